This design comes from an exercise in tuning for small area on the open sky130 flow, not from production work. At most, simulation tests tie the RTL to the original design; equivalence was not proved. Order is by start time. A run may have started before the one above it ended, and the first run may already hold edits. The series may have gaps, and a smaller design here may also do less where the tests do not look. The RTL of run 3 was laid out without a check of its function. No activity file was given, so power comes from the tool's default toggle rates.

[design/flow/design.v]
package rvvi_trace_pkg;
    function automatic integer rec_w(input int ilen, input int xlen);
        rec_w = 4 * xlen + ilen + 39;
    endfunction
    localparam int X_WDATA_LSB = 0;
    function automatic integer x_wb_lsb(input int xlen);
        x_wb_lsb = xlen;
    endfunction
    function automatic integer mode_lsb(input int xlen);
        mode_lsb = xlen + 32;
    endfunction
    function automatic integer halt_lsb(input int xlen);
        halt_lsb = xlen + 34;
    endfunction
    function automatic integer trap_lsb(input int xlen);
        trap_lsb = xlen + 35;
    endfunction
    function automatic integer isize_lsb(input int xlen);
        isize_lsb = xlen + 36;
    endfunction
    function automatic integer insn_lsb(input int xlen);
        insn_lsb = xlen + 39;
    endfunction
    function automatic integer pc_wdata_lsb(input int ilen, input int xlen);
        pc_wdata_lsb = xlen + 39 + ilen;
    endfunction
    function automatic integer pc_rdata_lsb(input int ilen, input int xlen);
        pc_rdata_lsb = 2 * xlen + 39 + ilen;
    endfunction
    function automatic integer order_lsb(input int ilen, input int xlen);
        order_lsb = 3 * xlen + 39 + ilen;
    endfunction
    function automatic integer hart_w(input int nhart);
        hart_w = (nhart > 1) ? $clog2(nhart) : 1;
    endfunction
endpackage
module rvvi_retire_hart_fifo
#(
    parameter int ILEN  = 32,
    parameter int XLEN  = 32,
    parameter int NRET  = 2,
    parameter int DEPTH = 8
) (
    input  logic                                 clk,
    input  logic                                 rst_n,
    input  logic                                 clr_err,
    input  logic [NRET-1:0]                      ret_valid,
    input  logic [NRET*rvvi_trace_pkg::rec_w(ILEN, XLEN)-1:0]    ret_rec,
    input  logic                                 pop,
    output logic [$clog2(DEPTH+1)-1:0]           count,
    output logic [rvvi_trace_pkg::rec_w(ILEN, XLEN)-1:0]         head,
    output logic                                 ovf,
    output logic                                 order_err
);
    localparam int REC_W     = rvvi_trace_pkg::rec_w(ILEN, XLEN);
    localparam int ORDER_LSB = rvvi_trace_pkg::order_lsb(ILEN, XLEN);
    localparam int PW        = $clog2(DEPTH);
    localparam int CW        = $clog2(DEPTH + 1);
    logic [REC_W-1:0] r_mem [DEPTH];
    logic [PW-1:0]    r_wr_ptr;
    logic [PW-1:0]    r_rd_ptr;
    logic [CW-1:0]    r_count;
    logic             r_synced;
    logic [XLEN-1:0]  r_expected;
    logic             r_ovf;
    logic             r_order_err;
    logic [CW-1:0]    w_k;
    logic [CW-1:0]    w_free;
    logic             w_accept;
    logic             w_drop;
    logic [PW-1:0]    w_slot_idx [NRET];
    logic             w_synced_n;
    logic [XLEN-1:0]  w_expected_n;
    logic [XLEN-1:0]  w_order;
    logic             w_gap;
    always_comb begin
        w_k = '0;
        for (int s = 0; s < NRET; s++) begin
            w_slot_idx[s] = w_k[PW-1:0];
            if (ret_valid[s]) begin
                w_k = w_k + CW'(1);
            end
        end
    end
    assign w_free   = CW'(DEPTH) - r_count;
    assign w_accept = (w_k != '0) && (w_free >= w_k);
    assign w_drop   = (w_k != '0) && !w_accept;
    always_comb begin
        w_synced_n   = r_synced && !clr_err;
        w_expected_n = r_expected;
        w_gap        = 1'b0;
        w_order      = '0;
        if (w_accept) begin
            for (int s = 0; s < NRET; s++) begin
                if (ret_valid[s]) begin
                    w_order = ret_rec[s*REC_W + ORDER_LSB +: XLEN];
                    if (w_synced_n && (w_order != w_expected_n)) begin
                        w_gap = 1'b1;
                    end
                    w_expected_n = w_order + XLEN'(1);
                    w_synced_n   = 1'b1;
                end
            end
        end
    end
    always_ff @(posedge clk or negedge rst_n) begin
        if (!rst_n) begin
            r_wr_ptr    <= '0;
            r_rd_ptr    <= '0;
            r_count     <= '0;
            r_synced    <= 1'b0;
            r_expected  <= '0;
            r_ovf       <= 1'b0;
            r_order_err <= 1'b0;
        end else begin
            if (w_accept) begin
                r_wr_ptr <= r_wr_ptr + w_k[PW-1:0];
            end
            if (pop) begin
                r_rd_ptr <= r_rd_ptr + PW'(1);
            end
            r_count     <= r_count + (w_accept ? w_k : '0) - CW'(pop);
            r_synced    <= w_synced_n;
            r_expected  <= w_expected_n;
            r_ovf       <= !clr_err && (r_ovf || w_drop);
            r_order_err <= !clr_err && (r_order_err || w_gap);
        end
    end
    always_ff @(posedge clk) begin
        if (w_accept) begin
            for (int s = 0; s < NRET; s++) begin
                if (ret_valid[s]) begin
                    r_mem[r_wr_ptr + w_slot_idx[s]] <= ret_rec[s*REC_W +: REC_W];
                end
            end
        end
    end
    assign count     = r_count;
    assign head      = r_mem[r_rd_ptr];
    assign ovf       = r_ovf;
    assign order_err = r_order_err;
endmodule
module rvvi_retire_buffer
#(
    parameter int ILEN  = 32,
    parameter int XLEN  = 32,
    parameter int NHART = 2,
    parameter int NRET  = 2,
    parameter int DEPTH = 8
) (
    input  logic                                      clk,
    input  logic                                      rst_n,
    input  logic [NHART*NRET-1:0]                     ret_valid,
    input  logic [NHART*NRET*rvvi_trace_pkg::rec_w(ILEN, XLEN)-1:0]   ret_rec,
    output logic                                      out_valid,
    input  logic                                      out_ready,
    output logic [rvvi_trace_pkg::hart_w(NHART)-1:0]                  out_hart,
    output logic [rvvi_trace_pkg::rec_w(ILEN, XLEN)-1:0]              out_rec,
    output logic [NHART-1:0]                          ovf,
    output logic [NHART-1:0]                          order_err,
    input  logic                                      clr_err
);
    localparam int REC_W = rvvi_trace_pkg::rec_w(ILEN, XLEN);
    localparam int HW    = rvvi_trace_pkg::hart_w(NHART);
    localparam int CW    = $clog2(DEPTH + 1);
    logic [CW-1:0]    w_count [NHART];
    logic [REC_W-1:0] w_head  [NHART];
    logic [NHART-1:0] w_elig;
    logic [NHART-1:0] w_pop;
    logic [HW-1:0]    w_lo;
    logic [HW-1:0]    w_hi;
    logic             w_hi_found;
    logic [HW-1:0]    w_arb;
    logic [HW-1:0]    w_sel;
    logic [HW-1:0]    r_rr;
    logic [HW-1:0]    r_hold_hart;
    logic             r_hold;
    for (genvar h = 0; h < NHART; h++) begin : g_hart
        rvvi_retire_hart_fifo #(
            .ILEN  (ILEN),
            .XLEN  (XLEN),
            .NRET  (NRET),
            .DEPTH (DEPTH)
        ) u_fifo (
            .clk       (clk),
            .rst_n     (rst_n),
            .clr_err   (clr_err),
            .ret_valid (ret_valid[h*NRET +: NRET]),
            .ret_rec   (ret_rec[h*NRET*REC_W +: NRET*REC_W]),
            .pop       (w_pop[h]),
            .count     (w_count[h]),
            .head      (w_head[h]),
            .ovf       (ovf[h]),
            .order_err (order_err[h])
        );
        assign w_elig[h] = (w_count[h] != '0);
        assign w_pop[h]  = out_valid && out_ready && (w_sel == HW'(h));
    end
    always_comb begin
        w_lo       = '0;
        w_hi       = '0;
        w_hi_found = 1'b0;
        for (int i = NHART - 1; i >= 0; i--) begin
            if (w_elig[i]) begin
                w_lo = HW'(i);
                if (HW'(i) >= r_rr) begin
                    w_hi       = HW'(i);
                    w_hi_found = 1'b1;
                end
            end
        end
        w_arb = w_hi_found ? w_hi : w_lo;
    end
    assign w_sel     = r_hold ? r_hold_hart : w_arb;
    assign out_valid = |w_elig;
    assign out_hart  = w_sel;
    assign out_rec   = out_valid ? w_head[w_sel] : '0;
    always_ff @(posedge clk or negedge rst_n) begin
        if (!rst_n) begin
            r_rr        <= '0;
            r_hold      <= 1'b0;
            r_hold_hart <= '0;
        end else begin
            r_hold      <= out_valid && !out_ready;
            r_hold_hart <= w_sel;
            if (out_valid && out_ready) begin
                r_rr <= (w_sel == HW'(NHART - 1)) ? '0 : w_sel + HW'(1);
            end
        end
    end
endmodule
[design/flow/run.sh]
#!/bin/bash
# synth_recipe.tcl (not shown) runs the flow's synth.tcl, then flattens the netlist and writes it again
# the make line also repeats each setting of config.mk as NAME=value (left out here)
make -C /OpenROAD-flow-scripts/flow DESIGN_CONFIG=/design/flow/config.mk WORK_HOME=/design/flow/orfs CLKGATE_MAP_FILE= SYNTH_SCRIPT=/design/flow/synth_recipe.tcl finish
[design/flow/config.mk]
export PLATFORM = sky130hd
export DESIGN_NAME = rvvi_retire_buffer
export DESIGN_NICKNAME = rvvi_retire_buffer
export VERILOG_FILES = /design/flow/design.v
export SDC_FILE = /design/flow/constraint.sdc
export NUM_CORES = 4
export LEC_CHECK = 0
export CAP_MARGIN = 20
export CORE_MARGIN = 2
export CORE_UTILIZATION = 40
export SLEW_MARGIN = 20
[design/flow/constraint.sdc]
create_clock -name core_clock -period 7.0 [get_ports {clk}]
set_input_delay 1.4000 -clock core_clock [delete_from_list [all_inputs] [get_ports {clk}]]
set_output_delay 1.4000 -clock core_clock [all_outputs]
set_load 0.01 [all_outputs]
==> impl_metrics.env, run 1 <==
export IMPL_place_area_um2=188000
export IMPL_clock_latency_ns=0.96
export IMPL_grt_util_all_layers_pct=26.2
export IMPL_multiInputGateArea_um2=68000
export IMPL_synth_cells=10300
export IMPL_final_util_pct=47.5
export IMPL_design_core_area_um2=420000
export IMPL_grt_pass1_wl_um=807000
export IMPL_ir_worst_vdd_v=0.000288
export IMPL_start_util_pct=40.2
export IMPL_end_kind="output port"
export IMPL_synth_top_flop_cell="edfxtp_1"
export IMPL_synth_seq_cells=3277
export IMPL_cts_path_max_buffers=4
export IMPL_pin_count=1009
export IMPL_drtIter0Drc=10800
export IMPL_area_growth_pct=18.3
export IMPL_synth_top_area_share_pct=56.6
export IMPL_required_ns=5.60
export IMPL_outcome="timing/DRC/antenna clean"
export IMPL_cts_setup_buffers=0
export IMPL_leakage_nw=65.4
export IMPL_hold_class="primary input to asynchronous set/reset pin"
export IMPL_nNetsFinal=12000
export IMPL_dpl_hpwl_um=361000
export IMPL_finalHoldViolCount=0
export IMPL_max_slew_margin_pct=20.3
export IMPL_fin_cells=17200
export IMPL_drc_errors=0
export IMPL_skew_ns=0.0321
export IMPL_wirelength_um=575000
export IMPL_power_mw=83.0
export IMPL_synth_seq_area_share_pct=57.9
export IMPL_cap_violations=0
export IMPL_via_count=104000
export IMPL_fp_row_count=238
export IMPL_fin_crit_sh_pct=96.4
export IMPL_antenna_found_initial=238
export IMPL_grt_max_degree=108
export IMPL_gp_congestion=0.926
export IMPL_period_minus_slack_ns=6.75
export IMPL_synth_distinct_cells=67
export IMPL_cts_sinks=3277
export IMPL_die_x_um=654
export IMPL_cts_made_buffers=378
export IMPL_clk_pin_slew_ns=0.07
export IMPL_r2r_cells=13
export IMPL_tightest_slew_ns=1.20
export IMPL_finalSetupViolCount=0
export IMPL_cts_tree="built"
export IMPL_final_area_um2=200000
export IMPL_fmax_mhz=148
export IMPL_cellPowerDensity_nw_per_um2=415
export IMPL_clockRootBuffer="clkbuf_16"
export IMPL_avgSynthCellArea_um2=16.5
export IMPL_worstReg2RegStart="g_hart[0].u_fifo.r_count[0]"
export IMPL_first_pass_iters=6
export IMPL_die_area_um2=428000
export IMPL_die_h_um=654
export IMPL_path_class="flop to output port"
export IMPL_fillers=35900
export IMPL_drive_gt1_share_pct=42.1
export IMPL_detail_route_antenna_nets=0
export IMPL_dp_cells=16400
export IMPL_startpoint="g_hart[0].u_fifo.r_count[0]"
export IMPL_startpoint_type="flop"
export IMPL_ctsResizeCount=0
export IMPL_grt_overflow=0
export IMPL_yosysTopAreaCell="edfxtp_1"
export IMPL_vias_per_cell=6.02
export IMPL_cp_max_fo=60
export IMPL_cts_htree_levels=5
export IMPL_port_buffers=1008
export IMPL_netlist_area_um2=169000
export IMPL_synth_nets=11100
export IMPL_rsz0062_at_grt="no"
export IMPL_synth_area_leaders="edfxtp_1 57%, mux2_2 20%, mux4_2 11%"
export IMPL_cts_hold_buf=0
export IMPL_regArea_um2=98000
export IMPL_wl_per_cell_um=33.3
export IMPL_synth_edff_count=3184
export IMPL_async_flop_share_pct=2.84
export IMPL_grt_pass1_vias=107000
export IMPL_cp_arrival_ns=5.35
export IMPL_maxSlewViolCount=0
export IMPL_synth_warning_count=5
==> cell usage in the layout (no fill, tap or decap), types with 187 or more instances in the layout <==
| cell | synthesis | routed |
|---|---|---|
| a211oi_1 | 415 | 402 |
| buf_4 | 5 | 212 |
| clkbuf_16 | 0 | 382 |
| clkdlybuf4s50_1 | 0 | 1005 |
| edfxtp_1 | 3184 | 3184 |
| mux2_2 | 3077 | 3077 |
| mux2i_1 | 207 | 207 |
| mux4_2 | 796 | 796 |
| nand2_1 | 216 | 209 |
| nor2b_1 | 204 | 204 |
| xnor2_1 | 187 | 187 |
==> state kept, by name (all words and copies together), names as in the netlist <==
signal	count
g_hart.u_fifo.r_mem	3184
g_hart.u_fifo.r_expected	64
g_hart.u_fifo.r_count	8
g_hart.u_fifo.r_rd_ptr	6
g_hart.u_fifo.r_wr_ptr	6
g_hart.u_fifo.r_order_err	2
g_hart.u_fifo.r_ovf	2
g_hart.u_fifo.r_synced	2
r_hold	1
r_hold_hart	1
r_rr	1
==> area by class of cell <==
class / instances / area share [%]
antenna: 166 / 0.208
clock buffer: 481 / 5.01
clock inverter: 208 / 0.876
inverter: 64 / 0.122
multi-input combinational: 6048 / 34.0
sequential: 3277 / 49.0
tap: 5640 / 3.53
timing repair buffer: 1358 / 7.24
==> power breakdown <==
group	switching [mW]	total (mW)	internal [mW]
clock	8.31	19.2	10.9
sequential	1.62	29.6	27.9
combinational	19.4	34.2	14.8
total	29.3	83.0	53.6
==> per-layer routing <==
| metal | global-route usage (%) | up-vias | part of all wire, % |
|---|---|---|---|
| li1 | - | 43400 | - |
| met1 | 33.6 | 54800 | 39 |
| met2 | 43.3 | 4397 | 49 |
| met3 | 5.17 | 1023 | 7.7 |
| met4 | 11.4 | 92 | 3.8 |
| met5 | 0 | - | 0.10 |
==> worst max-delay path, stage by stage, from the launching register on <==
cell and delay, ns:
dfrtp_1 0.38, inv_1 0.15, ha_1 0.37, a21oi_1 0.11, a211oi_1 0.27, a21o_4 0.78
buf_12 0.46, buf_4 0.37, a211oi_1 0.14, a211oi_1 0.55, clkdlybuf4s50_1 0.66
==> cell families (layout without fill, tap and decap cells) <==
logic type	Yosys count	count (layout)	share of synthesized area (%)
compound gates	835	835	3.33
simple gates	827	827	2.57
buf+inv	950	2111	2.13
flops	3277	3277	57.9
fa+ha+maj	38	38	0.299
other cells	0	166	0
mux	4080	4080	32.3
xor+xnor	268	268	1.40
==> final timing paths <==
check	to	slack, ns
worst min register to register	g_hart[1].u_fifo.r_ovf	0.51
worst max-delay path	out_rec[84]	0.25
min in group core_clock	g_hart[1].u_fifo.r_ovf	0.51
worst max register to register	g_hart[1].u_fifo.r_count[2]	2.66
worst min-delay path	g_hart[0].u_fifo.r_expected[4]	0.44
max in group asynchronous	g_hart[1].u_fifo.r_rd_ptr[2]	5.09
==> synth_stat cells (5+ instances only) <==
master and number:
a221oi_1 5, mux4_2 796, nor2_1 111, nor3b_1 6
nand4_1 60, clkbuf_1 703, a21o_1 8, and4_1 16
o31ai_1 13, xnor2_1 187, nor3_1 37, or4_1 7
ha_1 34, a211oi_1 415, buf_4 5, a21oi_1 79
o21ai_0 175, nor4_1 26, nand3b_1 8, inv_1 60
mux2_2 3077, nand2_1 216, xor2_1 79, nand3_1 70
buf_1 163, o221ai_1 5, o2bb2ai_1 6, nor2b_1 204
nand2b_1 9, or3_1 14, edfxtp_1 3184, a31oi_1 21
and3_1 18, o22ai_1 57, mux2i_1 207, dfrtp_1 93
and2_1 14, buf_2 15
==> per-stage QoR <==
stage / TNS [ns] / setup WS (ns) / hold WS [ns]
finish: 0 / 0.251 / 0.443
global route: 0 / 0.0989 / 0.422
CTS: 0 / 0.188 / 0.374
detailed placement: 0 / 1.06 / 0.491
global placement: 0 / 1.02 / 0.489
floorplan: -5682.75 / -2.81 / 0.451
==> run 2, diff against run 1 <==
==> design/flow/design.v (replaced) <==
package rvvi_trace_pkg;
    function automatic integer rec_w(input int ilen, input int xlen);
        rec_w = 4 * xlen + ilen + 39;
    endfunction
    localparam int X_WDATA_LSB = 0;
    function automatic integer x_wb_lsb(input int xlen);
        x_wb_lsb = xlen;
    endfunction
    function automatic integer mode_lsb(input int xlen);
        mode_lsb = xlen + 32;
    endfunction
    function automatic integer halt_lsb(input int xlen);
        halt_lsb = xlen + 34;
    endfunction
    function automatic integer trap_lsb(input int xlen);
        trap_lsb = xlen + 35;
    endfunction
    function automatic integer isize_lsb(input int xlen);
        isize_lsb = xlen + 36;
    endfunction
    function automatic integer insn_lsb(input int xlen);
        insn_lsb = xlen + 39;
    endfunction
    function automatic integer pc_wdata_lsb(input int ilen, input int xlen);
        pc_wdata_lsb = xlen + 39 + ilen;
    endfunction
    function automatic integer pc_rdata_lsb(input int ilen, input int xlen);
        pc_rdata_lsb = 2 * xlen + 39 + ilen;
    endfunction
    function automatic integer order_lsb(input int ilen, input int xlen);
        order_lsb = 3 * xlen + 39 + ilen;
    endfunction
    function automatic integer hart_w(input int nhart);
        hart_w = (nhart > 1) ? $clog2(nhart) : 1;
    endfunction
endpackage
module rvvi_retire_hart_fifo
#(
    parameter int ILEN  = 32,
    parameter int XLEN  = 32,
    parameter int NRET  = 2,
    parameter int DEPTH = 8
) (
    input  logic                                                 clk,
    input  logic                                                 rst_n,
    input  logic                                                 clr_err,
    input  logic [NRET-1:0]                                      ret_valid,
    input  logic [NRET*rvvi_trace_pkg::rec_w(ILEN, XLEN)-1:0]    ret_rec,
    input  logic                                                 pop,
    input  logic                                                 rsel,
    output logic                                                 elig,
    output logic [rvvi_trace_pkg::rec_w(ILEN, XLEN)-1:0]         head,
    output logic                                                 ovf,
    output logic                                                 order_err
);
    localparam int REC_W     = rvvi_trace_pkg::rec_w(ILEN, XLEN);
    localparam int ORDER_LSB = rvvi_trace_pkg::order_lsb(ILEN, XLEN);
    localparam int PW        = $clog2(DEPTH);
    localparam int CW        = $clog2(DEPTH + 1);
    logic [REC_W-1:0] r_mem [DEPTH];
    logic [PW-1:0]    r_wr_ptr;
    logic [PW-1:0]    r_rd_ptr;
    logic [CW-1:0]    r_count;
    logic             r_synced;
    logic [XLEN-1:0]  r_last;        
    logic             r_ovf;
    logic             r_order_err;
    logic             v0, v1;
    logic [REC_W-1:0] rec0, rec1;
    logic [XLEN-1:0]  o0, o1;
    logic             w_accept;
    logic             w_drop;
    logic             w_syn;
    logic             w_gap;
    logic [PW-1:0]    w_wp1;
    logic [DEPTH-1:0] w_we;
    logic [REC_W-1:0] w_d_even, w_d_odd;
    assign v0   = ret_valid[0];
    assign v1   = ret_valid[1];
    assign rec0 = ret_rec[0 +: REC_W];
    assign rec1 = ret_rec[REC_W +: REC_W];
    assign o0   = rec0[ORDER_LSB +: XLEN];
    assign o1   = rec1[ORDER_LSB +: XLEN];
    assign w_accept = (v0 || v1) && ((v0 && v1) ? (r_count <= CW'(DEPTH - 2)) : (r_count != CW'(DEPTH)));
    assign w_drop   = (v0 || v1) && !w_accept;
    assign w_syn = r_synced && !clr_err;
    assign w_gap = w_accept && ((v0 && w_syn && (o0 != r_last + XLEN'(1))) ||
                                (v1 && (v0 ? (o1 != o0 + XLEN'(1)) : (w_syn && (o1 != r_last + XLEN'(1))))));
    assign w_wp1 = r_wr_ptr + PW'(v0);
    for (genvar i = 0; i < DEPTH; i++) begin : g_we
        assign w_we[i] = w_accept && ((v0 && r_wr_ptr == PW'(i)) || (v1 && w_wp1 == PW'(i)));
    end
    assign w_d_even = (v0 && !r_wr_ptr[0]) ? rec0 : rec1;
    assign w_d_odd  = (v0 &&  r_wr_ptr[0]) ? rec0 : rec1;
    always_ff @(posedge clk or negedge rst_n) begin
        if (!rst_n) begin
            r_wr_ptr    <= '0;
            r_rd_ptr    <= '0;
            r_count     <= '0;
            r_synced    <= 1'b0;
            r_ovf       <= 1'b0;
            r_order_err <= 1'b0;
        end else begin
            if (w_accept) begin
                r_wr_ptr <= r_wr_ptr + PW'(v0) + PW'(v1);
            end
            if (pop) begin
                r_rd_ptr <= r_rd_ptr + PW'(1);
            end
            r_count     <= r_count + (w_accept ? CW'(v0) + CW'(v1) : '0) - CW'(pop);
            r_synced    <= w_syn || w_accept;
            r_ovf       <= !clr_err && (r_ovf || w_drop);
            r_order_err <= !clr_err && (r_order_err || w_gap);
        end
    end
    always_ff @(posedge clk) begin
        if (w_accept) begin
            r_last <= v1 ? o1 : o0;
        end
    end
    for (genvar i = 0; i < DEPTH; i++) begin : g_mem
        always_ff @(posedge clk) begin
            if (w_we[i]) begin
                r_mem[i] <= (i % 2 == 0) ? w_d_even : w_d_odd;
            end
        end
    end
    always_comb begin
        head = '0;
        for (int i = 0; i < DEPTH; i++) begin
            head = head | ({REC_W{rsel && (r_rd_ptr == PW'(i))}} & r_mem[i]);
        end
    end
    assign elig      = (r_count != '0);
    assign ovf       = r_ovf;
    assign order_err = r_order_err;
endmodule
module rvvi_retire_buffer
#(
    parameter int ILEN  = 32,
    parameter int XLEN  = 32,
    parameter int NHART = 2,
    parameter int NRET  = 2,
    parameter int DEPTH = 8
) (
    input  logic                                      clk,
    input  logic                                      rst_n,
    input  logic [NHART*NRET-1:0]                     ret_valid,
    input  logic [NHART*NRET*rvvi_trace_pkg::rec_w(ILEN, XLEN)-1:0]   ret_rec,
    output logic                                      out_valid,
    input  logic                                      out_ready,
    output logic [rvvi_trace_pkg::hart_w(NHART)-1:0]                  out_hart,
    output logic [rvvi_trace_pkg::rec_w(ILEN, XLEN)-1:0]              out_rec,
    output logic [NHART-1:0]                          ovf,
    output logic [NHART-1:0]                          order_err,
    input  logic                                      clr_err
);
    localparam int REC_W = rvvi_trace_pkg::rec_w(ILEN, XLEN);
    logic [REC_W-1:0] w_head [2];
    logic [1:0]       w_elig;
    logic [1:0]       w_rsel;
    logic             w_arb;
    logic             w_sel;
    logic             r_rr;
    logic             r_hold_hart;
    logic             r_hold;
    for (genvar h = 0; h < 2; h++) begin : g_hart
        rvvi_retire_hart_fifo #(
            .ILEN  (ILEN),
            .XLEN  (XLEN),
            .NRET  (NRET),
            .DEPTH (DEPTH)
        ) u_fifo (
            .clk       (clk),
            .rst_n     (rst_n),
            .clr_err   (clr_err),
            .ret_valid (ret_valid[h*NRET +: NRET]),
            .ret_rec   (ret_rec[h*NRET*REC_W +: NRET*REC_W]),
            .pop       (w_rsel[h] && out_ready),
            .rsel      (w_rsel[h]),
            .elig      (w_elig[h]),
            .head      (w_head[h]),
            .ovf       (ovf[h]),
            .order_err (order_err[h])
        );
    end
    assign w_arb     = w_elig[1] && (r_rr || !w_elig[0]);
    assign w_sel     = r_hold ? r_hold_hart : w_arb;
    assign out_valid = |w_elig;
    assign w_rsel[0] = out_valid && !w_sel;
    assign w_rsel[1] = w_sel;
    assign out_hart  = w_sel;
    assign out_rec   = w_head[0] | w_head[1];
    always_ff @(posedge clk or negedge rst_n) begin
        if (!rst_n) begin
            r_rr        <= 1'b0;
            r_hold      <= 1'b0;
            r_hold_hart <= 1'b0;
        end else begin
            r_hold      <= out_valid && !out_ready;
            r_hold_hart <= w_sel;
            if (out_valid && out_ready) begin
                r_rr <= !w_sel;
            end
        end
    end
endmodule
==> run 2 against run 1 <==
Net effect: final cell count shrank 21%; flip-flop and latch count is the same; utilization grew 1.4 points; worst setup slack gained 0.099 ns; highest routed layer unchanged.
==> impl_metrics.env, run 2 <==
export IMPL_synth_edff_count=3248
export IMPL_synth_nets=8600
export IMPL_finalHoldViolCount=0
export IMPL_top_layer_used="met5"
export IMPL_port_buffers=1008
export IMPL_drive_gt1_share_pct=20.6
export IMPL_die_h_um=578
export IMPL_detail_route_antenna_nets=0
export IMPL_cp_num_buf_inv=5
export IMPL_maxSlewViolCount=0
export IMPL_synth_cells=7748
export IMPL_hold_class="flop to flop"
export IMPL_fmax_mhz=150
export IMPL_finalSetupViolCount=0
export IMPL_die_x_um=578
export IMPL_worstPathCellList="inv_1, ha_1, and3_1, o21ai_0, o21ai_0, buf_4, nor2b_1, and3_4, buf_12, buf_4, a222oi_1, nand4_1, or2_2, clkdlybuf4s50_1"
export IMPL_combPwrFrac_pct=32.6
export IMPL_whs_ns=0.484
export IMPL_regArea_um2=98300
export IMPL_design_core_area_um2=328000
export IMPL_cpLargestDelayFamily="simple AND/OR/NAND/NOR gates"
export IMPL_skew_ns=0.0475
export IMPL_cts_sinks=3277
export IMPL_setup_slack_ns=0.350
export IMPL_synth_seq_area_share_pct=74.5
export IMPL_synth_top_flop_cell="edfxtp_1"
export IMPL_first_pass_iters=10
export IMPL_grt_max_degree=98
export IMPL_synth_area_leaders="edfxtp_1 74%, mux2_2 7.1%, a222oi_1 4.5%"
export IMPL_wl_per_cell_um=35.8
export IMPL_r2r_cells=9
export IMPL_fp_row_count=210
export IMPL_p_clk_share_pct=26.1
export IMPL_max_stage_delay_ns=0.87
export IMPL_ctsResizeCount=0
export IMPL_crit_end="out_rec[131]"
export IMPL_synth_most_common_cell="edfxtp_1"
export IMPL_area_growth_pct=21.7
export IMPL_r2r_end="g_hart[0].u_fifo.r_order_err"
export IMPL_synth_distinct_cells=82
export IMPL_synth_top_area_share_pct=74.0
export IMPL_switchingPower_mw=23.1
export IMPL_drt_met1_wl_um=184000
export IMPL_wirelength_um=485000
export IMPL_grt_pass1_wl_um=664000
export IMPL_fillers=27000
export IMPL_via_count=85900
export IMPL_tns_ns=0
export IMPL_startpoint_type="flop"
export IMPL_cts_tree="built"
export IMPL_place_ws_ns=1.33
export IMPL_drtIter0Drc=13600
export IMPL_netlist_area_um2=132000
export IMPL_startpoint="g_hart[0].u_fifo.r_count[3]"
export IMPL_cp_arrival_ns=5.25
export IMPL_critical_path_depth=14
export IMPL_cts_made_buffers=345
export IMPL_path_class="flop to output port"
export IMPL_rsz0062_at_grt="no"
export IMPL_clock_latency_ns=0.91
export IMPL_p_int_mw=45.6
export IMPL_cts_setup_buffers=0
export IMPL_avgSynthCellArea_um2=17.0
export IMPL_nNetsFinal=9723
export IMPL_grt_pass1_vias=84800
export IMPL_routed_wl_met3_um=53800
export IMPL_clockRootBuffer="clkbuf_16"
export IMPL_die_area_um2=334000
export IMPL_final_common_cell="edfxtp_1"
export IMPL_fin_crit_sh_pct=95.0
export IMPL_start_util_pct=40.2
export IMPL_tightest_slew_ns=1.18
export IMPL_p_sw_share_pct=33.7
export IMPL_cellPowerDensity_nw_per_um2=428
export IMPL_outcome="timing/DRC/antenna clean"
export IMPL_cts_path_max_buffers=4
export IMPL_vias_per_cell=6.33
export IMPL_cts_hold_buf=0
export IMPL_synth_commonest_cells="3248 x edfxtp_1, 836 x mux2_2, 600 x a22oi_1"
export IMPL_layout_common_cells="3248 x edfxtp_1, 1005 x clkdlybuf4s50_1, 836 x mux2_2"
export IMPL_largest_reg_flops=3184
export IMPL_drc_errors=0
export IMPL_async_flop_share_pct=0.885
export IMPL_cap_violations=0
export IMPL_yosysTopAreaCell="edfxtp_1"
export IMPL_wl_met2_um=228000
export IMPL_max_slew_margin_pct=21.5
export IMPL_cts_htree_levels=5
export IMPL_multiInputGateArea_um2=31500
export IMPL_synth_seq_cells=3277
export IMPL_clk_pin_slew_ns=0.06
export IMPL_worstReg2RegStart="g_hart[0].u_fifo.r_last[4]"
export IMPL_antenna_found_initial=77
export IMPL_synth_warning_count=4
export IMPL_dpl_hpwl_um=302000
export IMPL_cp_max_fo=32
export IMPL_end_kind="output port"
export IMPL_gp_congestion=0.905
export IMPL_grt_util_all_layers_pct=28.2
export IMPL_grt_overflow=0
export IMPL_rrSetupSlack_ns=3.11
export IMPL_period_minus_slack_ns=6.65
export IMPL_seq_power_share_pct=41.4
export IMPL_leakage_nw=51.5
export IMPL_required_ns=5.60
export IMPL_ir_worst_vdd_v=0.000280
export IMPL_pin_count=1009
export IMPL_cpMaxStageDelayCell="and3_4"
[run 2: worst min-delay path by stage]
stage / start / endpoint / slack [ns] / depth (start not counted)
final: r_rr / r_rr / 0.48 / 2
after global routing: r_rr / r_rr / 0.51 / 2
after CTS: r_rr / r_rr / 0.48 / 2
after detailed placement: r_rr / r_rr / 0.46 / 2
after global placement: r_rr / r_rr / 0.46 / 2
after floorplan: r_rr / r_rr / 0.44 / 2
[run 2: cell type report]
cell class	count	share of cell area (%)
clock inverter	202	1.24
antenna	71	0.111
tap	4346	3.39
timing repair buffer	1318	8.62
inverter	70	0.164
multi-input combinational	3859	19.6
sequential	3277	61.2
clock buffer	412	5.62
[run 2: per-stage QoR]
step           util (%)  cell area (µm²)  power, mW  cells
5_1_grt            48.9           160000       70.7  13500
3_5_place_dp       45.6           149000       50.9  12900
4_1_cts            48.9           160000       68.7  13500
3_3_place_gp       45.5           149000       50.6  12900
6_report           49.0           160000       68.7  13600
2_1_floorplan         -           132000       39.1   7748
[run 2: power by group through the flow]
stage          clock [mW]  sequential [mW]  combinational [mW]
2_1_floorplan           0             29.2                9.92
3_3_place_gp            0             28.6                22.0
3_5_place_dp            0             28.8                22.1
4_1_cts              18.1             28.4                22.2
5_1_grt              18.8             28.7                23.1
6_report             17.9             28.4                22.4
[run 2: worst min-delay path, delay by kind of cell (launching register included)]
family,cells,cell delay [ns]
flip-flops,1,0.35
AND/OR/NAND/NOR,2,0.10
[run 2: logic make-up (layout without fill, tap and decap cells)]
kind of cell    after synthesis  after routing  synth area share (%)
flops                      3277           3277                  74.5
compound gates             1399           1399                  8.99
simple gates               1305           1305                  5.25
mux                         844            844                  7.20
buf+inv                     612           2002                  1.78
xor+xnor                    263            263                  1.76
fa+ha+maj                    48             48                 0.467
other cells                   0             71                     0
[run 2: per-layer routing]
metal / GRT usage, % / vias to the layer above
li1: - / 34600
met1: 37.6 / 44500
met2: 45.4 / 5895
met3: 5.36 / 838
met4: 11.4 / 36
met5: 0 / -
==> run 3, diff against run 2 <==
--- a/design/flow/design.v
+++ b/design/flow/design.v
@@ -121,14 +121,14 @@
     for (genvar i = 0; i < DEPTH; i++) begin : g_mem
         always_ff @(posedge clk) begin
             if (w_we[i]) begin
-                r_mem[i] <= (i % 2 == 0) ? w_d_even : w_d_odd;
+                r_mem[i] <= ~((i % 2 == 0) ? w_d_even : w_d_odd);
             end
         end
     end
     always_comb begin
         head = '0;
         for (int i = 0; i < DEPTH; i++) begin
-            head = head | ({REC_W{rsel && (r_rd_ptr == PW'(i))}} & r_mem[i]);
+            head = head | ({REC_W{rsel && (r_rd_ptr == PW'(i))}} & ~r_mem[i]);
         end
     end
     assign elig      = (r_count != '0);
==> design/flow/flow/run.sh (new file) <==
#!/bin/bash
# Standard ORFS layout; only the port buffers use the smallest buffer cell.
set -euo pipefail
bash standard.sh "BUFFER_PORTS_ARGS=-buffer_cell sky130_fd_sc_hd__buf_1" finish > standard.log 2>&1
==> design/flow/standard.sh (new file) <==
#!/bin/bash
# synth_recipe.tcl (not shown) runs the flow's synth.tcl, then flattens the netlist and writes it again
# the make line also repeats each setting of config.mk as NAME=value (left out here)
make -C /OpenROAD-flow-scripts/flow DESIGN_CONFIG=/design/flow/config.mk WORK_HOME=/design/flow/orfs CLKGATE_MAP_FILE= SYNTH_SCRIPT=/design/flow/synth_recipe.tcl "${@:-finish}"
--- a/design/flow/config.mk
+++ b/design/flow/config.mk
@@ -7,5 +7,7 @@
 export LEC_CHECK = 0
 export CAP_MARGIN = 20
 export CORE_MARGIN = 2
-export CORE_UTILIZATION = 40
+export CORE_UTILIZATION = 70
+export CTS_BUF_LIST = sky130_fd_sc_hd__clkbuf_4 sky130_fd_sc_hd__clkbuf_8
+export PLACE_DENSITY = 0.8
 export SLEW_MARGIN = 20
removed: design/flow/run.sh
==> run 3 against run 2 <==
Net effect: synthesized cell count is 11% higher; maximum frequency shrank 2.4%; flip-flop and latch count did not move; sequential share of layout area increased by 4.6 points; power shrank 8.4%; die area decreased by 43%; first-iteration DRC count grew 11%; final cell count decreased by 5.8%; clock power decreased by 16%; non-clock buffer count shrank 75; critical path type unchanged; highest routed layer unchanged.
==> impl_metrics.env, run 3 <==
export IMPL_fmax_mhz=147
export IMPL_grt_max_degree=105
export IMPL_synth_seq_cells=3277
export IMPL_startpoint_type="flop"
export IMPL_period_minus_slack_ns=6.81
export IMPL_tns_ns=0
export IMPL_final_common_cell="edfxtp_1"
export IMPL_cts_made_buffers=491
export IMPL_dpl_hpwl_um=279000
export IMPL_fillers=9982
export IMPL_cts_tree="built"
export IMPL_synth_area_leaders="edfxtp_1 74%, mux2i_1 6.1%, o22ai_1 5.7%"
export IMPL_wirelength_um=454000
export IMPL_ir_worst_vdd_v=0.000413
export IMPL_path_class="flop to output port"
export IMPL_cellPowerDensity_nw_per_um2=422
export IMPL_cap_violations=0
export IMPL_clock_latency_ns=1.20
export IMPL_die_h_um=437
export IMPL_antenna_found_initial=113
export IMPL_maxSlewViolCount=0
export IMPL_setup_slack_ns=0.188
export IMPL_crit_path_frequent_cell="buf_4"
export IMPL_yosysTopAreaCell="edfxtp_1"
export IMPL_cts_path_max_buffers=4
export IMPL_detail_route_antenna_nets=0
export IMPL_largest_reg_flops=3184
export IMPL_synth_nets=9470
export IMPL_place_ws_ns=1.48
export IMPL_die_x_um=437
export IMPL_whs_ns=0.404
export IMPL_drc_errors=0
export IMPL_async_flop_share_pct=0.885
export IMPL_design_core_area_um2=187000
export IMPL_cts_setup_buffers=0
export IMPL_clockRootBuffer="clkbuf_8"
export IMPL_cp_arrival_ns=5.41
export IMPL_fp_row_count=159
export IMPL_synth_most_common_cell="edfxtp_1"
export IMPL_grt_pass1_wl_um=635000
export IMPL_cts_htree_levels=5
export IMPL_synth_edff_count=3248
export IMPL_cp_max_fo=39
export IMPL_synth_top_flop_cell="edfxtp_1"
export IMPL_finalSetupViolCount=0
export IMPL_wl_per_cell_um=35.6
export IMPL_grt_util_all_layers_pct=46.8
export IMPL_start_util_pct=70.2
export IMPL_synth_seq_area_share_pct=74.7
export IMPL_synth_distinct_cells=87
export IMPL_r2r_cells=9
export IMPL_cts_sinks=3277
export IMPL_ctsResizeCount=0
export IMPL_cpMaxStageDelayCell="nand2_4"
export IMPL_max_slew_margin_pct=25.6
export IMPL_rsz0062_at_grt="no"
export IMPL_first_pass_iters=7
export IMPL_netlist_area_um2=131000
export IMPL_end_kind="output port"
export IMPL_grt_pass1_vias=92500
export IMPL_synth_cells=8618
export IMPL_synth_top_area_share_pct=74.2
export IMPL_skew_ns=0.0664
export IMPL_max_stage_delay_ns=0.67
export IMPL_gp_congestion=0.990
export IMPL_synth_warning_count=4
export IMPL_fin_crit_sh_pct=97.3
export IMPL_clk_pin_slew_ns=0.06
export IMPL_area_growth_pct=13.5
export IMPL_avgSynthCellArea_um2=15.3
export IMPL_pin_count=1009
export IMPL_synth_commonest_cells="3248 x edfxtp_1, 1200 x o22ai_1, 1070 x nor2_1"
export IMPL_outcome="timing/DRC/antenna clean"
export IMPL_vias_per_cell=7.31
export IMPL_grt_overflow=0
export IMPL_layout_common_cells="3248 x edfxtp_1, 1200 x o22ai_1, 1059 x nor2_1"
export IMPL_leakage_nw=49.0
export IMPL_finalHoldViolCount=0
export IMPL_cts_hold_buf=0
export IMPL_hold_class="primary input to asynchronous set/reset pin"
export IMPL_port_buffers=1008
export IMPL_tightest_slew_ns=1.09
export IMPL_worstPathCellList="inv_1, ha_1, and3_1, nor2_1, o31ai_2, buf_4, nor2_1, buf_4, nand2_4, buf_4, o22ai_1, nor4_1, nand3_1, buf_1"
export IMPL_via_count=93300
export IMPL_drive_gt1_share_pct=10.6
export IMPL_nNetsFinal=10600
export IMPL_required_ns=5.60
export IMPL_drtIter0Drc=15000
export IMPL_die_area_um2=191000
-- run 3: cell types whose count changed in the layout (fill, tap and decap cells not counted), moves of 500 or more --
cell | before | now
a222oi_1 | 597 | 1
o22ai_1 | 3 | 1200
clkbuf_8 | 2 | 502
mux2i_1 | 8 | 805
buf_1 | 0 | 1005
nor2_1 | 66 | 1059
a22oi_1 | 600 | 6
clkdlybuf4s50_1 | 1005 | 0
mux2_2 | 836 | 57
-- run 3: worst paths after layout --
check                                                     to  slack (ns)                   startpoint
worst max register to register  g_hart[1].u_fifo.r_order_err        3.06   g_hart[1].u_fifo.r_last[4]
worst min register to register                          r_rr        0.49                         r_rr
min in group core_clock                                 r_rr        0.49                         r_rr
worst max-delay path                            out_rec[193]        0.19  g_hart[0].u_fifo.r_count[2]
worst min-delay path             g_hart[0].u_fifo.r_count[1]        0.40                        rst_n
max in group asynchronous       g_hart[0].u_fifo.r_rd_ptr[2]        5.92                        rst_n
-- run 3: stage by stage --
step / cells / instance area [µm²] / power (mW) / utilization, %
final: 12800 / 149000 / 62.9 / 79.7
after global routing: 12700 / 149000 / 64.0 / 79.7
after CTS: 12700 / 149000 / 61.9 / 79.6
after detailed placement: 11800 / 140000 / 47.3 / 74.7
after global placement: 11800 / 140000 / 46.7 / 74.6
after floorplan: 8618 / 132000 / 38.6 / -
-- run 3: cell type report --
cell class	count	area, µm²	area share [%]
repair buffers	1243	7030	4.71
flip-flops and latches	3277	98300	65.8
multi-input cells	4704	31100	20.8
well taps	2495	3120	2.09
diodes	117	293	0.196
clock buffers	658	8080	5.41
clock inverters	201	1090	0.731
inverters	75	282	0.189
-- run 3: critical path, delay by kind of cell (launching register included) --
family	cells	cell delay [ns]
flip-flops	1	0.39
AND/OR/NAND/NOR	6	2.02
AO/OA/AOI/OAI	2	0.33
adder cells (fa/ha/maj)	1	0.16
buffers and inverters	5	1.33
-- run 3: logic make-up after synthesis --
group / count (synthesis) / share of synthesized area [%]
AOI/OAI and AO/OA: 1419 / 6.86
muxes: 862 / 6.62
DFF: 3277 / 74.7
and+or+nand+nor: 2140 / 7.80
adders and majority gates: 50 / 0.484
xor gates and xnor gates: 233 / 1.63
buffers and inverters: 637 / 1.86
-- run 3: where the power goes --
group	switching [mW]	internal (mW)
Combinational	14.4	4.96
Sequential	1.28	27.3
Clock	7.25	7.73
Total	23.0	40.0
-- run 3: metal layers --
| metal | share of wire, % | global-route usage [%] | up-vias |
|---|---|---|---|
| met3 | 15 | 13.0 | 1914 |
| li1 | - | - | 36800 |
| met2 | 44 | 69.5 | 9459 |
| met4 | 8.5 | 33.0 | 28 |
| met1 | 32 | 60.4 | 45100 |
| met5 | 0.050 | 0.176 | - |
==> run 4, diff against run 3 <==
--- a/design/flow/design.v
+++ b/design/flow/design.v
@@ -47,8 +47,9 @@
     input  logic [NRET-1:0]                                      ret_valid,
     input  logic [NRET*rvvi_trace_pkg::rec_w(ILEN, XLEN)-1:0]    ret_rec,
     input  logic                                                 pop,
-    input  logic                                                 rsel,
-    output logic                                                 elig,
+    input  logic [DEPTH-1:0]                                     rd_oh,       
+    output logic [$clog2(DEPTH)-1:0]                             rd_ptr_n,    
+    output logic                                                 elig_n,      
     output logic [rvvi_trace_pkg::rec_w(ILEN, XLEN)-1:0]         head,
     output logic                                                 ovf,
     output logic                                                 order_err
@@ -75,6 +76,7 @@
     logic [PW-1:0]    w_wp1;
     logic [DEPTH-1:0] w_we;
     logic [REC_W-1:0] w_d_even, w_d_odd;
+    logic [CW-1:0]    w_count_n;
     assign v0   = ret_valid[0];
     assign v1   = ret_valid[1];
     assign rec0 = ret_rec[0 +: REC_W];
@@ -92,6 +94,9 @@
     end
     assign w_d_even = (v0 && !r_wr_ptr[0]) ? rec0 : rec1;
     assign w_d_odd  = (v0 &&  r_wr_ptr[0]) ? rec0 : rec1;
+    assign w_count_n = r_count + (w_accept ? CW'(v0) + CW'(v1) : '0) - CW'(pop);
+    assign rd_ptr_n  = r_rd_ptr + PW'(pop);
+    assign elig_n    = (w_count_n != '0);
     always_ff @(posedge clk or negedge rst_n) begin
         if (!rst_n) begin
             r_wr_ptr    <= '0;
@@ -104,10 +109,8 @@
             if (w_accept) begin
                 r_wr_ptr <= r_wr_ptr + PW'(v0) + PW'(v1);
             end
-            if (pop) begin
-                r_rd_ptr <= r_rd_ptr + PW'(1);
-            end
-            r_count     <= r_count + (w_accept ? CW'(v0) + CW'(v1) : '0) - CW'(pop);
+            r_rd_ptr    <= rd_ptr_n;
+            r_count     <= w_count_n;
             r_synced    <= w_syn || w_accept;
             r_ovf       <= !clr_err && (r_ovf || w_drop);
             r_order_err <= !clr_err && (r_order_err || w_gap);
@@ -128,10 +131,9 @@
     always_comb begin
         head = '0;
         for (int i = 0; i < DEPTH; i++) begin
-            head = head | ({REC_W{rsel && (r_rd_ptr == PW'(i))}} & ~r_mem[i]);
-        end
-    end
-    assign elig      = (r_count != '0);
+            head = head | ({REC_W{rd_oh[i]}} & ~r_mem[i]);
+        end
+    end
     assign ovf       = r_ovf;
     assign order_err = r_order_err;
 endmodule
@@ -156,14 +158,20 @@
     input  logic                                      clr_err
 );
     localparam int REC_W = rvvi_trace_pkg::rec_w(ILEN, XLEN);
-    logic [REC_W-1:0] w_head [2];
-    logic [1:0]       w_elig;
-    logic [1:0]       w_rsel;
-    logic             w_arb;
-    logic             w_sel;
+    localparam int PW    = $clog2(DEPTH);
+    logic [REC_W-1:0] w_head   [2];
+    logic [PW-1:0]    w_rd_ptr_n [2];
+    logic [1:0]       w_elig_n;
+    logic [1:0]       w_pop;
+    logic             w_rr_n;
+    logic             w_hold_n;
+    logic             w_arb_n;
+    logic             w_sel_n;
+    logic             w_valid_n;
     logic             r_rr;
-    logic             r_hold_hart;
-    logic             r_hold;
+    logic             r_sel;      
+    logic             r_valid;    
+    logic [DEPTH-1:0] r_rd_oh  [2];
     for (genvar h = 0; h < 2; h++) begin : g_hart
         rvvi_retire_hart_fifo #(
             .ILEN  (ILEN),
@@ -176,32 +184,40 @@
             .clr_err   (clr_err),
             .ret_valid (ret_valid[h*NRET +: NRET]),
             .ret_rec   (ret_rec[h*NRET*REC_W +: NRET*REC_W]),
-            .pop       (w_rsel[h] && out_ready),
-            .rsel      (w_rsel[h]),
-            .elig      (w_elig[h]),
+            .pop       (w_pop[h]),
+            .rd_oh     (r_rd_oh[h]),
+            .rd_ptr_n  (w_rd_ptr_n[h]),
+            .elig_n    (w_elig_n[h]),
             .head      (w_head[h]),
             .ovf       (ovf[h]),
             .order_err (order_err[h])
         );
     end
-    assign w_arb     = w_elig[1] && (r_rr || !w_elig[0]);
-    assign w_sel     = r_hold ? r_hold_hart : w_arb;
-    assign out_valid = |w_elig;
-    assign w_rsel[0] = out_valid && !w_sel;
-    assign w_rsel[1] = w_sel;
-    assign out_hart  = w_sel;
-    assign out_rec   = w_head[0] | w_head[1];
+    assign w_pop[0] = r_valid && !r_sel && out_ready;
+    assign w_pop[1] = r_sel && out_ready;
+    assign w_hold_n  = r_valid && !out_ready;
+    assign w_rr_n    = (r_valid && out_ready) ? !r_sel : r_rr;
+    assign w_arb_n   = w_elig_n[1] && (w_rr_n || !w_elig_n[0]);
+    assign w_sel_n   = w_hold_n ? r_sel : w_arb_n;
+    assign w_valid_n = |w_elig_n;
     always_ff @(posedge clk or negedge rst_n) begin
         if (!rst_n) begin
-            r_rr        <= 1'b0;
-            r_hold      <= 1'b0;
-            r_hold_hart <= 1'b0;
+            r_rr       <= 1'b0;
+            r_sel      <= 1'b0;
+            r_valid    <= 1'b0;
+            r_rd_oh[0] <= '0;
+            r_rd_oh[1] <= '0;
         end else begin
-            r_hold      <= out_valid && !out_ready;
-            r_hold_hart <= w_sel;
-            if (out_valid && out_ready) begin
-                r_rr <= !w_sel;
+            r_rr    <= w_rr_n;
+            r_sel   <= w_sel_n;
+            r_valid <= w_valid_n;
+            for (int i = 0; i < DEPTH; i++) begin
+                r_rd_oh[0][i] <= w_valid_n && !w_sel_n && (w_rd_ptr_n[0] == PW'(i));
+                r_rd_oh[1][i] <= w_sel_n && (w_rd_ptr_n[1] == PW'(i));
             end
         end
     end
+    assign out_valid = r_valid;
+    assign out_hart  = r_sel;
+    assign out_rec   = w_head[0] | w_head[1];
 endmodule
==> design/flow/flow/run.sh (replaced) <==
#!/bin/bash
# Standard ORFS layout; port buffers use the smallest buffer, CTS uses small leaf clusters without dummy loads.
set -euo pipefail
bash standard.sh "BUFFER_PORTS_ARGS=-buffer_cell sky130_fd_sc_hd__buf_1" \
  "CTS_ARGS=-sink_clustering_enable -repair_clock_nets -dont_use_dummy_load -buf_list {sky130_fd_sc_hd__clkbuf_4 sky130_fd_sc_hd__clkbuf_8} -sink_clustering_size 20 -sink_clustering_max_diameter 50" \
  finish > standard.log 2>&1
==> run 4 against run 3 <==
Net effect: clock-buffer cell count down 436; worst setup slack better by 1.4 ns; largest power group unchanged; clock power down 43%; clock skew up 0.063 ns; critical path depth down 8; first-iteration DRC count up 1.9%.
==> impl_metrics.env, run 4 <==
export IMPL_clk_pin_slew_ns=0.11
export IMPL_finalSetupViolCount=0
export IMPL_port_buffers=1008
export IMPL_max_stage_delay_ns=0.62
export IMPL_startpoint="r_rd_oh[1][0]"
export IMPL_r2r_end="r_rd_oh[1][4]"
export IMPL_crit_end="out_rec[51]"
export IMPL_synth_edff_count=3248
export IMPL_clock_latency_ns=1.07
export IMPL_leakage_nw=43.5
export IMPL_via_count=89300
export IMPL_power_mw=63.8
export IMPL_cts_hold_buf=0
export IMPL_place_ws_ns=1.10
export IMPL_synth_seq_area_share_pct=75.3
export IMPL_period_minus_slack_ns=5.38
export IMPL_design_core_area_um2=186000
export IMPL_r2r_cells=25
export IMPL_drtIter0Drc=15300
export IMPL_cts_setup_buffers=0
export IMPL_rrSetupSlack_ns=2.54
export IMPL_grt_pass1_wl_um=631000
export IMPL_yosysTopAreaCell="edfxtp_1"
export IMPL_maxSlewViolCount=0
export IMPL_path_class="flop to output port"
export IMPL_detail_route_antenna_nets=0
export IMPL_layout_common_cells="3248 x edfxtp_1, 1598 x o22ai_1, 1005 x buf_1"
export IMPL_hold_class="primary input to asynchronous set/reset pin"
export IMPL_final_util_pct=76.2
export IMPL_max_slew_margin_pct=9.92
export IMPL_skew_ns=0.130
export IMPL_grt_overflow=0
export IMPL_cellPowerDensity_nw_per_um2=450
export IMPL_first_pass_iters=6
export IMPL_largest_reg_flops=3184
export IMPL_end_kind="output port"
export IMPL_synth_distinct_cells=82
export IMPL_wl_per_cell_um=38.9
export IMPL_synth_warning_count=7
export IMPL_fin_crit_sh_pct=76.9
export IMPL_synth_cells=8182
export IMPL_die_h_um=437
export IMPL_cts_htree_levels=4
export IMPL_cts_path_max_buffers=3
export IMPL_grt_pass1_vias=88300
export IMPL_setup_slack_ns=1.62
export IMPL_synth_top_area_share_pct=74.4
export IMPL_die_x_um=437
export IMPL_clockRootBuffer="clkbuf_8"
export IMPL_drc_errors=0
export IMPL_pin_count=1009
export IMPL_synth_commonest_cells="3248 x edfxtp_1, 1598 x o22ai_1, 806 x mux2i_1"
export IMPL_final_common_cell="edfxtp_1"
export IMPL_synth_most_common_cell="edfxtp_1"
export IMPL_synth_top_flop_cell="edfxtp_1"
export IMPL_cts_tree="built"
export IMPL_rsz0062_at_grt="no"
export IMPL_grt_util_all_layers_pct=47.0
export IMPL_dpl_hpwl_um=270000
export IMPL_worstPathCellList="inv_8, buf_4, o22ai_1, nor2_1, nand4_1, buf_1"
export IMPL_drive_gt1_share_pct=5.47
export IMPL_die_area_um2=191000
export IMPL_grt_max_degree=106
export IMPL_async_flop_share_pct=1.37
export IMPL_synth_seq_cells=3293
export IMPL_worstReg2RegStart="g_hart[0].u_fifo.r_count[3]"
export IMPL_netlist_area_um2=131000
export IMPL_cts_made_buffers=222
export IMPL_gp_congestion=0.998
export IMPL_start_util_pct=70.5
export IMPL_cpMaxStageDelayCell="buf_4"
export IMPL_outcome="timing/DRC/antenna clean"
export IMPL_synth_nets=9024
export IMPL_cp_arrival_ns=3.98
export IMPL_avgSynthCellArea_um2=16.0
export IMPL_place_area_um2=138000
export IMPL_finalHoldViolCount=0
export IMPL_fmax_mhz=186
export IMPL_startpoint_type="flop"
export IMPL_antenna_found_initial=186
export IMPL_cap_violations=0
export IMPL_tightest_slew_ns=1.31
export IMPL_cp_max_fo=83
export IMPL_nNetsFinal=9858
export IMPL_area_growth_pct=8.08
export IMPL_vias_per_cell=7.65
export IMPL_wirelength_um=454000
export IMPL_ir_worst_vdd_v=0.000621
export IMPL_cts_sinks=3293
export IMPL_fp_row_count=158
export IMPL_required_ns=5.60
export IMPL_synth_area_leaders="edfxtp_1 74%, o22ai_1 7.6%, mux2i_1 6.2%"
export IMPL_ctsResizeCount=0
export IMPL_final_area_um2=142000
## run 4: cell count changes after synthesis, moves of 16 or more
cell and change:
xnor2_1 +17, nor4_1 -282, o22ai_1 +398, clkbuf_1 -30, inv_2 +16, nand3_1 -208, dfrtp_1 +16, nand4_1 +81
inv_1 -17, nand4bb_1 +126, buf_1 +26, nor2_1 -547, nor3_1 +32
## run 4: logic make-up (layout without fill, tap and decap cells)
family	after synthesis	count (layout)	share of synthesized area (%)
DFF	3293	3293	75.3
AOI/OAI and AO/OA	1819	1819	8.80
and+or+nand+nor	1303	1303	5.47
muxes	863	863	6.64
buffers and inverters	629	1461	1.85
xor gates and xnor gates	237	237	1.59
adders and majority gates	38	38	0.374
other	0	181	0
## run 4: layer usage
layer | part of all wire, % | wire length (µm) | vias to the layer above | GRT usage (%)
met4 | 8.7 | 39500 | 54 | 34.0
li1 | - | - | 34800 | -
met5 | 0.074 | 336 | - | 0
met3 | 16 | 71200 | 1778 | 12.3
met2 | 44 | 202000 | 9426 | 69.9
met1 | 31 | 141000 | 43300 | 60.8
## run 4: report_power, final
| part | total, mW | switching [mW] | internal [mW] |
|---|---|---|---|
| Combinational | 26.5 | 19.8 | 6.73 |
| Clock | 8.48 | 5.66 | 2.82 |
| Sequential | 28.8 | 1.34 | 27.4 |
| Total | 63.8 | 26.8 | 37.0 |
## run 4: worst min path at each step
| stage | startpoint | to | slack [ns] | cells after the start |
|---|---|---|---|---|
| global placement | g_hart[0].u_fifo.r_rd_ptr[2] | g_hart[0].u_fifo.r_rd_ptr[2] | 0.47 | 1 |
| finish | rst_n | g_hart[0].u_fifo.r_rd_ptr[1] | 0.43 | 2 |
| detailed placement | g_hart[0].u_fifo.r_rd_ptr[2] | g_hart[0].u_fifo.r_rd_ptr[2] | 0.47 | 1 |
| global route | rst_n | g_hart[0].u_fifo.r_rd_ptr[1] | 0.46 | 2 |
| CTS | rst_n | g_hart[0].u_fifo.r_rd_ptr[1] | 0.40 | 2 |
| floorplan | g_hart[0].u_fifo.r_rd_ptr[2] | g_hart[0].u_fifo.r_rd_ptr[2] | 0.44 | 1 |
## run 4: area by class of cell
type | instances | area, µm²
Antenna cell | 181 | 453
Clock buffer | 222 | 3060
Fill cell | 10700 | 44200
Inverter | 74 | 398
Multi-Input combinational cell | 4260 | 30200
Sequential cell | 3293 | 98700
Tap cell | 2480 | 3100
Timing Repair Buffer | 1165 | 5780
## run 4: metrics by stage
stage / setup TNS (ns) / hold slack (ns) / std cells
after CTS: 0 / 0.403 / 11500
after global placement: 0 / 0.467 / 11300
final: 0 / 0.426 / 11700
after global routing: 0 / 0.459 / 11600
after detailed placement: 0 / 0.475 / 11300
after floorplan: -1518.05 / 0.441 / 8182
## run 4: worst max-delay path: cells and delay by family (launching register included)
family	cells	cell delay, ns
simple gates	2	0.60
compound gates	1	0.17
flops	1	0.46
buf+inv	3	1.50
==> run 5, diff against run 4 <==
==> design/flow/flow/run.sh (replaced) <==
#!/bin/bash
# Standard ORFS layout; port buffers use the smallest buffer, CTS uses small leaf clusters (16 sinks, 40 um) without dummy loads.
set -euo pipefail
bash standard.sh "BUFFER_PORTS_ARGS=-buffer_cell sky130_fd_sc_hd__buf_1" \
  "CTS_ARGS=-sink_clustering_enable -repair_clock_nets -dont_use_dummy_load -buf_list {sky130_fd_sc_hd__clkbuf_4 sky130_fd_sc_hd__clkbuf_8} -sink_clustering_size 16 -sink_clustering_max_diameter 40" \
  finish > standard.log 2>&1
==> run 5 against run 4 <==
Net effect: flip-flop and latch count unchanged; non-clock buffer count up 1; final cell count up 1.1%; via count up 1.2%; critical path type unchanged; critical endpoint unchanged; still clean; highest routed layer unchanged.
==> impl_metrics.env, run 5 <==
export IMPL_synth_distinct_cells=82
export IMPL_ir_worst_vdd_v=0.000622
export IMPL_drc_errors=0
export IMPL_layout_common_cells="3248 x edfxtp_1, 1598 x o22ai_1, 1005 x buf_1"
export IMPL_cp_arrival_ns=3.95
export IMPL_r2r_cells=25
export IMPL_cts_hold_buf=0
export IMPL_required_ns=5.60
export IMPL_die_x_um=437
export IMPL_finalHoldViolCount=0
export IMPL_async_flop_share_pct=1.37
export IMPL_drive_gt1_share_pct=6.94
export IMPL_skew_ns=0.123
export IMPL_grt_pass1_vias=89300
export IMPL_setup_slack_ns=1.65
export IMPL_synth_top_flop_cell="edfxtp_1"
export IMPL_pin_count=1009
export IMPL_synth_nets=9024
export IMPL_clk_pin_slew_ns=0.06
export IMPL_period_minus_slack_ns=5.35
export IMPL_grt_overflow=0
export IMPL_clockRootBuffer="clkbuf_8"
export IMPL_port_buffers=1008
export IMPL_synth_top_area_share_pct=74.4
export IMPL_cts_path_max_buffers=4
export IMPL_final_util_pct=77.3
export IMPL_synth_seq_cells=3293
export IMPL_maxSlewViolCount=0
export IMPL_cts_htree_levels=5
export IMPL_synth_seq_area_share_pct=75.3
export IMPL_r2r_end="r_rd_oh[1][4]"
export IMPL_wirelength_um=457000
export IMPL_cap_violations=0
export IMPL_regArea_um2=98700
export IMPL_nNetsFinal=10000
export IMPL_final_area_um2=144000
export IMPL_outcome="timing/DRC/antenna clean"
export IMPL_vias_per_cell=7.65
export IMPL_crit_end="out_rec[51]"
export IMPL_synth_warning_count=7
export IMPL_gp_congestion=0.998
export IMPL_clock_latency_ns=1.14
export IMPL_first_pass_iters=9
export IMPL_tightest_slew_ns=1.28
export IMPL_fmax_mhz=187
export IMPL_end_kind="output port"
export IMPL_synth_commonest_cells="3248 x edfxtp_1, 1598 x o22ai_1, 806 x mux2i_1"
export IMPL_cts_tree="built"
export IMPL_synth_most_common_cell="edfxtp_1"
export IMPL_startpoint_type="flop"
export IMPL_yosysTopAreaCell="edfxtp_1"
export IMPL_cts_setup_buffers=0
export IMPL_netlist_area_um2=131000
export IMPL_finalSetupViolCount=0
export IMPL_detail_route_antenna_nets=0
export IMPL_synth_edff_count=3248
export IMPL_startpoint="r_rd_oh[1][0]"
export IMPL_dpl_hpwl_um=270000
export IMPL_start_util_pct=70.5
export IMPL_cts_sinks=3293
export IMPL_via_count=90400
export IMPL_area_growth_pct=9.56
export IMPL_rsz0062_at_grt="no"
export IMPL_largest_reg_flops=3184
export IMPL_final_common_cell="edfxtp_1"
export IMPL_leakage_nw=44.5
export IMPL_max_slew_margin_pct=14.7
export IMPL_fin_crit_sh_pct=76.4
export IMPL_die_h_um=437
export IMPL_place_ws_ns=1.10
export IMPL_avgSynthCellArea_um2=16.0
export IMPL_design_core_area_um2=186000
export IMPL_synth_area_leaders="edfxtp_1 74%, o22ai_1 7.6%, mux2i_1 6.2%"
export IMPL_die_area_um2=191000
export IMPL_path_class="flop to output port"
export IMPL_fp_row_count=158
export IMPL_multiInputGateArea_um2=30200
export IMPL_place_area_um2=138000
export IMPL_wl_per_cell_um=38.7
export IMPL_antenna_found_initial=178
export IMPL_synth_cells=8182
export IMPL_worstReg2RegStart="g_hart[0].u_fifo.r_count[3]"
export IMPL_power_mw=66.1
export IMPL_grt_util_all_layers_pct=47.5
export IMPL_cellPowerDensity_nw_per_um2=461
export IMPL_drtIter0Drc=16000
export IMPL_ctsResizeCount=0
export IMPL_cp_max_fo=83
export IMPL_cts_made_buffers=365
export IMPL_grt_pass1_wl_um=637000
export IMPL_hold_class="primary input to asynchronous set/reset pin"
export IMPL_grt_max_degree=106
export IMPL_rrSetupSlack_ns=2.46
export IMPL_fillers=10400
export IMPL_whs_ns=0.435
run 5: how the worst min path moves through the flow:
stage                                             from                            to  slack (ns)
final                                            rst_n  g_hart[1].u_fifo.r_rd_ptr[0]        0.44
after global routing                             rst_n  g_hart[1].u_fifo.r_rd_ptr[0]        0.46
after CTS                                        rst_n  g_hart[1].u_fifo.r_rd_ptr[0]        0.41
after detailed placement  g_hart[0].u_fifo.r_rd_ptr[2]  g_hart[0].u_fifo.r_rd_ptr[2]        0.47
after global placement    g_hart[0].u_fifo.r_rd_ptr[2]  g_hart[0].u_fifo.r_rd_ptr[2]        0.47
after floorplan           g_hart[0].u_fifo.r_rd_ptr[2]  g_hart[0].u_fifo.r_rd_ptr[2]        0.44
run 5: where the power goes:
part | switching [mW] | total (mW) | internal (mW)
Sequential | 1.35 | 28.8 | 27.4
Clock | 6.15 | 10.8 | 4.63
Combinational | 19.8 | 26.6 | 6.73
Total | 27.3 | 66.1 | 38.8
run 5: cell families (layout without fill, tap and decap cells):
logic type / Yosys count / after routing / share of synthesized area (%)
DFF: 3293 / 3293 / 75.3
AOI/OAI and AO/OA: 1819 / 1819 / 8.80
and+or+nand+nor: 1303 / 1303 / 5.47
muxes: 863 / 863 / 6.64
buffers and inverters: 629 / 1605 / 1.85
xor gates and xnor gates: 237 / 237 / 1.59
adders and majority gates: 38 / 38 / 0.374
other: 0 / 169 / 0
run 5: worst max-delay path, stage by stage (launching register included):
cell and delay (ns):
dfrtp_1 0.44, inv_8 0.59, buf_4 0.62, o22ai_1 0.17, nor2_1 0.13, nand4_1 0.43, buf_1 0.27
run 5: final cells by class:
cell class	count	share of cell area (%)
Inverter	74	0.277
Clock buffer	365	3.50
Tap cell	2480	2.16
Sequential cell	3293	68.7
Multi-Input combinational cell	4260	21.0
Timing Repair Buffer	1166	4.03
Antenna cell	169	0.294
run 5: through the flow:
stage / setup TNS (ns) / instances
3_5_place_dp: 0 / 11300
4_1_cts: 0 / 11600
3_3_place_gp: 0 / 11300
2_1_floorplan: -1518.05 / 8182
5_1_grt: 0 / 11800
6_report: 0 / 11800
run 5: per-layer routing:
metal  GRT usage, %  share of wire, %
met4           34.5               8.6
met2           70.6                45
met5              0             0.090
met3           12.4                16
met1           61.3                31
==> run 6, diff against run 5 <==
==> design/flow/config.mk (replaced) <==
export PLATFORM = sky130hd
export DESIGN_NAME = rvvi_retire_buffer
export DESIGN_NICKNAME = rvvi_retire_buffer
export VERILOG_FILES = /design/flow/design.v
export SDC_FILE = /design/flow/constraint.sdc
export NUM_CORES = 4
export LEC_CHECK = 0
export CAP_MARGIN = 5
export CORE_MARGIN = 2
export CORE_UTILIZATION = 70
export PLACE_DENSITY = 0.8
export SLEW_MARGIN = 5
==> run 6 against run 5 <==
Net effect: still clean; flip-flop and latch count unchanged; combinational power hardly changed; critical path depth stayed put; non-clock buffer count fell by 1; design area barely moved; via count is 0.18% lower; routed wire length up 0.18%; synthesized cell count did not move; clock power is essentially flat; register-to-register slack about the same; global-route usage shrank 0.16 points; largest cell class unchanged.
==> impl_metrics.env, run 6 <==
export IMPL_cts_tree="built"
export IMPL_fmax_mhz=184
export IMPL_cpLargestDelayFamily="buffers and inverters"
export IMPL_synth_top_flop_cell="edfxtp_1"
export IMPL_grt_overflow=0
export IMPL_fin_cells=11800
export IMPL_combPwrFrac_pct=40.2
export IMPL_synth_nets=9024
export IMPL_grt_util_all_layers_pct=47.3
export IMPL_cts_setup_buffers=0
export IMPL_place_ws_ns=1.11
export IMPL_clock_latency_ns=1.16
export IMPL_cp_arrival_ns=4.02
export IMPL_worstPathCellList="inv_8, buf_4, o22ai_1, nor2_1, nand4_1, buf_1"
export IMPL_cpMaxStageDelayCell="inv_8"
export IMPL_dpl_hpwl_um=270000
export IMPL_die_x_um=437
export IMPL_rsz0062_at_grt="no"
export IMPL_drive_gt1_share_pct=6.90
export IMPL_netlist_area_um2=131000
export IMPL_ctsResizeCount=0
export IMPL_finalSetupViolCount=0
export IMPL_layout_common_cells="3248 x edfxtp_1, 1598 x o22ai_1, 1005 x buf_1"
export IMPL_drtIter0Drc=15700
export IMPL_max_slew_margin_pct=5.18
export IMPL_synth_distinct_cells=82
export IMPL_design_core_area_um2=186000
export IMPL_synth_commonest_cells="3248 x edfxtp_1, 1598 x o22ai_1, 806 x mux2i_1"
export IMPL_antenna_found_initial=170
export IMPL_startpoint_type="flop"
export IMPL_synth_cells=8182
export IMPL_synth_top_area_share_pct=74.4
export IMPL_drc_errors=0
export IMPL_worstReg2RegStart="g_hart[0].u_fifo.r_count[3]"
export IMPL_fp_row_count=158
export IMPL_tightest_slew_ns=1.38
export IMPL_synth_area_leaders="edfxtp_1 74%, o22ai_1 7.6%, mux2i_1 6.2%"
export IMPL_avgSynthCellArea_um2=16.0
export IMPL_port_buffers=1008
export IMPL_p_clk_share_pct=16.3
export IMPL_cts_htree_levels=5
export IMPL_required_ns=5.60
export IMPL_rrSetupSlack_ns=2.47
export IMPL_wirelength_um=458000
export IMPL_cts_sinks=3293
export IMPL_r2r_cells=25
export IMPL_synth_seq_area_share_pct=75.3
export IMPL_synth_most_common_cell="edfxtp_1"
export IMPL_synth_seq_cells=3293
export IMPL_clockRootBuffer="clkbuf_8"
export IMPL_fin_crit_sh_pct=77.5
export IMPL_clk_pin_slew_ns=0.06
export IMPL_largest_reg_flops=3184
export IMPL_via_count=90200
export IMPL_die_area_um2=191000
export IMPL_nNetsFinal=10000
export IMPL_wl_per_cell_um=38.7
export IMPL_cellPowerDensity_nw_per_um2=461
export IMPL_synth_edff_count=3248
export IMPL_finalHoldViolCount=0
export IMPL_skew_ns=0.124
export IMPL_grt_max_degree=106
export IMPL_final_util_pct=77.3
export IMPL_cts_hold_buf=0
export IMPL_cts_made_buffers=365
export IMPL_grt_pass1_vias=89000
export IMPL_p_int_mw=38.8
export IMPL_cap_violations=0
export IMPL_switchingPower_mw=27.4
export IMPL_area_growth_pct=9.56
export IMPL_dp_cells=11300
export IMPL_synth_warning_count=7
export IMPL_cp_max_fo=83
export IMPL_async_flop_share_pct=1.37
export IMPL_max_stage_delay_ns=0.62
export IMPL_pin_count=1009
export IMPL_grt_pass1_wl_um=635000
export IMPL_seq_power_share_pct=43.5
export IMPL_p_sw_share_pct=41.4
export IMPL_detail_route_antenna_nets=0
export IMPL_die_h_um=437
export IMPL_maxSlewViolCount=0
export IMPL_ir_worst_vdd_v=0.000661
export IMPL_period_minus_slack_ns=5.42
export IMPL_path_class="flop to output port"
export IMPL_cts_path_max_buffers=4
export IMPL_setup_slack_ns=1.58
export IMPL_r2r_end="r_rd_oh[1][4]"
export IMPL_start_util_pct=70.5
export IMPL_gp_congestion=0.998
export IMPL_cp_num_buf_inv=3
export IMPL_outcome="timing/DRC/antenna clean"
export IMPL_vias_per_cell=7.63
export IMPL_hold_class="primary input to asynchronous set/reset pin"
export IMPL_yosysTopAreaCell="edfxtp_1"
export IMPL_end_kind="output port"
export IMPL_final_common_cell="edfxtp_1"
export IMPL_leakage_nw=44.5
export IMPL_first_pass_iters=6
==> run 6: cell counts after synthesis <==
Identical to the previous run, type by type.
==> run 6: worst register-to-register path: stages (launching register included) <==
cell and delay (ns):
dfrtp_1 0.37, inv_1 0.07, ha_1 0.18, nand3_1 0.07, o21ai_0 0.07, nand2_1 0.06
o21ai_0 0.08, nand2b_1 0.16, buf_4 0.22, clkinv_1 0.08, buf_4 0.47, nand2_1 0.14
ha_1 0.34, inv_1 0.05, ha_1 0.26, a21o_1 0.18, a21oi_1 0.19, xnor2_1 0.10
nor4_1 0.19, buf_4 0.21, nand2b_1 0.11, o21ai_0 0.08, a221o_1 0.33, inv_1 0.11
nand2b_1 0.13, nor3_1 0.19
==> run 6: power groups by stage <==
stage	Clock [mW]	Sequential [mW]	Combinational [mW]
after floorplan	0	29.2	13.2
after global routing	11.3	29.0	26.7
after global placement	0	28.9	24.9
after CTS	10.6	28.7	25.4
after detailed placement	0	29.1	25.3
final	10.8	28.8	26.6
==> run 6: how the worst max path moves through the flow <==
stage	from	cells after the start	to
after floorplan	ret_valid[2]	6	g_hart[1].u_fifo.r_mem[0][0]
after global placement	ret_valid[0]	25	r_rd_oh[1][0]
after detailed placement	ret_valid[0]	25	r_rd_oh[1][4]
after CTS	r_rd_oh[1][0]	6	out_rec[51]
after global routing	r_rd_oh[0][0]	6	out_rec[176]
final	r_rd_oh[1][0]	6	out_rec[51]
==> run 6: per-stage QoR <==
step | total power, mW | TNS [ns] | instance area (µm²) | hold WS (ns)
after floorplan | 42.3 | -1518.05 | 131000 | 0.441
after global routing | 67.0 | 0 | 143000 | 0.441
after CTS | 64.7 | 0 | 143000 | 0.384
final | 66.1 | 0 | 144000 | 0.420
after detailed placement | 54.4 | 0 | 138000 | 0.466
after global placement | 53.8 | 0 | 138000 | 0.467
==> run 6: final cells by class <==
class / count / area, µm²
Sequential cell: 3293 / 98700
Clock buffer: 365 / 5020
Antenna cell: 179 / 448
Tap cell: 2480 / 3100
Fill cell: 10400 / 42200
Timing Repair Buffer: 1165 / 5780
Inverter: 74 / 398
Multi-Input combinational cell: 4260 / 30200
==> run 6: cells by family (layout without fill, tap and decap cells) <==
kind of cell,count (synthesis),after routing,synth area share [%]
buf+inv,629,1604,1.85
simple gates,1303,1303,5.47
fa+ha+maj,38,38,0.374
other cells,0,179,0
mux,863,863,6.64
flops,3293,3293,75.3
compound gates,1819,1819,8.80
xor+xnor,237,237,1.59
==> run 6: metal layers <==
layer	track usage, %	wire length, µm	up-vias
met1	61.0	141000	43600
met5	0	278	-
met4	34.1	40300	38
li1	-	-	35100
met2	70.6	202000	9690
met3	12.4	73100	1830
==> run 7, diff against run 6 <==
--- a/design/flow/design.v
+++ b/design/flow/design.v
@@ -76,6 +76,7 @@
     logic [PW-1:0]    w_wp1;
     logic [DEPTH-1:0] w_we;
     logic [REC_W-1:0] w_d_even, w_d_odd;
+    logic             w_s0_even, w_s1_even, w_s0_odd, w_s1_odd;
     logic [CW-1:0]    w_count_n;
     assign v0   = ret_valid[0];
     assign v1   = ret_valid[1];
@@ -92,8 +93,12 @@
     for (genvar i = 0; i < DEPTH; i++) begin : g_we
         assign w_we[i] = w_accept && ((v0 && r_wr_ptr == PW'(i)) || (v1 && w_wp1 == PW'(i)));
     end
-    assign w_d_even = (v0 && !r_wr_ptr[0]) ? rec0 : rec1;
-    assign w_d_odd  = (v0 &&  r_wr_ptr[0]) ? rec0 : rec1;
+    assign w_s0_even = v0 && !r_wr_ptr[0];
+    assign w_s1_even = v1 && (v0 ? r_wr_ptr[0] : !r_wr_ptr[0]);
+    assign w_s0_odd  = v0 && r_wr_ptr[0];
+    assign w_s1_odd  = v1 && (v0 ? !r_wr_ptr[0] : r_wr_ptr[0]);
+    assign w_d_even  = ({REC_W{w_s0_even}} & rec0) | ({REC_W{w_s1_even}} & rec1);
+    assign w_d_odd   = ({REC_W{w_s0_odd}}  & rec0) | ({REC_W{w_s1_odd}}  & rec1);
     assign w_count_n = r_count + (w_accept ? CW'(v0) + CW'(v1) : '0) - CW'(pop);
     assign rd_ptr_n  = r_rd_ptr + PW'(pop);
     assign elig_n    = (w_count_n != '0);
==> design/flow/flow/run.sh (replaced) <==
#!/bin/bash
# Standard ORFS layout; port buffers use the smallest buffer, CTS uses small leaf clusters (16 sinks, 55 um) without dummy loads.
set -euo pipefail
bash standard.sh "BUFFER_PORTS_ARGS=-buffer_cell sky130_fd_sc_hd__buf_1" \
  "CTS_ARGS=-sink_clustering_enable -repair_clock_nets -dont_use_dummy_load -buf_list {sky130_fd_sc_hd__clkbuf_4 sky130_fd_sc_hd__clkbuf_8} -sink_clustering_size 16 -sink_clustering_max_diameter 55" \
  finish > standard.log 2>&1
--- a/design/flow/config.mk
+++ b/design/flow/config.mk
@@ -5,8 +5,9 @@
 export SDC_FILE = /design/flow/constraint.sdc
 export NUM_CORES = 4
 export LEC_CHECK = 0
-export CAP_MARGIN = 5
+export CAP_MARGIN = 20
 export CORE_MARGIN = 2
 export CORE_UTILIZATION = 70
+export CTS_BUF_LIST = sky130_fd_sc_hd__clkbuf_4 sky130_fd_sc_hd__clkbuf_8
 export PLACE_DENSITY = 0.8
-export SLEW_MARGIN = 5
+export SLEW_MARGIN = 20
==> run 7 against run 6 <==
Net effect: still clean; clock-buffer cell count fell by 130; maximum frequency fell by 1.6%; critical path depth did not move; largest cell class unchanged; largest power group unchanged; highest routed layer unchanged.
==> impl_metrics.env, run 7 <==
export IMPL_cp_arrival_ns=4.11
export IMPL_cts_htree_levels=4
export IMPL_detail_route_antenna_nets=0
export IMPL_path_class="flop to output port"
export IMPL_drc_errors=0
export IMPL_synth_cells=8220
export IMPL_first_pass_iters=9
export IMPL_startpoint_type="flop"
export IMPL_p_sw_share_pct=42.9
export IMPL_synth_nets=9062
export IMPL_max_slew_margin_pct=6.33
export IMPL_start_util_pct=70.5
export IMPL_pin_count=1009
export IMPL_hold_class="primary input to asynchronous set/reset pin"
export IMPL_period_minus_slack_ns=5.51
export IMPL_end_kind="output port"
export IMPL_netlist_area_um2=129000
export IMPL_synth_area_leaders="edfxtp_1 76%, o22ai_1 7.7%, a22oi_1 4.7%"
export IMPL_wl_per_cell_um=40.2
export IMPL_dpl_hpwl_um=272000
export IMPL_drtIter0Drc=18600
export IMPL_cts_setup_buffers=0
export IMPL_worstPathCellList="inv_8, buf_4, o22ai_1, nor2_1, nand4_1, buf_1"
export IMPL_power_mw=65.0
export IMPL_avgSynthCellArea_um2=15.7
export IMPL_final_common_cell="edfxtp_1"
export IMPL_synth_seq_area_share_pct=76.4
export IMPL_synth_most_common_cell="edfxtp_1"
export IMPL_cp_max_fo=77
export IMPL_design_core_area_um2=183000
export IMPL_fillers=10500
export IMPL_synth_distinct_cells=75
export IMPL_cts_hold_buf=0
export IMPL_skew_ns=0.107
export IMPL_cpMaxStageDelayCell="buf_4"
export IMPL_grt_pass1_vias=90900
export IMPL_finalHoldViolCount=0
export IMPL_via_count=93300
export IMPL_required_ns=5.60
export IMPL_fmax_mhz=181
export IMPL_grt_max_degree=116
export IMPL_max_stage_delay_ns=0.79
export IMPL_synth_commonest_cells="3248 x edfxtp_1, 1599 x o22ai_1, 802 x a22oi_1"
export IMPL_cap_violations=0
export IMPL_leakage_nw=40.9
export IMPL_largest_reg_flops=3184
export IMPL_cellPowerDensity_nw_per_um2=465
export IMPL_nNetsFinal=9867
export IMPL_switchingPower_mw=27.9
export IMPL_grt_pass1_wl_um=647000
export IMPL_cts_sinks=3293
export IMPL_area_growth_pct=8.35
export IMPL_fp_row_count=157
export IMPL_maxSlewViolCount=0
export IMPL_drive_gt1_share_pct=5.96
export IMPL_finalSetupViolCount=0
export IMPL_synth_warning_count=7
export IMPL_die_x_um=433
export IMPL_combPwrFrac_pct=41.8
export IMPL_cts_path_max_buffers=3
export IMPL_p_clk_share_pct=13.4
export IMPL_synth_edff_count=3248
export IMPL_ctsResizeCount=0
export IMPL_synth_top_area_share_pct=75.5
export IMPL_clock_latency_ns=1.08
export IMPL_yosysTopAreaCell="edfxtp_1"
export IMPL_antenna_found_initial=159
export IMPL_cts_tree="built"
export IMPL_vias_per_cell=8.02
export IMPL_final_area_um2=140000
export IMPL_synth_top_flop_cell="edfxtp_1"
export IMPL_multiInputGateArea_um2=28000
export IMPL_cts_made_buffers=235
export IMPL_layout_common_cells="3248 x edfxtp_1, 1599 x o22ai_1, 1005 x buf_1"
export IMPL_gp_congestion=0.982
export IMPL_outcome="timing/DRC/antenna clean"
export IMPL_die_h_um=433
export IMPL_place_area_um2=136000
export IMPL_grt_util_all_layers_pct=49.3
export IMPL_port_buffers=1008
export IMPL_clk_pin_slew_ns=0.10
export IMPL_p_int_mw=37.2
export IMPL_seq_power_share_pct=44.7
export IMPL_wirelength_um=468000
export IMPL_regArea_um2=98700
export IMPL_tightest_slew_ns=1.41
export IMPL_fin_crit_sh_pct=78.7
export IMPL_rsz0062_at_grt="no"
export IMPL_async_flop_share_pct=1.37
export IMPL_synth_seq_cells=3293
export IMPL_clockRootBuffer="clkbuf_8"
export IMPL_ir_worst_vdd_v=0.000389
export IMPL_grt_overflow=0
export IMPL_die_area_um2=188000
-- run 7: cell families (layout without fill, tap and decap cells) --
logic type / after synthesis / count (layout) / synth area share (%)
and+or+nand+nor: 1263 / 1263 / 5.44
buffers and inverters: 706 / 1509 / 2.08
AOI/OAI and AO/OA: 2614 / 2614 / 13.5
muxes: 64 / 64 / 0.549
DFF: 3293 / 3293 / 76.4
xor gates and xnor gates: 242 / 242 / 1.64
adders and majority gates: 38 / 38 / 0.380
other: 0 / 150 / 0
-- run 7: power by group through the flow --
| stage | registers [mW] | clock network, mW | logic, mW |
|---|---|---|---|
| after floorplan | 29.7 | 0 | 12.9 |
| after global placement | 29.3 | 0 | 25.1 |
| after detailed placement | 29.5 | 0 | 25.5 |
| after CTS | 29.0 | 8.54 | 25.6 |
| after global routing | 29.4 | 9.17 | 27.1 |
| final | 29.1 | 8.73 | 27.2 |
-- run 7: area by class of cell --
| class | instances | share of cell area (%) |
|---|---|---|
| sequential | 3293 | 70.5 |
| multi-input combinational | 4221 | 20.0 |
| timing repair buffer | 1195 | 4.37 |
| clock buffer | 235 | 2.31 |
| tap | 2464 | 2.20 |
| inverter | 79 | 0.298 |
| antenna | 150 | 0.268 |
-- run 7: routing by layer --
layer / up-vias / routed length [µm] / track usage (%)
met4: 66 / 40700 / 36.2
li1: 35400 / - / -
met3: 2195 / 84700 / 16.5
met2: 11100 / 202000 / 70.9
met1: 44500 / 140000 / 63.0
met5: - / 427 / 0.416
-- run 7: path summary, 6_finish.rpt --
path | start | to | slack [ns] | cells after the start
setup / recovery | r_rd_oh[1][2] | out_rec[125] | 1.49 | 6
hold / removal | rst_n | g_hart[0].u_fifo.r_wr_ptr[2] | 0.47 | 2
setup reg to reg | g_hart[0].u_fifo.r_count[3] | r_rd_oh[1][5] | 2.25 | 19
hold reg to reg | g_hart[0].u_fifo.r_rd_ptr[2] | g_hart[0].u_fifo.r_rd_ptr[2] | 0.47 | 1
max in group asynchronous | rst_n | g_hart[0].u_fifo.r_order_err | 6.01 | 2
min in group core_clock | g_hart[0].u_fifo.r_rd_ptr[2] | g_hart[0].u_fifo.r_rd_ptr[2] | 0.47 | 1
-- run 7: worst max-delay path, delay by kind of cell, from the launching register on --
family / cells / cell delay, ns
buffers and inverters: 3 / 1.58
AOI/OAI and AO/OA: 1 / 0.14
and+or+nand+nor: 2 / 0.64
DFF: 1 / 0.44
-- run 7: metrics by stage --
stage | util, % | std cells | hold WS, ns | setup WS, ns | setup TNS, ns
2_1_floorplan | - | 8220 | 0.432 | -1.13 | -2572.09
3_3_place_gp | 74.4 | 11200 | 0.447 | 0.998 | 0
3_5_place_dp | 74.4 | 11200 | 0.453 | 1.02 | 0
4_1_cts | 76.2 | 11500 | 0.422 | 1.70 | 0
5_1_grt | 76.3 | 11600 | 0.478 | 1.57 | 0
6_report | 76.4 | 11600 | 0.465 | 1.49 | 0
==> run 8, diff against run 7 <==
--- a/design/flow/design.v
+++ b/design/flow/design.v
@@ -87,8 +87,8 @@
     assign w_accept = (v0 || v1) && ((v0 && v1) ? (r_count <= CW'(DEPTH - 2)) : (r_count != CW'(DEPTH)));
     assign w_drop   = (v0 || v1) && !w_accept;
     assign w_syn = r_synced && !clr_err;
-    assign w_gap = w_accept && ((v0 && w_syn && (o0 != r_last + XLEN'(1))) ||
-                                (v1 && (v0 ? (o1 != o0 + XLEN'(1)) : (w_syn && (o1 != r_last + XLEN'(1))))));
+    assign w_gap = w_accept && ((w_syn && ((v0 ? o0 : o1) != r_last + XLEN'(1))) ||
+                                (v0 && v1 && (o1 != o0 + XLEN'(1))));
     assign w_wp1 = r_wr_ptr + PW'(v0);
     for (genvar i = 0; i < DEPTH; i++) begin : g_we
         assign w_we[i] = w_accept && ((v0 && r_wr_ptr == PW'(i)) || (v1 && w_wp1 == PW'(i)));
==> run 8 against run 7 <==
Net effect: highest routed layer unchanged; synthesized cell count down 1.9%; worst setup slack lost 0.15 ns; final cell count fell by 1.2%; combinational power down 3%; power shrank 1.4%.
==> impl_metrics.env, run 8 <==
export IMPL_outcome="timing/DRC/antenna clean"
export IMPL_wirelength_um=457000
export IMPL_fp_row_count=157
export IMPL_rsz0062_at_grt="no"
export IMPL_vias_per_cell=8.02
export IMPL_cts_made_buffers=235
export IMPL_cp_num_buf_inv=3
export IMPL_end_kind="output port"
export IMPL_first_pass_iters=7
export IMPL_start_util_pct=70.4
export IMPL_pin_count=1009
export IMPL_ir_worst_vdd_v=0.000576
export IMPL_grtUsageMet3_pct=16.2
export IMPL_design_core_area_um2=183000
export IMPL_tightest_slew_ns=1.23
export IMPL_yosysTopAreaCell="edfxtp_1"
export IMPL_die_h_um=433
export IMPL_grt_pass1_wl_um=636000
export IMPL_r2r_cells=20
export IMPL_synth_area_leaders="edfxtp_1 76%, o22ai_1 7.8%, a22oi_1 4.7%"
export IMPL_synth_seq_area_share_pct=76.7
export IMPL_drive_gt1_share_pct=6.17
export IMPL_nNetsFinal=9741
export IMPL_place_ws_ns=0.548
export IMPL_area_growth_pct=8.67
export IMPL_finalHoldViolCount=0
export IMPL_fmax_mhz=177
export IMPL_skew_ns=0.109
export IMPL_grt_busiest_layer="met2"
export IMPL_ctsResizeCount=0
export IMPL_finalSetupViolCount=0
export IMPL_critical_path_depth=6
export IMPL_synth_top_flop_cell="edfxtp_1"
export IMPL_final_area_um2=140000
export IMPL_avgSynthCellArea_um2=16.0
export IMPL_synth_edff_count=3248
export IMPL_drc_errors=0
export IMPL_final_util_pct=76.5
export IMPL_detail_route_antenna_nets=0
export IMPL_clock_latency_ns=1.08
export IMPL_tns_ns=0
export IMPL_max_slew_margin_pct=17.7
export IMPL_grt_use_met2_pct=68.7
export IMPL_via_count=92200
export IMPL_synth_cells=8064
export IMPL_grt_pass1_vias=89900
export IMPL_cts_htree_levels=4
export IMPL_synth_seq_cells=3293
export IMPL_grt_overflow=0
export IMPL_async_flop_share_pct=1.37
export IMPL_clockRootBuffer="clkbuf_8"
export IMPL_use_met1_pct=62.7
export IMPL_cap_violations=0
export IMPL_cp_arrival_ns=4.26
export IMPL_drtIter0Drc=18300
export IMPL_final_common_cell="edfxtp_1"
export IMPL_cp_max_fo=66
export IMPL_cpLargestDelayFamily="buffers and inverters"
export IMPL_synth_warning_count=7
export IMPL_synth_nets=8906
export IMPL_synth_commonest_cells="3248 x edfxtp_1, 1597 x o22ai_1, 802 x a22oi_1"
export IMPL_synth_top_area_share_pct=75.8
export IMPL_clk_pin_slew_ns=0.09
export IMPL_maxSlewViolCount=0
export IMPL_cts_tree="built"
export IMPL_max_stage_delay_ns=0.85
export IMPL_fin_crit_sh_pct=80.8
export IMPL_setup_slack_ns=1.34
export IMPL_cellPowerDensity_nw_per_um2=459
export IMPL_cts_hold_buf=0
export IMPL_grt_max_degree=114
export IMPL_antenna_found_initial=137
export IMPL_grt_util_all_layers_pct=48.5
export IMPL_power_mw=64.1
export IMPL_die_x_um=433
export IMPL_die_area_um2=187000
export IMPL_layout_common_cells="3248 x edfxtp_1, 1597 x o22ai_1, 1003 x buf_1"
export IMPL_dpl_hpwl_um=265000
export IMPL_port_buffers=1008
export IMPL_cts_setup_buffers=0
export IMPL_path_class="flop to output port"
export IMPL_largest_reg_flops=3184
export IMPL_gp_congestion=0.967
export IMPL_worstPathCellList="inv_8, buf_4, o22ai_1, nor4_1, nand4bb_1, buf_1"
export IMPL_required_ns=5.60
export IMPL_period_minus_slack_ns=5.66
export IMPL_cts_path_max_buffers=3
export IMPL_netlist_area_um2=129000
export IMPL_hold_class="primary input to asynchronous set/reset pin"
export IMPL_leakage_nw=41.1
export IMPL_cpMaxStageDelayCell="buf_4"
export IMPL_synth_distinct_cells=85
export IMPL_cts_sinks=3293
export IMPL_synth_most_common_cell="edfxtp_1"
export IMPL_wl_per_cell_um=39.7
export IMPL_startpoint_type="flop"
export IMPL_place_area_um2=136000
## run 8: cell count changes after synthesis, sizes merged, moves of 10 or more
| cell | delta |
|---|---|
| mux2i | +61 |
| xnor2 | -39 |
| nor2 | -38 |
| xor2 | -36 |
| buf | -27 |
| o21ai | -23 |
| a21oi | -21 |
| nand2 | -21 |
| nand3 | -14 |
| nor3 | -11 |
| and4 | +10 |
## run 8: cell type report
class,instances,area (µm²)
Clock buffer,235,3230
Timing Repair Buffer,1196,6440
Sequential cell,3293,98700
Antenna cell,141,353
Multi-Input combinational cell,4097,27600
Inverter,76,405
Tap cell,2464,3080
Fill cell,10400,43100
## run 8: metrics by stage
step,hold WS [ns],cells
2_1_floorplan,0.444,8064
3_3_place_gp,0.469,11100
3_5_place_dp,0.465,11100
4_1_cts,0.383,11400
5_1_grt,0.460,11500
6_report,0.420,11500
## run 8: path summary, 6_finish.rpt
kind / from / endpoint / slack, ns
min: rst_n / g_hart[0].u_fifo.r_rd_ptr[2] / 0.42
max reg2reg: g_hart[0].u_fifo.r_count[3] / r_rd_oh[1][5] / 2.11
min in group core_clock: r_rr / r_rr / 0.49
min reg2reg: r_rr / r_rr / 0.49
max: r_rd_oh[0][5] / out_rec[195] / 1.34
max in group asynchronous: rst_n / g_hart[1].u_fifo.r_wr_ptr[0] / 6.04
## run 8: kinds of logic after synthesis
logic type | share of synthesized area, %
XOR/XNOR | 1.15
AO/OA/AOI/OAI | 13.5
AND/OR/NAND/NOR | 5.22
flip-flops | 76.7
multiplexers | 1.07
buffers and inverters | 2.01
adder cells (fa/ha/maj) | 0.381
## run 8: power breakdown
part	switching [mW]	internal (mW)
Combinational	20.0	6.33
Clock	5.71	2.98
Sequential	1.24	27.8
Total	27.0	37.1
## run 8: per-layer routing
metal	up-vias	part of all wire, %
met5	-	0.085
met4	40	9.1
met3	2231	19
met2	11200	43
met1	43600	29
li1	35100	-
==> run 9, diff against run 8 <==
==> design/flow/flow/run.sh (replaced) <==
#!/bin/bash
# Standard ORFS layout; port buffers use the smallest buffer, CTS uses small leaf clusters (18 sinks, 55 um) without dummy loads.
set -euo pipefail
bash standard.sh "BUFFER_PORTS_ARGS=-buffer_cell sky130_fd_sc_hd__buf_1" \
  "CTS_ARGS=-sink_clustering_enable -repair_clock_nets -dont_use_dummy_load -buf_list {sky130_fd_sc_hd__clkbuf_4 sky130_fd_sc_hd__clkbuf_8} -sink_clustering_size 18 -sink_clustering_max_diameter 55" \
  finish > standard.log 2>&1
==> run 9 against run 8 <==
Net effect: clock skew rose by 0.016 ns; final cell count fell by 0.27%; register-to-register slack got worse by 0.06 ns; first-iteration DRC count rose by 0.43%; synthesized area did not move; critical path type unchanged; highest routed layer unchanged.
==> impl_metrics.env, run 9 <==
export IMPL_outcome="timing/DRC/antenna clean"
export IMPL_synth_commonest_cells="3248 x edfxtp_1, 1597 x o22ai_1, 802 x a22oi_1"
export IMPL_vias_per_cell=8.07
export IMPL_die_area_um2=187000
export IMPL_largest_reg_flops=3184
export IMPL_cts_hold_buf=0
export IMPL_final_area_um2=140000
export IMPL_final_util_pct=76.3
export IMPL_design_core_area_um2=183000
export IMPL_cts_setup_buffers=0
export IMPL_grt_util_all_layers_pct=48.5
export IMPL_cts_made_buffers=216
export IMPL_synth_top_area_share_pct=75.8
export IMPL_clk_pin_slew_ns=0.10
export IMPL_fmax_mhz=176
export IMPL_cp_max_fo=65
export IMPL_synth_top_flop_cell="edfxtp_1"
export IMPL_nNetsFinal=9722
export IMPL_netlist_area_um2=129000
export IMPL_rsz0062_at_grt="no"
export IMPL_wirelength_um=457000
export IMPL_synth_seq_area_share_pct=76.7
export IMPL_synth_area_leaders="edfxtp_1 76%, o22ai_1 7.8%, a22oi_1 4.7%"
export IMPL_synth_edff_count=3248
export IMPL_leakage_nw=41.0
export IMPL_synth_nets=8906
export IMPL_end_kind="output port"
export IMPL_finalHoldViolCount=0
export IMPL_synth_seq_cells=3293
export IMPL_grt_max_degree=114
export IMPL_clock_latency_ns=1.05
export IMPL_cp_arrival_ns=4.28
export IMPL_tightest_slew_ns=1.25
export IMPL_required_ns=5.60
export IMPL_start_util_pct=70.4
export IMPL_area_growth_pct=8.45
export IMPL_period_minus_slack_ns=5.68
export IMPL_worstReg2RegStart="g_hart[0].u_fifo.r_count[2]"
export IMPL_skew_ns=0.125
export IMPL_fp_row_count=157
export IMPL_synth_warning_count=7
export IMPL_maxSlewViolCount=0
export IMPL_yosysTopAreaCell="edfxtp_1"
export IMPL_path_class="flop to output port"
export IMPL_die_x_um=433
export IMPL_power_mw=63.9
export IMPL_wl_per_cell_um=39.8
export IMPL_finalSetupViolCount=0
export IMPL_dpl_hpwl_um=265000
export IMPL_grt_pass1_wl_um=636000
export IMPL_pin_count=1009
export IMPL_place_ws_ns=0.548
export IMPL_final_common_cell="edfxtp_1"
export IMPL_grt_overflow=0
export IMPL_synth_cells=8064
export IMPL_clockRootBuffer="clkbuf_8"
export IMPL_port_buffers=1008
export IMPL_max_slew_margin_pct=16.8
export IMPL_grt_pass1_vias=90000
export IMPL_first_pass_iters=9
export IMPL_detail_route_antenna_nets=0
export IMPL_avgSynthCellArea_um2=16.0
export IMPL_async_flop_share_pct=1.37
export IMPL_setup_slack_ns=1.32
export IMPL_synth_most_common_cell="edfxtp_1"
export IMPL_startpoint_type="flop"
export IMPL_antenna_found_initial=136
export IMPL_drtIter0Drc=18400
export IMPL_cts_path_max_buffers=3
export IMPL_hold_class="primary input to asynchronous set/reset pin"
export IMPL_fin_crit_sh_pct=81.2
export IMPL_ctsResizeCount=0
export IMPL_r2r_end="r_rd_oh[1][5]"
export IMPL_cts_tree="built"
export IMPL_die_h_um=433
export IMPL_cap_violations=0
export IMPL_layout_common_cells="3248 x edfxtp_1, 1597 x o22ai_1, 1003 x buf_1"
export IMPL_synth_distinct_cells=85
export IMPL_drc_errors=0
export IMPL_via_count=92600
export IMPL_ir_worst_vdd_v=0.000594
export IMPL_rrSetupSlack_ns=2.05
export IMPL_cts_sinks=3293
export IMPL_place_area_um2=136000
export IMPL_r2r_cells=18
export IMPL_drive_gt1_share_pct=5.97
export IMPL_gp_congestion=0.967
export IMPL_cts_htree_levels=4
export IMPL_cellPowerDensity_nw_per_um2=458
-- run 9: cell types whose count changed in the layout (fill, tap and decap cells not counted), sizes merged --
| cell | previous run | this run |
|---|---|---|
| clkbuf | 240 | 221 |
| diode | 141 | 129 |
-- run 9: cells by family (layout without fill, tap and decap cells) --
kind of cell,count (synthesis),in the layout,synth area share [%]
adders and majority gates,38,38,0.381
muxes,130,130,1.07
AOI/OAI and AO/OA,2584,2584,13.5
DFF,3293,3293,76.7
xor gates and xnor gates,168,168,1.15
other,0,129,0
buffers and inverters,674,1488,2.01
and+or+nand+nor,1177,1177,5.22
-- run 9: metrics by stage --
step | std cells | TNS (ns) | hold slack [ns]
after global routing | 11400 | 0 | 0.489
final | 11500 | 0 | 0.468
after global placement | 11100 | 0 | 0.469
after CTS | 11300 | 0 | 0.416
after detailed placement | 11100 | 0 | 0.465
after floorplan | 8064 | -4952.66 | 0.444
-- run 9: where the power goes --
part,internal (mW),switching (mW)
clock network,2.75,5.63
registers,27.8,1.24
logic,6.33,20.1
total,36.9,27.0
-- run 9: worst max-delay path, cell delays in order, from the launching register on --
cell and delay (ns):
dfrtp_1 0.44, inv_8 0.47, buf_4 0.88, o22ai_1 0.22, nor4_1 0.42, nand4bb_1 0.38
buf_1 0.23
-- run 9: how the worst max path moves through the flow --
stage	slack [ns]	start	cells after the start	end
after global placement	0.60	ret_valid[1]	19	r_rd_oh[1][0]
after CTS	1.53	r_rd_oh[0][5]	6	out_rec[195]
final	1.32	r_rd_oh[0][5]	6	out_rec[188]
after global routing	1.41	r_rd_oh[0][5]	6	out_rec[195]
after floorplan	-1.74	ret_valid[0]	9	g_hart[0].u_fifo.r_mem[6][0]
after detailed placement	0.55	ret_valid[1]	18	r_rd_oh[1][5]
-- run 9: area by class of cell --
cell class	count	area [µm²]
clock buffers	216	2970
flip-flops and latches	3293	98700
fillers	10400	43400
diodes	129	323
multi-input cells	4097	27600
repair buffers	1196	6440
inverters	76	405
well taps	2464	3080
-- run 9: routing by layer --
layer	share of wire (%)	GRT usage, %
met5	0.081	0.416
met4	9.0	36.7
met3	19	16.3
met2	43	68.6
met1	29	62.6

port drivers added, routing unchanged:
The results above use ideal ports. As a check the final layouts listed here were re-extracted and re-timed, cells and wires unchanged.
Step 1 sets driving cells, clkbuf_16 on the clock port and buf_2 on the other inputs (assumed; they add their load-dependent delay and slew).
Step 2 moves the port delays by t, midway between the first and last clock arrival at a register: inputs arrive t later, outputs are due t later. That takes back most of the time a late clock gives input paths.
Slacks: ideal / step 1 / step 2; pairs: ideal / step 1.
| run | t (ns) | setup WS [ns] | worst hold slack (ns) | slew at the worst register clock pin (ns) |
|---|---|---|---|---|
| run 1 | 1.066 | 0.251 / 0.138 / 1.057 | 0.443 / 0.355 / 0.507 | 0.07 / 0.07 |
| run 2 | 1.002 | 0.350 / 0.250 / 1.252 | 0.484 / 0.484 / 0.484 | 0.07 / 0.07 |
| run 3 | 1.246 | 0.188 / 0.095 / 1.340 | 0.404 / 0.336 / 0.492 | 0.07 / 0.07 |
| run 4 | 1.097 | 1.620 / 1.526 / 1.115 | 0.426 / 0.353 / 0.497 | 0.12 / 0.12 |
| run 5 | 1.180 | 1.654 / 1.555 / 1.011 | 0.435 / 0.358 / 0.481 | 0.10 / 0.10 |
| run 6 | 1.193 | 1.577 / 1.479 / 1.025 | 0.420 / 0.346 / 0.485 | 0.10 / 0.10 |
| run 7 | 1.120 | 1.489 / 1.395 / 0.951 | 0.465 / 0.403 / 0.465 | 0.11 / 0.11 |
| run 8 | 1.118 | 1.341 / 1.247 / 0.581 | 0.420 / 0.349 / 0.486 | 0.11 / 0.11 |
| run 9 | 1.083 | 1.317 / 1.222 / 0.530 | 0.468 / 0.396 / 0.483 | 0.12 / 0.12 |
After both steps setup and hold are still met in every run listed. For run 9, which loses most, drivers alone change the setup slack by -0.095 ns; drivers and shift together by -0.787 ns.
